Background: an optimization exercise with open tools, aiming at a short achievable clock period and few clock cycles per item. Do not read the settings as production practice. Only simulation tests tie the RTL to the original design; equivalence was not proved. The runs stand in the order in which they began. Some may have run side by side, so a run need not build on the results above it, and the first need not be the original design. Not every run is shown, and edits may drop behaviour that the tests do not exercise. Power and IR drop assume default switching activity.

--- design/flow/design.v ---
package cpu_pkg;
	typedef logic [31:0] word_t;
	typedef logic [4:0] reg_idx_t;
	typedef logic [5:0] opcode_t;
	typedef logic [5:0] funct_t;
	localparam opcode_t OP_RTYPE = 6'h00;
	localparam opcode_t OP_J = 6'h02;
	localparam opcode_t OP_BEQ = 6'h04;
	localparam opcode_t OP_BNE = 6'h05;
	localparam opcode_t OP_ADDI = 6'h08;
	localparam opcode_t OP_SLTI = 6'h0a;
	localparam opcode_t OP_ANDI = 6'h0c;
	localparam opcode_t OP_ORI = 6'h0d;
	localparam opcode_t OP_LUI = 6'h0f;
	localparam opcode_t OP_LW = 6'h23;
	localparam opcode_t OP_SW = 6'h2b;
	localparam funct_t FN_SLL = 6'h00;
	localparam funct_t FN_SRL = 6'h02;
	localparam funct_t FN_ADD = 6'h20;
	localparam funct_t FN_SUB = 6'h22;
	localparam funct_t FN_AND = 6'h24;
	localparam funct_t FN_OR = 6'h25;
	localparam funct_t FN_NOR = 6'h27;
	localparam funct_t FN_SLT = 6'h2a;
	typedef enum logic [3:0] {
		ALU_ADD = 4'h1,
		ALU_SUB = 4'h2,
		ALU_SRL = 4'h4,
		ALU_SLL = 4'h5,
		ALU_AND = 4'h6,
		ALU_OR = 4'h7,
		ALU_NOR = 4'h8,
		ALU_SLT = 4'h9
	} alu_op_e;
	typedef enum logic [1:0] {
		OP2_RT,
		OP2_SIMM,
		OP2_ZIMM,
		OP2_SHAMT
	} op2_sel_e;
	typedef enum logic [2:0] {
		PH_FETCH = 3'd0,
		PH_DECODE = 3'd1,
		PH_EXE = 3'd2,
		PH_MEM = 3'd3,
		PH_WB = 3'd4
	} proc_phase_e;
	typedef struct packed {
		reg_idx_t rs;
		reg_idx_t rt;
		reg_idx_t dest;
		alu_op_e alu_op;
		op2_sel_e op2_sel;
		logic [15:0] imm;
		logic [25:0] jump_target;
		logic writes_reg;
		logic is_load;
		logic is_store;
		logic is_beq;
		logic is_bne;
		logic is_jump;
		logic is_lui;
	} dec_ctrl_t;
	typedef struct packed {
		logic rd;
		logic wr;
		word_t addr;
		word_t wdata;
	} mem_req_t;
endpackage
`timescale 1ns/1ps
module phase_sequencer (
	input logic CLK,
	input logic rst_n,
	output cpu_pkg::proc_phase_e phase
);
	cpu_pkg::proc_phase_e phase_nxt;
	always_comb begin
		case (phase)
			cpu_pkg::PH_FETCH: phase_nxt = cpu_pkg::PH_DECODE;
			cpu_pkg::PH_DECODE: phase_nxt = cpu_pkg::PH_EXE;
			cpu_pkg::PH_EXE: phase_nxt = cpu_pkg::PH_MEM;
			cpu_pkg::PH_MEM: phase_nxt = cpu_pkg::PH_WB;
			default: phase_nxt = cpu_pkg::PH_FETCH;
		endcase
	end
	always_ff @(posedge CLK or negedge rst_n) begin
		if (!rst_n) begin
			phase <= cpu_pkg::PH_FETCH;
		end else begin
			phase <= phase_nxt;
		end
	end
endmodule
`timescale 1ns/1ps
module instr_decoder (
	input logic CLK,
	input logic rst_n,
	input cpu_pkg::proc_phase_e phase,
	input cpu_pkg::word_t instr,
	output cpu_pkg::dec_ctrl_t ctrl
);
	cpu_pkg::opcode_t opcode;
	cpu_pkg::funct_t funct;
	cpu_pkg::dec_ctrl_t dec;
	assign opcode = instr[31:26];
	assign funct = instr[5:0];
	always_comb begin
		dec = '0;
		dec.rs = instr[25:21];
		dec.rt = instr[20:16];
		dec.dest = instr[20:16];
		dec.imm = instr[15:0];
		dec.jump_target = instr[25:0];
		dec.alu_op = cpu_pkg::ALU_ADD;
		dec.op2_sel = cpu_pkg::OP2_SIMM;
		case (opcode)
			cpu_pkg::OP_RTYPE: begin
				dec.dest = instr[15:11];
				dec.op2_sel = cpu_pkg::OP2_RT;
				dec.writes_reg = 1'b1;
				case (funct)
					cpu_pkg::FN_ADD: dec.alu_op = cpu_pkg::ALU_ADD;
					cpu_pkg::FN_SUB: dec.alu_op = cpu_pkg::ALU_SUB;
					cpu_pkg::FN_AND: dec.alu_op = cpu_pkg::ALU_AND;
					cpu_pkg::FN_OR: dec.alu_op = cpu_pkg::ALU_OR;
					cpu_pkg::FN_NOR: dec.alu_op = cpu_pkg::ALU_NOR;
					cpu_pkg::FN_SLT: dec.alu_op = cpu_pkg::ALU_SLT;
					cpu_pkg::FN_SLL: begin
						dec.alu_op = cpu_pkg::ALU_SLL;
						dec.op2_sel = cpu_pkg::OP2_SHAMT;
					end
					cpu_pkg::FN_SRL: begin
						dec.alu_op = cpu_pkg::ALU_SRL;
						dec.op2_sel = cpu_pkg::OP2_SHAMT;
					end
					default: dec.writes_reg = 1'b0;
				endcase
			end
			cpu_pkg::OP_ADDI: dec.writes_reg = 1'b1;
			cpu_pkg::OP_ANDI: begin
				dec.writes_reg = 1'b1;
				dec.alu_op = cpu_pkg::ALU_AND;
				dec.op2_sel = cpu_pkg::OP2_ZIMM;
			end
			cpu_pkg::OP_ORI: begin
				dec.writes_reg = 1'b1;
				dec.alu_op = cpu_pkg::ALU_OR;
				dec.op2_sel = cpu_pkg::OP2_ZIMM;
			end
			cpu_pkg::OP_SLTI: begin
				dec.writes_reg = 1'b1;
				dec.alu_op = cpu_pkg::ALU_SLT;
			end
			cpu_pkg::OP_LUI: begin
				dec.writes_reg = 1'b1;
				dec.is_lui = 1'b1;
			end
			cpu_pkg::OP_LW: begin
				dec.writes_reg = 1'b1;
				dec.is_load = 1'b1;
			end
			cpu_pkg::OP_SW: dec.is_store = 1'b1;
			cpu_pkg::OP_BEQ: begin
				dec.alu_op = cpu_pkg::ALU_SUB;
				dec.op2_sel = cpu_pkg::OP2_RT;
				dec.is_beq = 1'b1;
			end
			cpu_pkg::OP_BNE: begin
				dec.alu_op = cpu_pkg::ALU_SUB;
				dec.op2_sel = cpu_pkg::OP2_RT;
				dec.is_bne = 1'b1;
			end
			cpu_pkg::OP_J: dec.is_jump = 1'b1;
			default: ;
		endcase
	end
	always_ff @(posedge CLK or negedge rst_n) begin
		if (!rst_n) begin
			ctrl <= '0;
		end else if (phase == cpu_pkg::PH_DECODE) begin
			ctrl <= dec;
		end
	end
endmodule
`timescale 1ns/1ps
module reg_file (
	input logic CLK,
	input logic rst_n,
	input cpu_pkg::reg_idx_t rd_idx_a,
	input cpu_pkg::reg_idx_t rd_idx_b,
	output cpu_pkg::word_t rd_data_a,
	output cpu_pkg::word_t rd_data_b,
	input logic wr_en,
	input cpu_pkg::reg_idx_t wr_idx,
	input cpu_pkg::word_t wr_data
);
	localparam int unsigned NUM_REGS = 32;
	cpu_pkg::word_t regs [NUM_REGS];
	always_ff @(posedge CLK or negedge rst_n) begin
		if (!rst_n) begin
			for (int i = 0; i < NUM_REGS; i++) begin
				regs[i] <= '0;
			end
		end else if (wr_en) begin
			regs[wr_idx] <= wr_data;
		end
	end
	assign rd_data_a = regs[rd_idx_a];
	assign rd_data_b = regs[rd_idx_b];
endmodule
`timescale 1ns/1ps
module alu (
	input logic CLK,
	input logic rst_n,
	input cpu_pkg::proc_phase_e phase,
	input cpu_pkg::alu_op_e alu_op,
	input cpu_pkg::word_t op_a,
	input cpu_pkg::word_t op_b,
	output cpu_pkg::word_t result,
	output logic zero
);
	cpu_pkg::word_t result_c;
	always_comb begin
		case (alu_op)
			cpu_pkg::ALU_ADD: result_c = op_a + op_b;
			cpu_pkg::ALU_SUB: result_c = op_a - op_b;
			cpu_pkg::ALU_AND: result_c = op_a & op_b;
			cpu_pkg::ALU_OR: result_c = op_a | op_b;
			cpu_pkg::ALU_NOR: result_c = ~(op_a | op_b);
			cpu_pkg::ALU_SLT: result_c = {31'd0, $signed(op_a) < $signed(op_b)};
			cpu_pkg::ALU_SLL: result_c = op_a << op_b[4:0];
			cpu_pkg::ALU_SRL: result_c = op_a >> op_b[4:0];
			default: result_c = '0;
		endcase
	end
	always_ff @(posedge CLK or negedge rst_n) begin
		if (!rst_n) begin
			result <= '0;
			zero <= 1'b0;
		end else if (phase == cpu_pkg::PH_EXE) begin
			result <= result_c;
			zero <= (result_c == '0);
		end
	end
endmodule
`timescale 1ns/1ps
module pc_unit #(
	parameter cpu_pkg::word_t RESET_PC = '0
) (
	input logic CLK,
	input logic rst_n,
	input cpu_pkg::proc_phase_e phase,
	input cpu_pkg::dec_ctrl_t ctrl,
	input logic zero,
	output cpu_pkg::word_t pc
);
	cpu_pkg::word_t pc_seq;
	cpu_pkg::word_t pc_branch;
	cpu_pkg::word_t pc_jump;
	cpu_pkg::word_t pc_nxt;
	logic branch_taken;
	assign pc_seq = pc + 32'd1;
	assign pc_branch = pc_seq + {{16{ctrl.imm[15]}}, ctrl.imm};
	assign pc_jump = {6'd0, ctrl.jump_target};
	assign branch_taken = (ctrl.is_beq && zero) || (ctrl.is_bne && !zero);
	always_comb begin
		if (ctrl.is_jump) begin
			pc_nxt = pc_jump;
		end else if (branch_taken) begin
			pc_nxt = pc_branch;
		end else begin
			pc_nxt = pc_seq;
		end
	end
	always_ff @(posedge CLK or negedge rst_n) begin
		if (!rst_n) begin
			pc <= RESET_PC;
		end else if (phase == cpu_pkg::PH_WB) begin
			pc <= pc_nxt;
		end
	end
endmodule
`timescale 1ns/1ps
module cpu_core #(
	parameter cpu_pkg::word_t RESET_PC = '0
) (
	input logic CLK,
	input logic rst_n,
	output cpu_pkg::mem_req_t mem_req,
	input cpu_pkg::word_t mem_rdata
);
	cpu_pkg::proc_phase_e phase;
	cpu_pkg::dec_ctrl_t ctrl;
	cpu_pkg::word_t rs_data;
	cpu_pkg::word_t rt_data;
	cpu_pkg::word_t alu_op_b;
	cpu_pkg::word_t alu_result;
	logic zero;
	cpu_pkg::word_t pc;
	cpu_pkg::word_t wb_data;
	logic rf_wr_en;
	phase_sequencer u_phase_sequencer (
		.CLK(CLK),
		.rst_n(rst_n),
		.phase(phase)
	);
	instr_decoder u_instr_decoder (
		.CLK(CLK),
		.rst_n(rst_n),
		.phase(phase),
		.instr(mem_rdata),
		.ctrl(ctrl)
	);
	reg_file u_reg_file (
		.CLK(CLK),
		.rst_n(rst_n),
		.rd_idx_a(ctrl.rs),
		.rd_idx_b(ctrl.rt),
		.rd_data_a(rs_data),
		.rd_data_b(rt_data),
		.wr_en(rf_wr_en),
		.wr_idx(ctrl.dest),
		.wr_data(wb_data)
	);
	always_comb begin
		case (ctrl.op2_sel)
			cpu_pkg::OP2_RT: alu_op_b = rt_data;
			cpu_pkg::OP2_SIMM: alu_op_b = {{16{ctrl.imm[15]}}, ctrl.imm};
			cpu_pkg::OP2_ZIMM: alu_op_b = {16'd0, ctrl.imm};
			default: alu_op_b = {27'd0, ctrl.imm[10:6]};
		endcase
	end
	alu u_alu (
		.CLK(CLK),
		.rst_n(rst_n),
		.phase(phase),
		.alu_op(ctrl.alu_op),
		.op_a(rs_data),
		.op_b(alu_op_b),
		.result(alu_result),
		.zero(zero)
	);
	pc_unit #(
		.RESET_PC(RESET_PC)
	) u_pc_unit (
		.CLK(CLK),
		.rst_n(rst_n),
		.phase(phase),
		.ctrl(ctrl),
		.zero(zero),
		.pc(pc)
	);
	always_comb begin
		mem_req = '0;
		case (phase)
			cpu_pkg::PH_FETCH: begin
				mem_req.rd = rst_n;
				mem_req.addr = pc;
			end
			cpu_pkg::PH_MEM: begin
				mem_req.rd = ctrl.is_load;
				mem_req.wr = ctrl.is_store;
				mem_req.addr = alu_result;
				mem_req.wdata = rt_data;
			end
			default: ;
		endcase
	end
	assign wb_data = ctrl.is_lui ? {ctrl.imm, 16'd0}
		: (ctrl.is_load ? mem_rdata : alu_result);
	assign rf_wr_en = (phase == cpu_pkg::PH_WB) && ctrl.writes_reg;
endmodule
`timescale 1ns/1ps
module cpu_top (
	input logic clk,
	input logic rst_n,
	output logic mem_rd,
	output logic mem_wr,
	output logic [31:0] mem_addr,
	output logic [31:0] mem_wdata,
	input logic [31:0] mem_rdata
);
	cpu_pkg::mem_req_t mem_req;
	cpu_core #(
		.RESET_PC(32'd0)
	) u_cpu_core (
		.CLK(clk),
		.rst_n(rst_n),
		.mem_req(mem_req),
		.mem_rdata(mem_rdata)
	);
	assign mem_rd = mem_req.rd;
	assign mem_wr = mem_req.wr;
	assign mem_addr = mem_req.addr;
	assign mem_wdata = mem_req.wdata;
endmodule
--- design/flow/run.sh ---
#!/bin/bash
# synth_recipe.tcl (not shown) runs the flow's synth.tcl, then flattens the netlist and writes it again
# the make line also repeats each setting of config.mk as NAME=value (left out here)
make -C /OpenROAD-flow-scripts/flow DESIGN_CONFIG=/design/flow/config.mk WORK_HOME=/design/flow/orfs CLKGATE_MAP_FILE= SYNTH_SCRIPT=/design/flow/synth_recipe.tcl finish
--- design/flow/config.mk ---
export PLATFORM = sky130hd
export DESIGN_NAME = cpu_top
export DESIGN_NICKNAME = cpu_top
export VERILOG_FILES = /design/flow/design.v
export SDC_FILE = /design/flow/constraint.sdc
export NUM_CORES = 4
export LEC_CHECK = 0
export CAP_MARGIN = 20
export CORE_MARGIN = 2
export CORE_UTILIZATION = 25
export SLEW_MARGIN = 20
--- design/flow/constraint.sdc ---
create_clock -name core_clock -period 10.0 [get_ports {clk}]
set_input_delay 2.0000 -clock core_clock [delete_from_list [all_inputs] [get_ports {clk}]]
set_output_delay 2.0000 -clock core_clock [all_outputs]
set_load 0.01 [all_outputs]
==> results.toml, run 1 <==
[status]
outcome = "finished clean"

[route]
wl_mm = 409.5
drc = 0
antenna_left = 0
drt-initial-drc-count = 13454
first_pass_iters = 10
wl_per_cell_um = 35.52
vias = 72154
viasPerCell = 6.259

[worst_setup_path]
cpPeakStageDelay_ns = 0.96
crit_chain = "nand2b_1 > nor2_4 > buf_4 > a22oi_1 > nand2_1 > nor4_1 > a21oi_1 > mux2i_1 > nor2_1 > a21oi_1 > ha_1 > nor2b_1 > o21bai_1 > a21oi_1 > or4_1 > o21ai_0 > a31oi_1 > o31ai_1 > o41ai_1 > nor3_1 > o21ai_0 > or4_1 > nor4_2 > a22o_1"
setup.worst_path.end_class = "flop"
crit_top_cell = "a21oi_1"
r2r_slack_ns = 1.00
worstSetupPathType = "reg -> reg"
required_ns = 10.76
arrival_ns = 9.76
worst-path-max-fanout = 23
r2r_cells = 24
crit_slowest_cell = "nor2_4"
rr_startpoint = "u_cpu_core.u_instr_decoder.ctrl[64]"
startpoint_type = "flop"
r2r_end = "u_cpu_core.u_alu.zero"

[global_routing]
grt.total_usage = 0.2918
antenna_found_initial = 35
grt.overflow.total = 0
grt_pass1_vias = 66864
grt_max_degree = 175
grt_pass1_wl_mm = 559.9

[synthesis]
synth-async-reset-ratio = 1.000
synth_simple_gate_area_frac = 0.2074
synth_cell_types = 102
ys_seq_elements = 1136
synth_warnings = 7
synth_edf_count = 0
synth_fa_ha_area_frac = 0.02789
synth.area.top_cells = "dfrtp_1, nand2_1, o21ai_0, a22oi_1, nand3_1"
synth_mux_area_frac = 0.02682
synthesis.area_um2 = 66760
synth.largest_area_cell = "dfrtp_1"
yosysSeqAreaShare = 0.4258
synth_comb_area_leader = "compound AO/OA/AOI/OAI gates"
netlist_instances = 8054
syn_area_per_cell_um2 = 8.289
synth-xor-area-share = 0.008002
synthFlopType = "dfrtp_1"
syn_nets = 8235
synth_top_area_frac = 0.4258
synth-compound-area-share = 0.2536

[floorplan]
die_area_um2 = 271200
fp.coreArea_um2 = 265300
die_width_um = 520.8
start_util = 0.2516
die_h_um = 520.8
rows = 189
pin_count = 100

[cts]
cts.repair.resized = 0
cts_root_buffer = "clkbuf_16"
clk_latency_ns = 0.83
clock_path_buffers = 3
htree_levels = 4
cts_tree = "built"
clkSlewWorstSetupHoldPaths_ns = 0.06
cts_setup_buffers = 0
ctsHoldBuffers = 0
cts_buffers = 133
cts_sinks = 1136

[timing]
maxSlewHeadroom = 0.1290
rsz0062_at_grt = "false"
hold_viol = 0
period_share = 0.8997
timing.fmax_ghz = 0.1112
drv_slew = 0
fin_skew_ns = 0.03749
finalCriticalPeriod_ns = 8.997
tightest_slew_ns = 1.306
finalSetupViolations = 0
tns_ns = 0

[cells_and_area]
final_core_util = 0.2906
final_cells = 11528
nFillCells = 28125
drive_above_1_share = 0.09549
synthToLayoutAreaGrowth_pct = 15.47
final_nets = 8038

[min_path]
holdCritStartpoint = "u_cpu_core.u_instr_decoder.ctrl[4]"
whs_path_depth = 2
min_path_type = "reg -> reg"
holdPathEnd = "u_cpu_core.u_instr_decoder.ctrl[4]"

[pwr]
power.density_nw_per_um2 = 182.2
leakage_nw = 33.81
vdd_ir_drop_max_uv = 181.9
p_total_mw = 14.05

[placed_design]
place_inst = 11252
io_buffers = 99
place_congestion = 1.117
hpwlAfterDp_mm = 274.9

[job]
cap_violations = 0
power breakdown:
part           internal [mW]  total, mW  switching (mW)
logic                  0.950       3.71            2.76
clock network           3.04       5.19            2.16
registers               4.79       5.15           0.356
total                   8.78       14.0            5.27
through the flow:
stage	hold WS (ns)	setup slack [ns]	area, µm²
after floorplan	0.4349	3.125	66760
after global placement	0.4662	1.399	72310
after detailed placement	0.4698	1.390	72320
after CTS	0.4818	1.389	76890
after global routing	0.5283	0.8363	77000
final	0.4821	1.003	77090
cell usage after synthesis (all sizes together) (33+ instances only):
cell    instances
ha            144
o211ai         57
o21ai        1168
a22o           61
a221oi         39
and2           52
a31oi          33
and3           87
nor3           97
nor4           65
buf           172
nand4         172
nand2        1570
nand3         480
a21oi         249
a22oi         687
or2            35
mux2i         144
dfrtp        1136
inv            99
xnor2          34
clkbuf        559
nor2          321
a211oi         56
cell type report:
class | instances | area (µm²) | share of cell area
antenna | 36 | 90.09 | 0.001169
clock buffer | 187 | 3886 | 0.05041
clock inverter | 50 | 686.9 | 0.008910
inverter | 100 | 375.4 | 0.004869
multi-input combinational | 6087 | 35830 | 0.4648
sequential | 1136 | 28430 | 0.3688
tap | 3533 | 4420 | 0.05734
timing repair buffer | 399 | 3371 | 0.04372
routing by layer:
layer  share of wire  GRT usage
met2            0.40     0.4120
met4           0.088     0.2034
met1            0.37     0.3553
met5         0.00039          0
met3            0.14     0.1254
critical path: cells and delay by family, from the launching register on:
kind | cells | cell delay (ns)
flip-flops | 1 | 0.71
AO/OA/AOI/OAI | 11 | 3.49
AND/OR/NAND/NOR | 10 | 3.45
adder cells (fa/ha/maj) | 1 | 0.48
multiplexers | 1 | 0.17
buffers and inverters | 1 | 0.59
cells by family (layout without fill, tap and decap cells):
logic type	count (synthesis)	in the layout
DFF	1136	1136
xor gates and xnor gates	61	61
adders and majority gates	147	147
other	0	36
muxes	171	171
buffers and inverters	831	736
and+or+nand+nor	3048	3048
AOI/OAI and AO/OA	2660	2660
flip-flops by register name (all words and copies together) (netlist names):
signal                              count
u_cpu_core.u_alu.zero                   1
u_cpu_core.u_pc_unit.pc                32
u_cpu_core.u_phase_sequencer.phase      3
u_cpu_core.u_alu.result                32
u_cpu_core.u_reg_file.regs           1024
u_cpu_core.u_instr_decoder.ctrl        44
cells in the final DEF, fill, tap and decap left out, types with 137 or more instances in the layout:
master and n:
nand4_1 172, nand3_1 472, ha_1 144, mux2i_1 143
buf_4 291, nand2_1 1554, o21ai_0 1166, nor2_1 262
clkbuf_16 137, a22oi_1 687, a21oi_1 218, dfrtp_1 1134
how the worst max path moves through the flow:
| stage | start | to | slack, ns | depth (start not counted) |
|---|---|---|---|---|
| 6_report | u_cpu_core.u_instr_decoder.ctrl[64] | u_cpu_core.u_alu.zero | 1.00 | 24 |
| 4_1_cts | u_cpu_core.u_instr_decoder.ctrl[64] | u_cpu_core.u_alu.zero | 1.39 | 24 |
| 3_5_place_dp | u_cpu_core.u_instr_decoder.ctrl[64] | u_cpu_core.u_alu.zero | 1.39 | 24 |
| 2_1_floorplan | u_cpu_core.u_instr_decoder.ctrl[62] | u_cpu_core.u_alu.zero | 3.12 | 27 |
| 5_1_grt | u_cpu_core.u_instr_decoder.ctrl[64] | u_cpu_core.u_alu.zero | 0.84 | 25 |
| 3_3_place_gp | u_cpu_core.u_instr_decoder.ctrl[64] | u_cpu_core.u_alu.zero | 1.40 | 24 |
Testbench counts, summed over its fixed seeds: cycles 81,073, instrs 16,221.
==> run 2, diff against run 1 <==
==> design/flow/design.v (replaced) <==
package cpu_pkg;
	typedef logic [31:0] word_t;
	typedef logic [4:0] reg_idx_t;
	typedef logic [5:0] opcode_t;
	typedef logic [5:0] funct_t;
	typedef logic [9:0] pc_t;
	localparam opcode_t OP_RTYPE = 6'h00;
	localparam opcode_t OP_J = 6'h02;
	localparam opcode_t OP_BEQ = 6'h04;
	localparam opcode_t OP_BNE = 6'h05;
	localparam opcode_t OP_ADDI = 6'h08;
	localparam opcode_t OP_SLTI = 6'h0a;
	localparam opcode_t OP_ANDI = 6'h0c;
	localparam opcode_t OP_ORI = 6'h0d;
	localparam opcode_t OP_LUI = 6'h0f;
	localparam opcode_t OP_LW = 6'h23;
	localparam opcode_t OP_SW = 6'h2b;
	localparam funct_t FN_SLL = 6'h00;
	localparam funct_t FN_SRL = 6'h02;
	localparam funct_t FN_ADD = 6'h20;
	localparam funct_t FN_SUB = 6'h22;
	localparam funct_t FN_AND = 6'h24;
	localparam funct_t FN_OR = 6'h25;
	localparam funct_t FN_NOR = 6'h27;
	localparam funct_t FN_SLT = 6'h2a;
	typedef struct packed {
		logic rd;
		logic wr;
		word_t addr;
		word_t wdata;
	} mem_req_t;
endpackage
`timescale 1ns/1ps
module reg_file (
	input logic CLK,
	input logic rst_n,
	input logic [31:0] rd_sel_a,
	input logic [31:0] rd_sel_b,
	output cpu_pkg::word_t rd_data_a,
	output cpu_pkg::word_t rd_data_b,
	input logic wr_en_m,
	input cpu_pkg::reg_idx_t wr_idx_m,
	input cpu_pkg::word_t wr_data_m,
	input logic wr_en_w,
	input cpu_pkg::reg_idx_t wr_idx_w,
	input cpu_pkg::word_t wr_data_w
);
	localparam int unsigned NUM_REGS = 32;
	cpu_pkg::word_t regs [NUM_REGS];
	logic [NUM_REGS-1:0] written;
	logic [NUM_REGS-1:0] wsel_m;
	logic [NUM_REGS-1:0] wsel_w;
	always_comb begin
		for (int i = 0; i < NUM_REGS; i++) begin
			wsel_m[i] = wr_en_m && wr_idx_m == i[4:0];
			wsel_w[i] = wr_en_w && wr_idx_w == i[4:0];
		end
	end
	always_ff @(posedge CLK or negedge rst_n) begin
		if (!rst_n) begin
			written <= '0;
		end else begin
			written <= written | wsel_m | wsel_w;
		end
	end
	always_ff @(posedge CLK) begin
		for (int i = 0; i < NUM_REGS; i++) begin
			if (wsel_m[i]) begin
				regs[i] <= wr_data_m;
			end else if (wsel_w[i]) begin
				regs[i] <= wr_data_w;
			end
		end
	end
	always_comb begin
		rd_data_a = '0;
		rd_data_b = '0;
		for (int i = 0; i < NUM_REGS; i++) begin
			rd_data_a = rd_data_a | ({32{rd_sel_a[i] && written[i]}} & regs[i]);
			rd_data_b = rd_data_b | ({32{rd_sel_b[i] && written[i]}} & regs[i]);
		end
	end
endmodule
`timescale 1ns/1ps
module alu (
	input cpu_pkg::word_t op_a,
	input cpu_pkg::word_t op_b,
	input logic sub,
	input cpu_pkg::word_t op_s,
	input logic [3:0] sl1,
	input logic [3:0] sl2,
	input logic [1:0] sl3,
	input logic [3:0] sr1,
	input logic [3:0] sr2,
	input logic [1:0] sr3,
	input logic s_arith,
	input logic s_and,
	input logic s_or,
	input logic s_nor,
	input logic s_slt,
	input logic s_passb,
	output cpu_pkg::word_t sum,
	output cpu_pkg::word_t result
);
	logic lt;
	cpu_pkg::word_t l1;
	cpu_pkg::word_t l2;
	cpu_pkg::word_t l3;
	cpu_pkg::word_t r1;
	cpu_pkg::word_t r2;
	cpu_pkg::word_t r3;
	assign sum = op_a + op_b + {31'd0, sub};
	assign lt = (op_a[31] == op_b[31]) ? op_a[31] : sum[31];
	always_comb begin
		for (int i = 0; i < 32; i++) begin
			l1[i] = 1'b0;
			r1[i] = 1'b0;
			for (int k = 0; k < 4; k++) begin
				if (i - k >= 0) l1[i] = l1[i] | (sl1[k] & op_s[i-k]);
				if (i + k < 32) r1[i] = r1[i] | (sr1[k] & op_s[i+k]);
			end
		end
		for (int i = 0; i < 32; i++) begin
			l2[i] = 1'b0;
			r2[i] = 1'b0;
			for (int k = 0; k < 4; k++) begin
				if (i - 4 * k >= 0) l2[i] = l2[i] | (sl2[k] & l1[i-4*k]);
				if (i + 4 * k < 32) r2[i] = r2[i] | (sr2[k] & r1[i+4*k]);
			end
		end
		for (int i = 0; i < 32; i++) begin
			l3[i] = sl3[0] & l2[i];
			r3[i] = sr3[0] & r2[i];
			if (i >= 16) l3[i] = l3[i] | (sl3[1] & l2[i-16]);
			if (i < 16) r3[i] = r3[i] | (sr3[1] & r2[i+16]);
		end
	end
	assign result = ({32{s_arith}} & sum)
		| ({32{s_and}} & (op_a & op_b))
		| ({32{s_or}} & (op_a | op_b))
		| ({32{s_nor}} & ~(op_a | op_b))
		| ({32{s_slt}} & {31'd0, lt})
		| l3
		| r3
		| ({32{s_passb}} & op_b);
endmodule
`timescale 1ns/1ps
module cpu_core #(
	parameter cpu_pkg::word_t RESET_PC = '0
) (
	input logic CLK,
	input logic rst_n,
	output cpu_pkg::mem_req_t mem_req,
	input cpu_pkg::word_t mem_rdata
);
	localparam int IB_DEPTH = 4;
	localparam int BTB_BITS = 4;
	localparam int BTB_N = 1 << BTB_BITS;
	logic mr_rd;
	logic mr_wr;
	logic mr_fetch;
	logic mr_load;
	cpu_pkg::word_t mr_addr;
	cpu_pkg::word_t mr_wdata;
	cpu_pkg::reg_idx_t mr_ldest;
	logic r_fetch;
	cpu_pkg::pc_t r_pc;
	logic r_btb;
	cpu_pkg::pc_t r_npc;
	cpu_pkg::pc_t r_noff;
	logic r_nseq;
	cpu_pkg::pc_t r_pc1;
	logic w_load;
	cpu_pkg::reg_idx_t w_dest;
	cpu_pkg::pc_t fpc;
	logic finc;
	logic [IB_DEPTH-1:0] ib_v;
	cpu_pkg::word_t ib_ins [IB_DEPTH];
	cpu_pkg::pc_t ib_pc [IB_DEPTH];
	logic ib_btb [IB_DEPTH];
	cpu_pkg::pc_t ib_npc [IB_DEPTH];
	cpu_pkg::pc_t ib_noff [IB_DEPTH];
	logic ib_nseq [IB_DEPTH];
	logic [BTB_N-1:0] btb_v;
	logic [9-BTB_BITS:0] btb_tag [BTB_N];
	cpu_pkg::pc_t btb_tgt [BTB_N];
	cpu_pkg::pc_t btb_noff [BTB_N];
	logic btb_nseq [BTB_N];
	logic d_v;
	cpu_pkg::word_t ir;
	logic [31:0] ir_rs_oh;
	logic [31:0] ir_rt_oh;
	cpu_pkg::pc_t d_pc;
	logic d_btb;
	cpu_pkg::pc_t d_npc;
	cpu_pkg::pc_t d_noff;
	logic d_nseq;
	logic e_v;
	logic e_wen;
	logic e_load;
	logic e_store;
	logic e_br;
	logic e_bne;
	logic e_pred;
	cpu_pkg::reg_idx_t e_dest;
	cpu_pkg::pc_t e_alt;
	cpu_pkg::word_t e_a;
	cpu_pkg::word_t e_b;
	cpu_pkg::word_t e_bi;
	logic e_sub;
	cpu_pkg::word_t e_s;
	logic [3:0] e_sl1;
	logic [3:0] e_sl2;
	logic [1:0] e_sl3;
	logic [3:0] e_sr1;
	logic [3:0] e_sr2;
	logic [1:0] e_sr3;
	logic e_s_arith;
	logic e_s_and;
	logic e_s_or;
	logic e_s_nor;
	logic e_s_slt;
	logic e_s_passb;
	logic m_wen;
	cpu_pkg::reg_idx_t m_dest;
	cpu_pkg::word_t m_res;
	logic [5:0] op;
	logic [5:0] fn;
	cpu_pkg::reg_idx_t rs;
	cpu_pkg::reg_idx_t rt;
	cpu_pkg::reg_idx_t rd;
	cpu_pkg::word_t simm;
	cpu_pkg::word_t zimm;
	assign op = ir[31:26];
	assign fn = ir[5:0];
	assign rs = ir[25:21];
	assign rt = ir[20:16];
	assign rd = ir[15:11];
	assign simm = {{16{ir[15]}}, ir[15:0]};
	assign zimm = {16'd0, ir[15:0]};
	logic dc_wen;
	cpu_pkg::reg_idx_t dc_dest;
	logic dc_use_rs;
	logic dc_use_rt;
	logic dc_load;
	logic dc_store;
	logic dc_br;
	logic dc_bne;
	logic dc_j;
	logic dc_use_imm;
	cpu_pkg::word_t dc_imm;
	logic dc_sub;
	logic dc_s_arith;
	logic dc_s_and;
	logic dc_s_or;
	logic dc_s_nor;
	logic dc_s_slt;
	logic dc_s_sll;
	logic dc_s_srl;
	logic dc_s_passb;
	always_comb begin
		dc_wen = 1'b0;
		dc_dest = rt;
		dc_use_rs = 1'b0;
		dc_use_rt = 1'b0;
		dc_load = 1'b0;
		dc_store = 1'b0;
		dc_br = 1'b0;
		dc_bne = 1'b0;
		dc_j = 1'b0;
		dc_use_imm = 1'b1;
		dc_imm = simm;
		dc_sub = 1'b0;
		dc_s_arith = 1'b0;
		dc_s_and = 1'b0;
		dc_s_or = 1'b0;
		dc_s_nor = 1'b0;
		dc_s_slt = 1'b0;
		dc_s_sll = 1'b0;
		dc_s_srl = 1'b0;
		dc_s_passb = 1'b0;
		case (op)
			cpu_pkg::OP_RTYPE: begin
				dc_dest = rd;
				dc_use_imm = 1'b0;
				dc_use_rs = 1'b1;
				dc_use_rt = 1'b1;
				dc_wen = 1'b1;
				case (fn)
					cpu_pkg::FN_ADD: dc_s_arith = 1'b1;
					cpu_pkg::FN_SUB: begin
						dc_s_arith = 1'b1;
						dc_sub = 1'b1;
					end
					cpu_pkg::FN_AND: dc_s_and = 1'b1;
					cpu_pkg::FN_OR: dc_s_or = 1'b1;
					cpu_pkg::FN_NOR: dc_s_nor = 1'b1;
					cpu_pkg::FN_SLT: begin
						dc_s_slt = 1'b1;
						dc_sub = 1'b1;
					end
					cpu_pkg::FN_SLL: begin
						dc_s_sll = 1'b1;
						dc_use_rt = 1'b0;
					end
					cpu_pkg::FN_SRL: begin
						dc_s_srl = 1'b1;
						dc_use_rt = 1'b0;
					end
					default: begin
						dc_wen = 1'b0;
						dc_use_rs = 1'b0;
						dc_use_rt = 1'b0;
					end
				endcase
			end
			cpu_pkg::OP_ADDI: begin
				dc_wen = 1'b1;
				dc_use_rs = 1'b1;
				dc_s_arith = 1'b1;
			end
			cpu_pkg::OP_SLTI: begin
				dc_wen = 1'b1;
				dc_use_rs = 1'b1;
				dc_s_slt = 1'b1;
				dc_sub = 1'b1;
			end
			cpu_pkg::OP_ANDI: begin
				dc_wen = 1'b1;
				dc_use_rs = 1'b1;
				dc_s_and = 1'b1;
				dc_imm = zimm;
			end
			cpu_pkg::OP_ORI: begin
				dc_wen = 1'b1;
				dc_use_rs = 1'b1;
				dc_s_or = 1'b1;
				dc_imm = zimm;
			end
			cpu_pkg::OP_LUI: begin
				dc_wen = 1'b1;
				dc_s_passb = 1'b1;
				dc_imm = {ir[15:0], 16'd0};
			end
			cpu_pkg::OP_LW: begin
				dc_load = 1'b1;
				dc_use_rs = 1'b1;
				dc_s_arith = 1'b1;
			end
			cpu_pkg::OP_SW: begin
				dc_store = 1'b1;
				dc_use_rs = 1'b1;
				dc_use_rt = 1'b1;
				dc_s_arith = 1'b1;
			end
			cpu_pkg::OP_BEQ: begin
				dc_br = 1'b1;
				dc_use_rs = 1'b1;
				dc_use_rt = 1'b1;
			end
			cpu_pkg::OP_BNE: begin
				dc_br = 1'b1;
				dc_bne = 1'b1;
				dc_use_rs = 1'b1;
				dc_use_rt = 1'b1;
			end
			cpu_pkg::OP_J: dc_j = 1'b1;
			default: ;
		endcase
	end
	cpu_pkg::word_t rf_a;
	cpu_pkg::word_t rf_b;
	reg_file u_reg_file (
		.CLK(CLK),
		.rst_n(rst_n),
		.rd_sel_a(ir_rs_oh),
		.rd_sel_b(ir_rt_oh),
		.rd_data_a(rf_a),
		.rd_data_b(rf_b),
		.wr_en_m(m_wen),
		.wr_idx_m(m_dest),
		.wr_data_m(m_res),
		.wr_en_w(w_load),
		.wr_idx_w(w_dest),
		.wr_data_w(mem_rdata)
	);
	logic fe_a;
	logic fe_b;
	logic stall_a;
	logic stall_b;
	logic d_stall;
	logic d_go;
	cpu_pkg::word_t d_a;
	cpu_pkg::word_t d_b;
	assign fe_a = e_wen && (e_dest == rs);
	assign fe_b = e_wen && (e_dest == rt);
	assign stall_a = dc_use_rs && ((e_load && e_dest == rs) || (mr_load && mr_ldest == rs));
	assign stall_b = dc_use_rt && ((e_load && e_dest == rt) || (mr_load && mr_ldest == rt));
	assign d_stall = d_v && (stall_a || stall_b);
	always_comb begin
		if (m_wen && m_dest == rs) d_a = m_res;
		else if (w_load && w_dest == rs) d_a = mem_rdata;
		else d_a = rf_a;
		if (m_wen && m_dest == rt) d_b = m_res;
		else if (w_load && w_dest == rt) d_b = mem_rdata;
		else d_b = rf_b;
	end
	logic d_pred;
	cpu_pkg::pc_t d_pc1;
	cpu_pkg::pc_t d_btgt;
	cpu_pkg::pc_t d_alt;
	assign d_pred = dc_bne ^ (rs == rt);
	assign d_pc1 = d_pc + 10'd1;
	assign d_btgt = d_pc1 + ir[9:0];
	assign d_alt = d_pred ? d_pc1 : d_btgt;
	cpu_pkg::word_t x_a;
	cpu_pkg::word_t x_b;
	cpu_pkg::word_t x_bi;
	cpu_pkg::word_t x_sum;
	cpu_pkg::word_t x_res;
	logic x_eq;
	logic flush_e;
	logic e_mem;
	assign x_a = e_a;
	assign x_b = e_b;
	assign x_bi = e_bi;
	alu u_alu (
		.op_a(x_a),
		.op_b(x_bi),
		.sub(e_sub),
		.op_s(e_s),
		.sl1(e_sl1),
		.sl2(e_sl2),
		.sl3(e_sl3),
		.sr1(e_sr1),
		.sr2(e_sr2),
		.sr3(e_sr3),
		.s_arith(e_s_arith),
		.s_and(e_s_and),
		.s_or(e_s_or),
		.s_nor(e_s_nor),
		.s_slt(e_s_slt),
		.s_passb(e_s_passb),
		.sum(x_sum),
		.result(x_res)
	);
	assign x_eq = (x_a == x_b);
	assign flush_e = e_br && ((e_bne ^ x_eq) != e_pred);
	assign e_mem = e_load || e_store;
	assign d_go = d_v && !d_stall && !flush_e;
	logic [5:0] r_op;
	logic r_take;
	logic r_redir;
	cpu_pkg::pc_t r_tgt;
	assign r_op = mem_rdata[31:26];
	assign r_take = (r_op == cpu_pkg::OP_BEQ && mem_rdata[25:21] == mem_rdata[20:16])
		|| (r_op == cpu_pkg::OP_BNE && mem_rdata[25:21] != mem_rdata[20:16]);
	assign r_tgt = r_pc1 + mem_rdata[9:0];
	assign r_redir = r_fetch && r_take && !r_btb && !flush_e && !d_fix;
	logic d_take;
	cpu_pkg::pc_t d_tgt;
	cpu_pkg::pc_t d_next;
	logic d_fix;
	assign d_take = dc_j || (dc_br && d_pred);
	assign d_tgt = dc_j ? ir[9:0] : d_btgt;
	assign d_next = d_take ? d_tgt : d_pc1;
	logic d_guess_ok;
	assign d_guess_ok = dc_j ? (ir[9:0] == d_npc)
		: (dc_br && d_pred) ? (ir[9:0] == d_noff)
		: d_nseq;
	assign d_fix = d_go && (d_btb ? !d_guess_ok : dc_j);
	logic [BTB_BITS-1:0] bl_idx;
	logic btb_use;
	cpu_pkg::pc_t bl_tgt;
	assign bl_idx = fpc[BTB_BITS-1:0];
	assign btb_use = finc && btb_v[bl_idx] && (btb_tag[bl_idx] == fpc[9:BTB_BITS]);
	assign bl_tgt = btb_tgt[bl_idx];
	logic [BTB_BITS-1:0] bw_idx;
	assign bw_idx = d_pc[BTB_BITS-1:0];
	logic bw_en;
	logic bw_v;
	logic [BTB_BITS-1:0] bw_idx_q;
	logic [9-BTB_BITS:0] bw_tag;
	cpu_pkg::pc_t bw_tgt;
	cpu_pkg::pc_t bw_noff;
	logic bw_nseq;
	always_ff @(posedge CLK or negedge rst_n) begin
		if (!rst_n) begin
			bw_en <= 1'b0;
			bw_v <= 1'b0;
			btb_v <= '0;
		end else begin
			bw_en <= d_go && (d_btb ? !d_guess_ok : d_take);
			bw_v <= d_take;
			if (bw_en) btb_v[bw_idx_q] <= bw_v;
		end
	end
	always_ff @(posedge CLK) begin
		bw_idx_q <= bw_idx;
		bw_tag <= d_pc[9:BTB_BITS];
		bw_tgt <= d_tgt;
		bw_noff <= ir[9:0];
		bw_nseq <= dc_j ? ir[9:0] == d_pc1 : ir[9:0] == 10'd0;
		if (bw_en) begin
			btb_tag[bw_idx_q] <= bw_tag;
			btb_tgt[bw_idx_q] <= bw_tgt;
			btb_noff[bw_idx_q] <= bw_noff;
			btb_nseq[bw_idx_q] <= bw_nseq;
		end
	end
	logic flush;
	logic pop;
	logic [IB_DEPTH:0] q_v;
	cpu_pkg::word_t q_ins [IB_DEPTH+1];
	cpu_pkg::pc_t q_pc [IB_DEPTH+1];
	logic q_btb [IB_DEPTH+1];
	cpu_pkg::pc_t q_npc [IB_DEPTH+1];
	cpu_pkg::pc_t q_noff [IB_DEPTH+1];
	logic q_nseq [IB_DEPTH+1];
	logic [IB_DEPTH-1:0] nib_v;
	logic can_fetch;
	logic can_fetch_r;
	assign flush = flush_e || d_fix;
	always_comb begin
		for (int i = 0; i < IB_DEPTH; i++) begin
			q_v[i] = ib_v[i];
			q_ins[i] = ib_ins[i];
			q_pc[i] = ib_pc[i];
			q_btb[i] = ib_btb[i];
			q_npc[i] = ib_npc[i];
			q_noff[i] = ib_noff[i];
			q_nseq[i] = ib_nseq[i];
		end
		q_v[IB_DEPTH] = 1'b0;
		q_ins[IB_DEPTH] = mem_rdata;
		q_pc[IB_DEPTH] = r_pc;
		q_btb[IB_DEPTH] = r_btb;
		q_npc[IB_DEPTH] = r_npc;
		q_noff[IB_DEPTH] = r_noff;
		q_nseq[IB_DEPTH] = r_nseq;
		for (int i = 0; i < IB_DEPTH; i++) begin
			if (!ib_v[i] && (i == 0 || ib_v[i-1])) begin
				q_v[i] = r_fetch;
				q_ins[i] = mem_rdata;
				q_pc[i] = r_pc;
				q_btb[i] = r_btb;
				q_npc[i] = r_npc;
				q_noff[i] = r_noff;
				q_nseq[i] = r_nseq;
			end
		end
		if (ib_v[IB_DEPTH-1]) q_v[IB_DEPTH] = r_fetch;
	end
	assign pop = (!d_v || !d_stall) && q_v[0];
	always_comb begin
		for (int i = 0; i < IB_DEPTH; i++) begin
			nib_v[i] = pop ? q_v[i+1] : q_v[i];
		end
	end
	assign can_fetch = !q_v[IB_DEPTH-1] && !(q_v[IB_DEPTH-2] && mr_fetch);
	assign can_fetch_r = !q_v[IB_DEPTH-1];
	always_ff @(posedge CLK or negedge rst_n) begin
		if (!rst_n) begin
			ib_v <= '0;
			d_v <= 1'b0;
		end else if (flush) begin
			ib_v <= '0;
			d_v <= 1'b0;
		end else begin
			ib_v <= nib_v;
			if (!d_v || !d_stall) d_v <= q_v[0];
		end
	end
	always_ff @(posedge CLK) begin
		for (int i = 0; i < IB_DEPTH; i++) begin
			ib_ins[i] <= pop ? q_ins[i+1] : q_ins[i];
			ib_pc[i] <= pop ? q_pc[i+1] : q_pc[i];
			ib_btb[i] <= pop ? q_btb[i+1] : q_btb[i];
			ib_npc[i] <= pop ? q_npc[i+1] : q_npc[i];
			ib_noff[i] <= pop ? q_noff[i+1] : q_noff[i];
			ib_nseq[i] <= pop ? q_nseq[i+1] : q_nseq[i];
		end
		if (pop) begin
			ir <= q_ins[0];
			for (int i = 0; i < 32; i++) begin
				ir_rs_oh[i] <= ib_v[0] ? ib_ins[0][25:21] == 5'(i) : mem_rdata[25:21] == 5'(i);
				ir_rt_oh[i] <= ib_v[0] ? ib_ins[0][20:16] == 5'(i) : mem_rdata[20:16] == 5'(i);
			end
			d_pc <= q_pc[0];
			d_btb <= q_btb[0];
			d_npc <= q_npc[0];
			d_noff <= q_noff[0];
			d_nseq <= q_nseq[0];
		end
	end
	always_ff @(posedge CLK or negedge rst_n) begin
		if (!rst_n) begin
			e_v <= 1'b0;
			e_wen <= 1'b0;
			e_load <= 1'b0;
			e_store <= 1'b0;
			e_br <= 1'b0;
			e_bne <= 1'b0;
			e_pred <= 1'b0;
			e_dest <= '0;
			e_alt <= '0;
			e_sub <= 1'b0;
			e_sl1 <= '0;
			e_sl2 <= '0;
			e_sl3 <= '0;
			e_sr1 <= '0;
			e_sr2 <= '0;
			e_sr3 <= '0;
			e_s_arith <= 1'b0;
			e_s_and <= 1'b0;
			e_s_or <= 1'b0;
			e_s_nor <= 1'b0;
			e_s_slt <= 1'b0;
			e_s_passb <= 1'b0;
		end else begin
			e_v <= d_go;
			e_wen <= d_go && dc_wen && !dc_load;
			e_load <= d_go && dc_load;
			e_store <= d_go && dc_store;
			e_br <= d_go && dc_br;
			e_bne <= dc_bne;
			e_pred <= d_pred;
			e_dest <= dc_dest;
			e_alt <= d_alt;
			e_sub <= dc_sub;
			for (int k = 0; k < 4; k++) begin
				e_sl1[k] <= dc_s_sll && ir[7:6] == 2'(k);
				e_sl2[k] <= dc_s_sll && ir[9:8] == 2'(k);
				e_sr1[k] <= dc_s_srl && ir[7:6] == 2'(k);
				e_sr2[k] <= dc_s_srl && ir[9:8] == 2'(k);
			end
			e_sl3 <= {dc_s_sll && ir[10], dc_s_sll && !ir[10]};
			e_sr3 <= {dc_s_srl && ir[10], dc_s_srl && !ir[10]};
			e_s_arith <= dc_s_arith;
			e_s_and <= dc_s_and;
			e_s_or <= dc_s_or;
			e_s_nor <= dc_s_nor;
			e_s_slt <= dc_s_slt;
			e_s_passb <= dc_s_passb;
		end
	end
	always_ff @(posedge CLK) begin
		e_a <= fe_a ? x_res : d_a;
		e_s <= (dc_s_sll || dc_s_srl) ? (fe_a ? x_res : d_a) : '0;
		e_b <= fe_b ? x_res : d_b;
		if (dc_use_imm) e_bi <= dc_imm ^ {32{dc_sub}};
		else e_bi <= (fe_b ? x_res : d_b) ^ {32{dc_sub}};
	end
	always_ff @(posedge CLK or negedge rst_n) begin
		if (!rst_n) begin
			m_wen <= 1'b0;
			m_dest <= '0;
		end else begin
			m_wen <= e_wen;
			m_dest <= e_dest;
		end
	end
	always_ff @(posedge CLK) begin
		m_res <= x_res;
	end
	logic b_rd;
	logic b_wr;
	logic b_fetch;
	logic b_load;
	cpu_pkg::word_t b_addr;
	cpu_pkg::pc_t b_fpc;
	logic b_finc;
	cpu_pkg::pc_t f_addr;
	logic sel_r;
	assign f_addr = btb_use ? bl_tgt : fpc + {9'd0, finc};
	always_comb begin
		b_rd = 1'b0;
		b_wr = 1'b0;
		b_fetch = 1'b0;
		b_load = 1'b0;
		b_addr = {22'd0, f_addr};
		b_fpc = f_addr;
		b_finc = 1'b0;
		if (e_mem) begin
			b_rd = e_load;
			b_wr = e_store;
			b_load = e_load;
			b_addr = x_sum;
			if (d_fix) b_fpc = d_next;
		end else if (flush_e) begin
			b_rd = 1'b1;
			b_fetch = 1'b1;
			b_addr = {22'd0, e_alt};
			b_fpc = e_alt;
			b_finc = 1'b1;
		end else if (d_fix) begin
			b_rd = 1'b1;
			b_fetch = 1'b1;
			b_addr = {22'd0, d_next};
			b_fpc = d_next;
			b_finc = 1'b1;
		end else if (can_fetch) begin
			b_rd = 1'b1;
			b_fetch = 1'b1;
			b_finc = 1'b1;
		end
	end
	assign sel_r = r_redir && !e_mem;
	always_ff @(posedge CLK or negedge rst_n) begin
		if (!rst_n) begin
			mr_rd <= 1'b0;
			mr_wr <= 1'b0;
			mr_fetch <= 1'b0;
			mr_load <= 1'b0;
			mr_ldest <= '0;
			fpc <= RESET_PC[9:0];
			finc <= 1'b0;
			r_fetch <= 1'b0;
			r_btb <= 1'b0;
			r_npc <= '0;
			r_noff <= '0;
			r_nseq <= 1'b0;
			r_pc <= '0;
			r_pc1 <= '0;
			w_load <= 1'b0;
			w_dest <= '0;
		end else begin
			r_fetch <= mr_fetch && !flush && !r_redir;
			r_btb <= btb_use;
			r_npc <= bl_tgt;
			r_noff <= btb_noff[bl_idx];
			r_nseq <= btb_nseq[bl_idx];
			r_pc <= fpc;
			r_pc1 <= fpc + 10'd1;
			w_load <= mr_load;
			w_dest <= mr_ldest;
			mr_ldest <= e_dest;
			mr_wr <= b_wr;
			mr_load <= b_load;
			mr_rd <= sel_r ? can_fetch_r : b_rd;
			mr_fetch <= sel_r ? can_fetch_r : b_fetch;
			fpc <= r_redir ? r_tgt : b_fpc;
			finc <= r_redir ? sel_r && can_fetch_r : b_finc;
		end
	end
	always_ff @(posedge CLK) begin
		mr_addr[31:10] <= b_addr[31:10];
		mr_addr[9:0] <= sel_r ? r_tgt : b_addr[9:0];
		mr_wdata <= x_b;
	end
	always_comb begin
		mem_req.rd = mr_rd;
		mem_req.wr = mr_wr;
		mem_req.addr = mr_addr;
		mem_req.wdata = mr_wdata;
	end
endmodule
`timescale 1ns/1ps
module cpu_top (
	input logic clk,
	input logic rst_n,
	output logic mem_rd,
	output logic mem_wr,
	output logic [31:0] mem_addr,
	output logic [31:0] mem_wdata,
	input logic [31:0] mem_rdata
);
	cpu_pkg::mem_req_t mem_req;
	cpu_core #(
		.RESET_PC(32'd0)
	) u_cpu_core (
		.CLK(clk),
		.rst_n(rst_n),
		.mem_req(mem_req),
		.mem_rdata(mem_rdata)
	);
	assign mem_rd = mem_req.rd;
	assign mem_wr = mem_req.wr;
	assign mem_addr = mem_req.addr;
	assign mem_wdata = mem_req.wdata;
endmodule
==> design/flow/flow/run.sh (new file) <==
#!/bin/bash
# Standard layout, with timing repair aimed well below the 10 ns clock.
set -euo pipefail
MARGIN=$(cat flow/margin.txt)
bash standard.sh SETUP_SLACK_MARGIN=$MARGIN finish > standard_flow.log 2>&1
==> design/flow/flow/margin.txt (new file) <==
7.0
==> design/flow/standard.sh (new file) <==
#!/bin/bash
# synth_recipe.tcl (not shown) runs the flow's synth.tcl, then flattens the netlist and writes it again
# the make line also repeats each setting of config.mk as NAME=value (left out here)
make -C /OpenROAD-flow-scripts/flow DESIGN_CONFIG=/design/flow/config.mk WORK_HOME=/design/flow/orfs CLKGATE_MAP_FILE= SYNTH_SCRIPT=/design/flow/synth_recipe.tcl "${@:-finish}"
--- a/design/flow/config.mk
+++ b/design/flow/config.mk
@@ -7,5 +7,8 @@
 export LEC_CHECK = 0
 export CAP_MARGIN = 20
+export CELL_PAD_IN_SITES_DETAIL_PLACEMENT = 1
+export CELL_PAD_IN_SITES_GLOBAL_PLACEMENT = 1
 export CORE_MARGIN = 2
 export CORE_UTILIZATION = 25
+export PLACE_DENSITY = 0.5
 export SLEW_MARGIN = 20
removed: design/flow/run.sh
==> run 2 against run 1 <==
Effect of this change:
- still clean
- die area increased by 63%
- register-to-register slack improved by 5.3 ns
- combinational power increased to 4.0 times the previous value
- synthesized cell count increased by 22%
- hold slack got worse by 0.11 ns
- largest power group is now combinational logic
- highest routed layer unchanged
==> results.toml, run 2 <==
[status]
outcome = "finished clean"

[global_routing]
grt_pass1_vias = 96623
grt.total_usage = 0.3011
grt_pass1_wl_mm = 905.9
grt.overflow.total = 0
grt_max_degree = 102
antenna_found_initial = 89

[synthesis]
synth_cell_types = 92
synthFlopType = "edfxtp_1"
synth_top_area_frac = 0.4367
synth_edf_count = 1584
synth.area.top_cells = "edfxtp_1, dfxtp_1, a22oi_1, nand2_1, o21ai_0"
syn_area_per_cell_um2 = 11.12
yosysSeqAreaShare = 0.5703
synth.largest_area_cell = "edfxtp_1"
synth_most_common_cell = "edfxtp_1"
synth-async-reset-ratio = 0.07628
synth_warnings = 17
synthTopCellsByCount = "edfxtp_1, nand2_1, o21ai_0"
netlist_instances = 9794
ys_seq_elements = 2268
synthesis.area_um2 = 108900
syn_nets = 9923

[placed_design]
io_buffers = 99
place_congestion = 0.9631
hpwlAfterDp_mm = 390.7

[worst_setup_path]
critPathTopFamily = "compound AO/OA/AOI/OAI gates"
rr_startpoint = "u_cpu_core.fpc[0]"
startpoint = "u_cpu_core.fpc[0]"
startpoint_type = "flop"
required_ns = 10.91
r2r_end = "u_cpu_core.fpc[1]"
worst-path-max-fanout = 5
cpPeakStageDelay_ns = 0.58
r2r_slack_ns = 6.34
r2r_cells = 12
crit_slowest_cell = "dfrtp_4"
setup.worst_path.end_class = "flop"
cp.buffers_inverters = 4
arrival_ns = 4.57
worstSetupPathType = "reg -> reg"
crit_chain = "buf_16 > mux4_2 > xor2_1 > or4_4 > a2111oi_4 > buf_4 > o21ai_4 > buf_6 > buf_6 > mux2i_4 > a2111oi_4 > a211o_1"

[min_path]
min_path_type = "reg -> reg"
holdCritStartpoint = "u_cpu_core.e_b[2]"
holdPathEnd = "u_cpu_core.mr_wdata[2]"
whs_path_depth = 0

[route]
drc = 0
antenna_left = 0
drt-initial-drc-count = 19590
viasPerCell = 6.280
first_pass_iters = 10
wl_per_cell_um = 43.69
vias = 102266
wl_mm = 711.6

[timing]
finalCriticalPeriod_ns = 3.659
hold_viol = 0
maxSlewHeadroom = 0.07118
period_share = 0.3659
timing.fmax_ghz = 0.2733
finalSetupViolations = 0
drv_slew = 0
rsz0062_at_grt = "true"
fin_skew_ns = 0.09456
tightest_slew_ns = 1.392
tns_ns = 0

[cts]
cts_tree = "built"
cts_sinks = 2268
cts_buffers = 276
ctsHoldBuffers = 0
cts_root_buffer = "clkbuf_16"
clock_path_buffers = 4
clkSlewWorstSetupHoldPaths_ns = 0.06
htree_levels = 5
clk_latency_ns = 1.01

[floorplan]
fp.coreArea_um2 = 434200
start_util = 0.2509
die_width_um = 664.1
die_h_um = 664.1
die_area_um2 = 441000
rows = 242
pin_count = 100

[pwr]
leakage_nw = 49.63
combPwrFrac = 0.385
vdd_ir_drop_max_uv = 159.3
swShare = 0.3872
power.share.clock = 0.272
power.density_nw_per_um2 = 268.2
internal-power_mw = 23.63
p_seq_frac = 0.343
p_sw_mw = 14.93

[cells_and_area]
nFillCells = 46605
final_cell_mix = "edfxtp_1, nand2_1, o21ai_0"
final_core_util = 0.3310
largest_register_ffs = 1024
final_nets = 10397
top_regs = "u_cpu_core.u_reg_file.regs (1024), u_cpu_core.btb_noff (160), u_cpu_core.btb_tgt (160)"
multi_input_area_um2 = 48970
synthToLayoutAreaGrowth_pct = 31.95
drive_above_1_share = 0.3067
layout_commonest_cell = "edfxtp_1"
seqCellArea_um2 = 62260
top_register = "u_cpu_core.u_reg_file.regs"

[job]
cap_violations = 0
## run 2: changes by cell type in the layout (fill, tap and decap cells not counted), moves of 224 or more
cell and delta:
a22o_1 +241, buf_6 +266, buf_4 +235, dfxtp_1 +441, mux2_2 +346, o21ai_0 -307
dfrtp_1 -973, a221oi_1 +224, edfxtp_1 +1584, nand3_1 -401, nand2_1 -330
## run 2: area by class of cell
type | instances | share of cell area
clock inverters | 135 | 0.009532
repair inverters | 15 | 0.0006442
multi-input cells | 6297 | 0.3407
clock buffers | 372 | 0.05392
diodes | 54 | 0.0009401
inverters | 221 | 0.006494
well taps | 5734 | 0.04991
flip-flops and latches | 2268 | 0.4332
repair buffers | 1189 | 0.1047
## run 2: per-layer routing
layer | vias up | global-route usage | wire length, µm
li1 | 38173 | - | -
met1 | 52670 | 0.3840 | 266600
met2 | 8839 | 0.4233 | 286500
met3 | 2546 | 0.1049 | 94760
met4 | 38 | 0.2100 | 63190
met5 | - | 0.0005426 | 502
## run 2: worst max-delay path by stage
stage	slack [ns]	cells after the start	endpoint
CTS	6.38	10	u_cpu_core.fpc[0]
global placement	3.95	10	u_cpu_core.mr_rd
floorplan	6.24	10	u_cpu_core.fpc[0]
finish	6.34	12	u_cpu_core.fpc[1]
detailed placement	3.97	10	u_cpu_core.mr_rd
global route	6.28	12	u_cpu_core.fpc[1]
## run 2: power groups by stage
| stage | clock network, mW | logic [mW] | registers (mW) |
|---|---|---|---|
| floorplan | 0 | 5.59 | 12.5 |
| global placement | 0 | 9.29 | 13.2 |
| detailed placement | 0 | 9.45 | 13.3 |
| CTS | 10.5 | 12.4 | 13.0 |
| global route | 10.8 | 15.2 | 13.3 |
| finish | 10.5 | 14.8 | 13.2 |
## run 2: stage by stage
stage / cell area [µm²] / hold WS (ns) / instances / setup slack, ns / power, mW
after floorplan: 109300 / 0.3462 / 9794 / 6.240 / 18.05
after CTS: 137100 / 0.3736 / 15970 / 6.380 / 35.99
after detailed placement: 117200 / 0.3705 / 14978 / 3.971 / 22.70
after global placement: 117100 / 0.3751 / 14974 / 3.946 / 22.48
after global routing: 143600 / 0.3848 / 16248 / 6.277 / 39.31
final: 143700 / 0.3677 / 16285 / 6.341 / 38.55
## run 2: what timing repair did
| item | in CTS | in global routing |
|---|---|---|
| gates resized for setup | 1676 | 758 |
| setup endpoints to repair | 2192 | 1125 |
| pin swaps | 303 | 290 |
| gates cloned | 83 | 50 |
| hold endpoints to repair | 0 | 0 |
| setup buffers | 402 | 211 |
## run 2: kinds of logic (layout without fill, tap and decap cells)
kind of cell	after synthesis	after routing	share of synthesized area
flops	2268	2268	0.5703
xor+xnor	201	201	0.01616
buf+inv	1245	1932	0.04344
compound gates	3029	3032	0.1878
fa+ha+maj	96	96	0.01128
other cells	0	54	0
simple gates	2363	2375	0.09754
mux	592	593	0.07348
Testbench counts for the RTL of run 2, summed over its fixed seeds: cycles 22,486, instrs 16,221.
==> run 3, diff against run 2 <==
--- a/design/flow/design.v
+++ b/design/flow/design.v
@@ -191,4 +191,6 @@
 	logic [31:0] ir_rs_oh;
 	logic [31:0] ir_rt_oh;
+	logic ir_use_rs;
+	logic ir_use_rt;
 	cpu_pkg::pc_t d_pc;
 	logic d_btb;
@@ -395,6 +397,6 @@
 	assign fe_a = e_wen && (e_dest == rs);
 	assign fe_b = e_wen && (e_dest == rt);
-	assign stall_a = dc_use_rs && ((e_load && e_dest == rs) || (mr_load && mr_ldest == rs));
-	assign stall_b = dc_use_rt && ((e_load && e_dest == rt) || (mr_load && mr_ldest == rt));
+	assign stall_a = ir_use_rs && ((e_load && e_dest == rs) || (mr_load && mr_ldest == rs));
+	assign stall_b = ir_use_rt && ((e_load && e_dest == rt) || (mr_load && mr_ldest == rt));
 	assign d_stall = d_v && (stall_a || stall_b);
 	always_comb begin
@@ -470,10 +472,19 @@
 		: d_nseq;
 	assign d_fix = d_go && (d_btb ? !d_guess_ok : dc_j);
-	logic [BTB_BITS-1:0] bl_idx;
+	cpu_pkg::pc_t s_addr;
+	logic [BTB_BITS-1:0] lk_idx;
+	logic lk_hit;
 	logic btb_use;
 	cpu_pkg::pc_t bl_tgt;
-	assign bl_idx = fpc[BTB_BITS-1:0];
-	assign btb_use = finc && btb_v[bl_idx] && (btb_tag[bl_idx] == fpc[9:BTB_BITS]);
-	assign bl_tgt = btb_tgt[bl_idx];
+	cpu_pkg::pc_t bl_noff;
+	logic bl_nseq;
+	assign s_addr = fpc + {9'd0, finc};
+	assign lk_idx = s_addr[BTB_BITS-1:0];
+	assign lk_hit = btb_v[lk_idx] && (btb_tag[lk_idx] == s_addr[9:BTB_BITS]);
+	always_ff @(posedge CLK) begin
+		bl_tgt <= btb_tgt[lk_idx];
+		bl_noff <= btb_noff[lk_idx];
+		bl_nseq <= btb_nseq[lk_idx];
+	end
 	logic [BTB_BITS-1:0] bw_idx;
 	assign bw_idx = d_pc[BTB_BITS-1:0];
@@ -553,4 +564,30 @@
 	end
 	assign pop = (!d_v || !d_stall) && q_v[0];
+	logic q_use_rs;
+	logic q_use_rt;
+	always_comb begin
+		q_use_rs = 1'b0;
+		q_use_rt = 1'b0;
+		case (q_ins[0][31:26])
+			cpu_pkg::OP_RTYPE: begin
+				case (q_ins[0][5:0])
+					cpu_pkg::FN_ADD, cpu_pkg::FN_SUB, cpu_pkg::FN_AND, cpu_pkg::FN_OR,
+					cpu_pkg::FN_NOR, cpu_pkg::FN_SLT: begin
+						q_use_rs = 1'b1;
+						q_use_rt = 1'b1;
+					end
+					cpu_pkg::FN_SLL, cpu_pkg::FN_SRL: q_use_rs = 1'b1;
+					default: ;
+				endcase
+			end
+			cpu_pkg::OP_ADDI, cpu_pkg::OP_SLTI, cpu_pkg::OP_ANDI, cpu_pkg::OP_ORI,
+			cpu_pkg::OP_LW: q_use_rs = 1'b1;
+			cpu_pkg::OP_SW, cpu_pkg::OP_BEQ, cpu_pkg::OP_BNE: begin
+				q_use_rs = 1'b1;
+				q_use_rt = 1'b1;
+			end
+			default: ;
+		endcase
+	end
 	always_comb begin
 		for (int i = 0; i < IB_DEPTH; i++) begin
@@ -583,4 +620,6 @@
 		if (pop) begin
 			ir <= q_ins[0];
+			ir_use_rs <= q_use_rs;
+			ir_use_rt <= q_use_rt;
 			for (int i = 0; i < 32; i++) begin
 				ir_rs_oh[i] <= ib_v[0] ? ib_ins[0][25:21] == 5'(i) : mem_rdata[25:21] == 5'(i);
@@ -673,5 +712,6 @@
 	cpu_pkg::pc_t f_addr;
 	logic sel_r;
-	assign f_addr = btb_use ? bl_tgt : fpc + {9'd0, finc};
+	logic b_seq;
+	assign f_addr = btb_use ? bl_tgt : s_addr;
 	always_comb begin
 		b_rd = 1'b0;
@@ -682,4 +722,5 @@
 		b_fpc = f_addr;
 		b_finc = 1'b0;
+		b_seq = 1'b0;
 		if (e_mem) begin
 			b_rd = e_load;
@@ -703,4 +744,5 @@
 			b_rd = 1'b1;
 			b_fetch = 1'b1;
+			b_seq = !btb_use;
 			b_finc = 1'b1;
 		end
@@ -715,4 +757,5 @@
 			mr_ldest <= '0;
 			fpc <= RESET_PC[9:0];
+			btb_use <= 1'b0;
 			finc <= 1'b0;
 			r_fetch <= 1'b0;
@@ -729,6 +772,6 @@
 			r_btb <= btb_use;
 			r_npc <= bl_tgt;
-			r_noff <= btb_noff[bl_idx];
-			r_nseq <= btb_nseq[bl_idx];
+			r_noff <= bl_noff;
+			r_nseq <= bl_nseq;
 			r_pc <= fpc;
 			r_pc1 <= fpc + 10'd1;
@@ -741,4 +784,5 @@
 			mr_fetch <= sel_r ? can_fetch_r : b_fetch;
 			fpc <= r_redir ? r_tgt : b_fpc;
+			btb_use <= lk_hit && b_seq && !r_redir;
 			finc <= r_redir ? sel_r && can_fetch_r : b_finc;
 		end
==> run 3 against run 2 <==
Effect of this change:
- sequential share of layout area is 2.2 points higher
- worst setup slack worse by 0.011 ns
- wire length is 11% lower
- clock skew is 0.016 ns lower
==> results.toml, run 3 <==
[cells_and_area]
largest_register_ffs = 1024
drive_above_1_share = 0.3594
synthToLayoutAreaGrowth_pct = 24.71
final_cell_mix = "edfxtp_1, mux2_2, a22oi_1"
seqCellArea_um2 = 62770
nFillCells = 46943
final_nets = 9279
stdcell_area_um2 = 138000
top_register = "u_cpu_core.u_reg_file.regs"
final_cells = 15300
top_regs = "u_cpu_core.u_reg_file.regs (1024), u_cpu_core.btb_noff (160), u_cpu_core.btb_tgt (160)"
layout_commonest_cell = "edfxtp_1"
multi_input_area_um2 = 48800
final_core_util = 0.3129

[worst_setup_path]
cp.depth = 14
worst-path-max-fanout = 5
cp.buffers_inverters = 5
crit_slowest_cell = "nor3_4"
critPathTopFamily = "simple AND/OR/NAND/NOR gates"
cpPeakStageDelay_ns = 0.36
rr_startpoint = "u_cpu_core.u_reg_file.written[6]"
crit_chain = "buf_16 > buf_12 > xor2_4 > nor3_4 > nand3_2 > xnor2_2 > nand4_1 > buf_6 > a211oi_4 > buf_6 > buf_12 > nor2_4 > o211ai_1 > o211ai_1"
critPathCapture = "u_cpu_core.mr_addr[0]"
setup.worst_path.end_class = "flop"
startpoint_type = "primary input"
r2r_end = "u_cpu_core.e_s[29]"
r2r_cells = 11
arrival_ns = 4.45
required_ns = 10.78
r2r_slack_ns = 6.38
startpoint = "mem_rdata[22]"
worstSetupPathType = "in -> reg"

[global_routing]
grt_pass1_wl_mm = 827.6
grt.total_usage = 0.2680
grt.overflow.total = 0
use_met3 = 0.08542
grt_max_degree = 109
grt_most_used_layer = "met2"
antenna_found_initial = 52
grt_use_met1 = 0.3521
use_met2 = 0.3837
grt_pass1_vias = 89833

[synthesis]
syn_area_per_cell_um2 = 12.42
ys_seq_elements = 2292
synth_top_area_frac = 0.4303
synth_fa_ha_area_frac = 0.01101
synthFlopType = "edfxtp_1"
netlist_instances = 8910
synth-async-reset-ratio = 0.07592
synth_edf_count = 1586
synth.largest_area_cell = "edfxtp_1"
synth-xor-area-share = 0.01519
synth.area.top_cells = "edfxtp_1, mux2_2, dfxtp_1, a22oi_1, dfrtp_1"
synthTopCellsByCount = "edfxtp_1, mux2_2, clkbuf_1"
synth-compound-area-share = 0.1367
synth_simple_gate_area_frac = 0.07968
syn_nets = 9039
synth_warnings = 17
synthesis.area_um2 = 110700
synth_mux_area_frac = 0.1559
synth_most_common_cell = "edfxtp_1"
synth_cell_types = 95
yosysSeqAreaShare = 0.5659
synth_comb_area_leader = "multiplexers"

[cts]
cts_root_buffer = "clkbuf_16"
cts_sinks = 2292
clk_latency_ns = 0.96
clkSlewWorstSetupHoldPaths_ns = 0.06
cts_buffers = 270
clock_path_buffers = 4
htree_levels = 5
cts_tree = "built"

[pwr]
vdd_ir_drop_max_uv = 278.8
combPwrFrac = 0.417
internal-power_mw = 25.03
leakage_nw = 47.83
p_seq_frac = 0.339
power.density_nw_per_um2 = 303.3
p_sw_mw = 16.83
power.share.clock = 0.244
p_total_mw = 41.86
swShare = 0.4020

[timing]
hold_viol = 0
rsz0062_at_grt = "true"
period_share = 0.3670
fin_ws_ns = 6.330
tightest_slew_ns = 1.326
finalCriticalPeriod_ns = 3.670
finalSetupViolations = 0
tns_ns = 0
fin_skew_ns = 0.07860
timing.fmax_ghz = 0.2725
drv_slew = 0
hold_ws_ns = 0.3296
maxSlewHeadroom = 0.1160

[placed_design]
place_inst = 14347
placed_area_um2 = 119200
place_congestion = 0.9448
io_buffers = 99
dp_worst_setup_slack_ns = 3.969
hpwlAfterDp_mm = 359.3

[route]
drt-initial-drc-count = 16205
antenna_left = 0
wl_per_cell_um = 41.51
wl_mm = 635.2
viasPerCell = 6.092
drc = 0
first_pass_iters = 8
vias = 93212

[floorplan]
pin_count = 100
rows = 244
die_h_um = 669.4
die_width_um = 669.4
start_util = 0.2509
die_area_um2 = 448100
fp.coreArea_um2 = 441100

[job]
cap_violations = 0

[status]
outcome = "finished clean"

[min_path]
min_path_type = "reg -> reg"
-- run 3: cell types whose count changed after synthesis, sizes merged, moves of 16 or more --
| cell | delta |
|---|---|
| nor2 | +241 |
| nor3 | +27 |
| o21ai | -762 |
| mux2 | +796 |
| a22oi | -38 |
| nand2 | -783 |
| clkbuf | -125 |
| inv | -85 |
| nand3 | +31 |
| o31ai | -16 |
| dfxtp | +21 |
| a21oi | -118 |
| o211ai | -24 |
-- run 3: worst reg2reg max path: stages, from the launching register on --
cell and delay, ns:
dfrtp_1 0.40, and2_4 0.48, buf_4 0.41, buf_6 0.47, a22oi_1 0.18, nand4_1 0.14, nor2_1 0.08, nand4_1 0.10
o22ai_1 0.12, o21ai_0 0.73, mux2_4 0.34, and2_4 0.14
-- run 3: worst min path at each step --
| stage | start | to | cells past startpoint |
|---|---|---|---|
| final | u_cpu_core.bl_noff[0] | u_cpu_core.r_noff[0] | 0 |
| after global routing | u_cpu_core.bl_noff[0] | u_cpu_core.r_noff[0] | 0 |
| after CTS | u_cpu_core.bl_noff[0] | u_cpu_core.r_noff[0] | 0 |
| after detailed placement | u_cpu_core.bl_noff[0] | u_cpu_core.r_noff[0] | 0 |
| after global placement | u_cpu_core.bl_noff[0] | u_cpu_core.r_noff[0] | 0 |
| after floorplan | u_cpu_core.bl_noff[0] | u_cpu_core.r_noff[0] | 0 |
-- run 3: per-layer routing --
metal	vias up	wire [µm]
met5	-	638
met4	44	47360
met3	2145	78030
met2	7395	260100
met1	48527	249100
li1	35101	-
-- run 3: logic make-up after synthesis --
logic type | after synthesis
DFF | 2292
AOI/OAI and AO/OA | 2024
and+or+nand+nor | 1872
muxes | 1402
buffers and inverters | 1033
xor gates and xnor gates | 192
adders and majority gates | 95
-- run 3: power groups by stage --
stage          registers, mW  logic (mW)  clock network [mW]
3_3_place_gp            14.2        13.2                   0
6_report                14.2        17.5                10.2
3_5_place_dp            14.3        13.4                   0
4_1_cts                 14.1        16.1                10.3
2_1_floorplan           13.2        8.27                   0
5_1_grt                 14.4        18.1                10.6
-- run 3: final cells by class --
cell class                      instances  area share
Antenna cell                           26   0.0004714
Clock buffer                          382     0.05626
Clock inverter                        110    0.007904
Inverter                              138    0.004034
Multi-Input combinational cell       5597      0.3536
Sequential cell                      2292      0.4547
Tap cell                             5904     0.05352
Timing Repair Buffer                  848     0.06929
Timing Repair inverter                  3   0.0002085
-- run 3: timing repair --
item | 4_1_cts | 5_1_grt
setup endpoints to repair | 2198 | 767
setup buffers | 282 | 108
pin swaps | 188 | 149
cloned | 33 | 12
hold buffers | 0 | 0
gates resized for setup | 1286 | 316
Testbench counts for the RTL of run 3, summed over its fixed seeds: cycles 22,486, instrs 16,221.
==> run 4, diff against run 3 <==
==> design/flow/flow/run.sh (replaced) <==
#!/bin/bash
# Standard layout, with timing repair aimed well below the 10 ns clock and
# free to resize cells across footprints.
set -euo pipefail
MARGIN=$(cat flow/margin.txt)
bash standard.sh SETUP_SLACK_MARGIN=$MARGIN MATCH_CELL_FOOTPRINT=0 finish > standard_flow.log 2>&1
==> run 4 against run 3 <==
Effect of this change:
- non-clock buffer count shrank 106
- count of clock-buffer cells in the layout shrank 13
- core utilization shrank 0.52 points
- critical path depth is 2 lower
- power down 2.0%
- clock skew increased by 0.013 ns
- combinational power fell by 5%
- worst setup slack better by 0.070 ns
- register-to-register slack improved by 0.02 ns
- global-route usage is 0.068 points lower
- die area stayed put
- fmax up 1.9%
- highest routed layer unchanged
==> results.toml, run 4 <==
[worst_setup_path]
rr_startpoint = "u_cpu_core.ir[17]"
worstSetupPathType = "reg -> reg"
required_ns = 10.86
cp.depth = 12
r2r_slack_ns = 6.40
arrival_ns = 4.46
cp.buffers_inverters = 4
critPathCapture = "u_cpu_core.e_bi[28]"
r2r_end = "u_cpu_core.e_bi[28]"
startpoint = "u_cpu_core.ir[17]"
critPathTopFamily = "buffers and inverters"
setup.worst_path.end_class = "flop"
r2r_cells = 12
crit_slowest_cell = "edfxtp_1"
crit_chain = "buf_4 > xnor2_1 > nand3_1 > nor2_4 > buf_6 > clkinvlp_4 > buf_4 > o211ai_1 > and3_1 > nor3_2 > o21ai_1 > xnor2_1"
cpPeakStageDelay_ns = 0.49
worst-path-max-fanout = 32
startpoint_type = "flop"

[timing]
hold_viol = 0
rsz0062_at_grt = "true"
drv_slew = 0
finalSetupViolations = 0
fin_skew_ns = 0.09178
maxSlewHeadroom = 0.02539
period_share = 0.3600
tightest_slew_ns = 1.462
finalCriticalPeriod_ns = 3.600
tns_ns = 0
timing.fmax_ghz = 0.2778

[cells_and_area]
layout_commonest_cell = "edfxtp_1"
final_cell_mix = "edfxtp_1, mux2_2, a22oi_1"
drive_above_1_share = 0.3414
top_register = "u_cpu_core.u_reg_file.regs"
largest_register_ffs = 1024
top_regs = "u_cpu_core.u_reg_file.regs (1024), u_cpu_core.btb_noff (160), u_cpu_core.btb_tgt (160)"
final_nets = 9178
synthToLayoutAreaGrowth_pct = 22.63
stdcell_area_um2 = 135700

[route]
antenna_left = 0
wl_mm = 629.2
drt-initial-drc-count = 16393
wl_per_cell_um = 41.39
first_pass_iters = 8
viasPerCell = 6.085
drc = 0
vias = 92493

[synthesis]
synth_cell_types = 95
synthesis.area_um2 = 110700
synth_warnings = 17
synth-xor-area-share = 0.01519
synthTopCellsByCount = "edfxtp_1, mux2_2, clkbuf_1"
synth_fa_ha_area_frac = 0.01101
netlist_instances = 8910
yosysSeqAreaShare = 0.5659
synth-compound-area-share = 0.1367
syn_area_per_cell_um2 = 12.42
synth.area.top_cells = "edfxtp_1, mux2_2, dfxtp_1, a22oi_1, dfrtp_1"
synth_comb_area_leader = "multiplexers"
synth.largest_area_cell = "edfxtp_1"
synth_simple_gate_area_frac = 0.07968
synth_mux_area_frac = 0.1559
synth_top_area_frac = 0.4303
synth_most_common_cell = "edfxtp_1"
synth_edf_count = 1586
synth-async-reset-ratio = 0.07592
synthFlopType = "edfxtp_1"
ys_seq_elements = 2292
syn_nets = 9039

[job]
cap_violations = 0

[pwr]
vdd_ir_drop_max_uv = 207.1
internal-power_mw = 24.49
p_seq_frac = 0.348
power.density_nw_per_um2 = 302.3
power.share.clock = 0.244
combPwrFrac = 0.408
leakage_nw = 46.80
p_sw_mw = 16.54
swShare = 0.4030

[global_routing]
grt_pass1_vias = 88941
grt.total_usage = 0.2674
antenna_found_initial = 66
grt.overflow.total = 0
grt_pass1_wl_mm = 823.6
grt_max_degree = 109

[floorplan]
fp.coreArea_um2 = 441100
die_h_um = 669.4
rows = 244
pin_count = 100
start_util = 0.2509
die_area_um2 = 448100
die_width_um = 669.4

[cts]
cts_buffers = 267
cts_sinks = 2292
cts_tree = "built"
htree_levels = 5
cts_root_buffer = "clkbuf_16"
clkSlewWorstSetupHoldPaths_ns = 0.06
clk_latency_ns = 0.95
clock_path_buffers = 4

[status]
outcome = "finished clean"

[placed_design]
hpwlAfterDp_mm = 355.1
placed_area_um2 = 119000
io_buffers = 99
place_congestion = 0.9455

[min_path]
min_path_type = "reg -> reg"
whs_path_depth = 0
## run 4: changes by cell type in the layout (fill, tap and decap cells not counted), moves of 18 or more
cell / change
buf_4: -67
and2_4: +27
and2_2: -23
a221oi_1: +20
a221oi_2: -20
buf_16: -18
## run 4: worst min-delay path by stage
stage,end,from
floorplan,u_cpu_core.r_noff[0],u_cpu_core.bl_noff[0]
global placement,u_cpu_core.r_nseq,u_cpu_core.bl_nseq
detailed placement,u_cpu_core.r_nseq,u_cpu_core.bl_nseq
CTS,u_cpu_core.r_noff[3],u_cpu_core.bl_noff[3]
global route,u_cpu_core.r_nseq,u_cpu_core.bl_nseq
finish,u_cpu_core.r_noff[3],u_cpu_core.bl_noff[3]
## run 4: cells by family (layout without fill, tap and decap cells)
group / after synthesis / count (layout)
flops: 2292 / 2292
compound gates: 2024 / 2024
simple gates: 1872 / 1885
mux: 1402 / 1409
buf+inv: 1033 / 1367
xor+xnor: 192 / 192
fa+ha+maj: 95 / 95
other cells: 0 / 33
## run 4: power by group through the flow
stage	clock (mW)	sequential, mW	combinational (mW)
final	10.0	14.3	16.7
after global routing	10.4	14.4	17.4
after CTS	10.1	14.2	15.6
after detailed placement	0	14.4	13.2
after global placement	0	14.3	13.0
after floorplan	0	13.2	8.27
## run 4: through the flow
stage	setup slack (ns)	cells	power [mW]	hold slack (ns)	util
after CTS	6.406	15070	39.92	0.3275	0.3030
after global routing	6.394	15175	42.28	0.3319	0.3075
final	6.400	15201	41.03	0.3288	0.3077
after detailed placement	4.669	14314	27.55	0.3202	0.2698
after floorplan	6.316	8910	21.45	0.3163	-
after global placement	4.635	14310	27.31	0.3195	0.2695
## run 4: routing by layer
metal,up-vias,share of wire,track usage
met2,7432,0.41,0.3788
met3,2015,0.13,0.09001
met1,48151,0.39,0.3521
li1,34856,-,-
met5,-,0.00099,0.002126
met4,39,0.072,0.1557
## run 4: cell type report
type	count	area (µm²)
timing repair buffer	742	8045
timing repair inverter	3	33.78
clock inverter	115	1039
multi-input combinational	5605	48250
sequential	2292	62780
fill	46966	305400
antenna	33	82.58
inverter	138	564.3
clock buffer	369	7551
tap	5904	7387
## run 4: worst register-to-register path: stages, from the launching register on
cell and delay, ns:
edfxtp_1 0.49, buf_4 0.20, xnor2_1 0.21, nand3_1 0.16, nor2_4 0.11, buf_6 0.38
clkinvlp_4 0.46, buf_4 0.27, o211ai_1 0.47, and3_1 0.39, nor3_2 0.10, o21ai_1 0.17
xnor2_1 0.16
## run 4: what timing repair did
item / CTS / global route
setup endpoints to repair: 2059 / 798
setup buffers: 235 / 86
cloned: 37 / 11
hold buffers: 0 / 0
pin swaps: 136 / 97
resized for setup: 1158 / 241
==> run 5, diff against run 4 <==
--- a/design/flow/design.v
+++ b/design/flow/design.v
@@ -155,5 +155,5 @@
 );
 	localparam int IB_DEPTH = 4;
-	localparam int BTB_BITS = 4;
+	localparam int BTB_BITS = 3;
 	localparam int BTB_N = 1 << BTB_BITS;
 	logic mr_rd;
==> design/flow/flow/margin.txt (replaced) <==
7.5
==> run 5 against run 4 <==
Effect of this change:
- via count rose by 2.9%
- sequential share of layout area fell by 6.9 points
- highest routed layer unchanged
- critical path depth fell by 11
- largest power group unchanged
- still clean
==> results.toml, run 5 <==
[worst_setup_path]
r2r_end = "u_cpu_core.e_bi[2]"
setup.worst_path.end_class = "primary output"
startpoint = "u_cpu_core.mr_rd"
cpPeakStageDelay_ns = 0.49
required_ns = 8.00
worst-path-max-fanout = 1
r2r_cells = 14
critPathCapture = "mem_rd"
critPathTopFamily = "flip-flops"
startpoint_type = "flop"
r2r_slack_ns = 6.64
cp.buffers_inverters = 1
arrival_ns = 1.56
cp.depth = 1
rr_startpoint = "u_cpu_core.e_bi[0]"
crit_chain = "buf_6"
worstSetupPathType = "reg -> out"
crit_slowest_cell = "dfrtp_2"

[route]
drc = 0
wl_per_cell_um = 43.80
antenna_left = 0
vias = 95189
first_pass_iters = 8
wl_mm = 661.2
viasPerCell = 6.306
drt-initial-drc-count = 17882

[timing]
fin_ws_ns = 6.440
period_share = 0.3560
tns_ns = 0
timing.fmax_ghz = 0.2809
hold_viol = 0
finalCriticalPeriod_ns = 3.560
drv_slew = 0
tightest_slew_ns = 1.125
finalSetupViolations = 0
maxSlewHeadroom = 0.2419
hold_ws_ns = 0.3249
rsz0062_at_grt = "true"
fin_skew_ns = 0.1002

[global_routing]
grt_pass1_vias = 88761
grt_pass1_wl_mm = 830.7
grt_max_degree = 103
grt.total_usage = 0.2924
antenna_found_initial = 84
grt.overflow.total = 0

[cts]
cts_buffers = 233
cts_root_buffer = "clkbuf_16"
clkSlewWorstSetupHoldPaths_ns = 0.07
htree_levels = 4
clock_path_buffers = 4
cts_tree = "built"
ctsHoldBuffers = 0
clk_latency_ns = 0.98
cts_sinks = 2076

[synthesis]
synth_cell_types = 92
synth.largest_area_cell = "edfxtp_1"
synth.area.top_cells = "edfxtp_1, mux2_2, dfxtp_1, a22oi_1, dfrtp_1"
yosysSeqAreaShare = 0.5476
synth_most_common_cell = "edfxtp_1"
syn_area_per_cell_um2 = 11.90
synth_top_area_frac = 0.4033
netlist_instances = 8622
synthesis.area_um2 = 102600
syn_nets = 8749
synthTopCellsByCount = "edfxtp_1, mux2_2, clkbuf_1"
ys_seq_elements = 2076
synthFlopType = "edfxtp_1"
synth_edf_count = 1378
synth-async-reset-ratio = 0.07996
synth_warnings = 17

[placed_design]
hpwlAfterDp_mm = 349.5
place_congestion = 0.9473
io_buffers = 99
place_inst = 13594
dp_worst_setup_slack_ns = 4.788

[cells_and_area]
final_nets = 9521
final_cells = 15094
largest_register_ffs = 1024
layout_commonest_cell = "edfxtp_1"
final_cell_mix = "edfxtp_1, mux2_2, a22oi_1"
top_register = "u_cpu_core.u_reg_file.regs"
synthToLayoutAreaGrowth_pct = 40.01
top_regs = "u_cpu_core.u_reg_file.regs (1024), u_cpu_core.ib_ins (128)"
drive_above_1_share = 0.4577
final_core_util = 0.3510

[pwr]
leakage_nw = 52.53
power.share.clock = 0.200
internal-power_mw = 25.65
combPwrFrac = 0.502
vdd_ir_drop_max_uv = 203.6
power.density_nw_per_um2 = 308.6
swShare = 0.4215
p_sw_mw = 18.69
p_seq_frac = 0.298

[status]
outcome = "finished clean"

[floorplan]
pin_count = 100
die_width_um = 644.6
die_h_um = 644.6
fp.coreArea_um2 = 409300
die_area_um2 = 415500
start_util = 0.2507
rows = 235

[min_path]
min_path_type = "reg -> reg"

[job]
cap_violations = 0
==> run 5: cell types whose count changed after synthesis, sizes merged, moves of 16 or more <==
| cell | previous run | this run |
|---|---|---|
| o31ai | 11 | 30 |
| nor2 | 589 | 605 |
| edfxtp | 1586 | 1378 |
| mux2i | 89 | 69 |
| nand3 | 110 | 83 |
| mux4 | 139 | 58 |
| mux2 | 1174 | 1202 |
==> run 5: through the flow <==
stage | total power, mW | cell area (µm²)
floorplan | 20.38 | 106400
global placement | 26.41 | 112400
detailed placement | 26.61 | 112500
CTS | 40.70 | 135400
global route | 45.35 | 143600
finish | 44.34 | 143700
==> run 5: logic make-up after synthesis <==
logic type | Yosys count | share of synthesized area
DFF | 2076 | 0.5476
buffers and inverters | 1023 | 0.03828
adders and majority gates | 94 | 0.01173
muxes | 1329 | 0.1514
xor gates and xnor gates | 189 | 0.01613
AOI/OAI and AO/OA | 2060 | 0.1501
and+or+nand+nor | 1851 | 0.08470
==> run 5: timing repair <==
item | 4_1_cts | 5_1_grt
setup endpoints to repair | 2794 | 1404
setup buffers | 568 | 268
hold endpoints to repair | 0 | 0
pin swaps | 368 | 355
gates cloned | 107 | 73
resized for setup | 2264 | 948
==> run 5: how the worst min path moves through the flow <==
| stage | start | end | cells after the start |
|---|---|---|---|
| global placement | u_cpu_core.bl_noff[5] | u_cpu_core.r_noff[5] | 0 |
| floorplan | u_cpu_core.bl_noff[0] | u_cpu_core.r_noff[0] | 0 |
| detailed placement | u_cpu_core.bl_noff[0] | u_cpu_core.r_noff[0] | 0 |
| global route | u_cpu_core.bl_noff[2] | u_cpu_core.r_noff[2] | 0 |
| CTS | u_cpu_core.bl_noff[8] | u_cpu_core.r_noff[8] | 0 |
| finish | u_cpu_core.bl_noff[8] | u_cpu_core.r_noff[8] | 0 |
==> run 5: power by group through the flow <==
stage	logic, mW	clock network [mW]	registers, mW
after floorplan	8.32	0	12.1
after global placement	13.4	0	13.0
after detailed placement	13.5	0	13.1
after CTS	18.8	8.89	13.0
after global routing	22.8	9.21	13.3
final	22.3	8.86	13.2
==> run 5: layer usage <==
metal / global-route usage / vias to the layer above / part of all wire
li1: - / 34941 / -
met1: 0.3822 / 48901 / 0.38
met2: 0.4099 / 8622 / 0.40
met3: 0.1044 / 2649 / 0.14
met4: 0.1768 / 76 / 0.082
met5: 0.002081 / - / 0.0018
==> run 5: final cells by class <==
class,instances,area (µm²)
clock inverters,125,1181
inverters,125,513.0
diodes,53,132.6
multi-input cells,5529,52960
flip-flops and latches,2076,56470
clock buffers,306,6329
well taps,5451,6820
repair buffers,1428,19240
repair inverters,1,11.26
fillers,42900,265600
Testbench counts for the RTL of run 5, summed over its fixed seeds: cycles 22,486, instrs 16,221.
==> run 6, diff against run 5 <==
--- a/design/flow/design.v
+++ b/design/flow/design.v
@@ -395,15 +395,23 @@
 	cpu_pkg::word_t d_a;
 	cpu_pkg::word_t d_b;
-	assign fe_a = e_wen && (e_dest == rs);
-	assign fe_b = e_wen && (e_dest == rt);
-	assign stall_a = ir_use_rs && ((e_load && e_dest == rs) || (mr_load && mr_ldest == rs));
-	assign stall_b = ir_use_rt && ((e_load && e_dest == rt) || (mr_load && mr_ldest == rt));
+	logic hz_e_a;
+	logic hz_e_b;
+	logic hz_m_a;
+	logic hz_m_b;
+	logic hz_w_a;
+	logic hz_w_b;
+	logic hz_l_a;
+	logic hz_l_b;
+	assign fe_a = hz_e_a;
+	assign fe_b = hz_e_b;
+	assign stall_a = ir_use_rs && hz_l_a;
+	assign stall_b = ir_use_rt && hz_l_b;
 	assign d_stall = d_v && (stall_a || stall_b);
 	always_comb begin
-		if (m_wen && m_dest == rs) d_a = m_res;
-		else if (w_load && w_dest == rs) d_a = mem_rdata;
+		if (hz_m_a) d_a = m_res;
+		else if (hz_w_a) d_a = mem_rdata;
 		else d_a = rf_a;
-		if (m_wen && m_dest == rt) d_b = m_res;
-		else if (w_load && w_dest == rt) d_b = mem_rdata;
+		if (hz_m_b) d_b = m_res;
+		else if (hz_w_b) d_b = mem_rdata;
 		else d_b = rf_b;
 	end
@@ -564,4 +572,33 @@
 	end
 	assign pop = (!d_v || !d_stall) && q_v[0];
+	cpu_pkg::reg_idx_t n_rs;
+	cpu_pkg::reg_idx_t n_rt;
+	logic n_e_wen;
+	logic n_e_load;
+	assign n_rs = pop ? q_ins[0][25:21] : rs;
+	assign n_rt = pop ? q_ins[0][20:16] : rt;
+	assign n_e_wen = d_v && !d_stall && dc_wen && !dc_load;
+	assign n_e_load = d_v && !d_stall && dc_load;
+	always_ff @(posedge CLK or negedge rst_n) begin
+		if (!rst_n) begin
+			hz_e_a <= 1'b0;
+			hz_e_b <= 1'b0;
+			hz_m_a <= 1'b0;
+			hz_m_b <= 1'b0;
+			hz_w_a <= 1'b0;
+			hz_w_b <= 1'b0;
+			hz_l_a <= 1'b0;
+			hz_l_b <= 1'b0;
+		end else begin
+			hz_e_a <= n_e_wen && dc_dest == n_rs;
+			hz_e_b <= n_e_wen && dc_dest == n_rt;
+			hz_m_a <= e_wen && e_dest == n_rs;
+			hz_m_b <= e_wen && e_dest == n_rt;
+			hz_w_a <= mr_load && mr_ldest == n_rs;
+			hz_w_b <= mr_load && mr_ldest == n_rt;
+			hz_l_a <= (n_e_load && dc_dest == n_rs) || (e_load && e_dest == n_rs);
+			hz_l_b <= (n_e_load && dc_dest == n_rt) || (e_load && e_dest == n_rt);
+		end
+	end
 	logic q_use_rs;
 	logic q_use_rt;
==> design/flow/flow/margin.txt (replaced) <==
7.0
==> run 6 against run 5 <==
Effect of this change:
- power is 20% lower
- still clean
- combinational power is 38% lower
- cell area is 11% lower
- critical path type unchanged
- via count is 1.0% lower
==> results.toml, run 6 <==
[status]
outcome = "finished clean"

[worst_setup_path]
crit_chain = "buf_6"
crit_slowest_cell = "dfxtp_4"
critPathTopFamily = "flip-flops"
worst-path-max-fanout = 1
startpoint_type = "flop"
setup.worst_path.end_class = "primary output"
arrival_ns = 1.52
cp.buffers_inverters = 1
startpoint = "u_cpu_core.mr_wdata[6]"
required_ns = 8.00
rr_startpoint = "u_cpu_core.e_a[0]"
worstSetupPathType = "reg -> out"
cpPeakStageDelay_ns = 0.43
r2r_cells = 13
cp.depth = 1

[cts]
ctsHoldBuffers = 0
htree_levels = 4
cts_sinks = 2084
cts_tree = "built"
clock_path_buffers = 4
cts_buffers = 241
cts_root_buffer = "clkbuf_16"
clkSlewWorstSetupHoldPaths_ns = 0.06
clk_latency_ns = 1.04

[synthesis]
syn_nets = 9353
synth_edf_count = 1378
synthTopCellsByCount = "edfxtp_1, nand2_1, clkbuf_1"
yosysSeqAreaShare = 0.5547
synthFlopType = "edfxtp_1"
synthesis.area_um2 = 101600
ys_seq_elements = 2084
syn_area_per_cell_um2 = 11.02
synth_warnings = 17
synth.largest_area_cell = "edfxtp_1"
synth_top_area_frac = 0.4071
netlist_instances = 9226
synth_cell_types = 89
synth.area.top_cells = "edfxtp_1, dfxtp_1, mux2_2, a22oi_1, dfrtp_1"
synth_most_common_cell = "edfxtp_1"
synth-async-reset-ratio = 0.08349

[global_routing]
grt.total_usage = 0.3016
grt_pass1_vias = 89860
antenna_found_initial = 64
grt_max_degree = 142
grt.overflow.total = 0
grt_pass1_wl_mm = 840.9

[cells_and_area]
synthToLayoutAreaGrowth_pct = 25.90
largest_register_ffs = 1024
top_regs = "u_cpu_core.u_reg_file.regs (1024), u_cpu_core.ib_ins (128)"
layout_commonest_cell = "edfxtp_1"
final_nets = 9520
final_cell_mix = "edfxtp_1, nand2_1, a22oi_1"
top_register = "u_cpu_core.u_reg_file.regs"
drive_above_1_share = 0.2978

[route]
viasPerCell = 6.245
first_pass_iters = 10
wl_mm = 644.8
antenna_left = 0
drt-initial-drc-count = 17761
drc = 0
wl_per_cell_um = 42.74
vias = 94223

[placed_design]
dp_worst_setup_slack_ns = 4.386
io_buffers = 99
place_congestion = 0.9663
hpwlAfterDp_mm = 375.5

[timing]
hold_viol = 0
period_share = 0.3523
fin_ws_ns = 6.477
tns_ns = 0
rsz0062_at_grt = "true"
tightest_slew_ns = 1.306
timing.fmax_ghz = 0.2838
finalSetupViolations = 0
finalCriticalPeriod_ns = 3.523
maxSlewHeadroom = 0.1282
drv_slew = 0
hold_ws_ns = 0.3096
fin_skew_ns = 0.1431

[floorplan]
start_util = 0.2507
die_width_um = 641.6
fp.coreArea_um2 = 405500
die_h_um = 641.6
die_area_um2 = 411700
rows = 234
pin_count = 100

[min_path]
whs_path_depth = 0
holdCritStartpoint = "u_cpu_core.e_b[18]"
min_path_type = "reg -> reg"

[job]
cap_violations = 0

[pwr]
leakage_nw = 44.78
power.density_nw_per_um2 = 277.9
vdd_ir_drop_max_uv = 185.4
run 6: cell count changes after synthesis, moves of 50 or more:
cell,change
a21oi_1,+102
a221oi_1,-50
a222oi_1,+53
a22o_1,-71
clkbuf_1,+69
mux2_2,-509
nand2_1,+521
nand3_1,+107
nand4_1,-85
nor3_1,-55
o21ai_0,+468
run 6: cells by family (layout without fill, tap and decap cells):
logic type / count (synthesis) / count (layout) / share of synthesized area
adders and majority gates: 93 / 93 / 0.01174
buffers and inverters: 1127 / 1501 / 0.04211
xor gates and xnor gates: 199 / 199 / 0.01722
other: 0 / 54 / 0
and+or+nand+nor: 2323 / 2328 / 0.1019
DFF: 2084 / 2084 / 0.5547
muxes: 827 / 827 / 0.09710
AOI/OAI and AO/OA: 2573 / 2573 / 0.1752
run 6: final timing paths:
kind                                           end  slack, ns
hold / removal             u_cpu_core.mr_wdata[18]       0.31
setup reg to reg               u_cpu_core.e_bi[20]       6.59
min in group asynchronous     u_cpu_core.r_noff[8]       1.01
hold reg to reg            u_cpu_core.mr_wdata[18]       0.31
setup / recovery                      mem_wdata[6]       6.48
max in group asynchronous        u_cpu_core.fpc[4]       7.59
run 6: power breakdown:
part | internal, mW | leakage (nW) | switching, mW
clock | 5.11 | 3.94 | 4.06
sequential | 10.9 | 19.3 | 1.56
combinational | 5.27 | 21.5 | 8.67
total | 21.3 | 44.8 | 14.3
run 6: layout make-up:
| type | count | area, µm² |
|---|---|---|
| inverters | 174 | 773.2 |
| clock inverters | 109 | 994.7 |
| diodes | 54 | 135.1 |
| well taps | 5428 | 6792 |
| clock buffers | 346 | 7005 |
| fillers | 43929 | 277500 |
| repair inverters | 11 | 58.81 |
| multi-input cells | 6020 | 45870 |
| repair buffers | 861 | 9774 |
| flip-flops and latches | 2084 | 56580 |
run 6: repair_timing:
action	CTS	global route
pin swaps	193	160
setup buffers	273	95
resized for setup	1462	368
setup endpoints to repair	2434	417
cloned	44	4
run 6: layer usage:
metal,GRT usage,part of all wire
met5,0,0.00025
met4,0.2192,0.086
met3,0.1004,0.13
met2,0.4265,0.41
met1,0.3815,0.38
run 6: per-stage QoR:
| step | instances | power, mW | utilization | cell area (µm²) |
|---|---|---|---|---|
| 2_1_floorplan | 9226 | 17.74 | - | 102000 |
| 3_3_place_gp | 14159 | 22.94 | 0.2704 | 109700 |
| 3_5_place_dp | 14162 | 23.12 | 0.2706 | 109700 |
| 4_1_cts | 14934 | 34.40 | 0.3095 | 125500 |
| 5_1_grt | 15037 | 36.41 | 0.3153 | 127900 |
| 6_report | 15087 | 35.56 | 0.3156 | 128000 |
Testbench counts for the RTL of run 6, summed over its fixed seeds: cycles 22,486, instrs 16,221.
==> run 7, diff against run 6 <==
--- a/design/flow/design.v
+++ b/design/flow/design.v
@@ -788,6 +788,4 @@
 	always_ff @(posedge CLK or negedge rst_n) begin
 		if (!rst_n) begin
-			mr_rd <= 1'b0;
-			mr_wr <= 1'b0;
 			mr_fetch <= 1'b0;
 			mr_load <= 1'b0;
@@ -816,7 +814,5 @@
 			w_dest <= mr_ldest;
 			mr_ldest <= e_dest;
-			mr_wr <= b_wr;
 			mr_load <= b_load;
-			mr_rd <= sel_r ? can_fetch_r : b_rd;
 			mr_fetch <= sel_r ? can_fetch_r : b_fetch;
 			fpc <= r_redir ? r_tgt : b_fpc;
@@ -826,4 +822,6 @@
 	end
 	always_ff @(posedge CLK) begin
+		mr_rd <= sel_r ? can_fetch_r : b_rd;
+		mr_wr <= b_wr;
 		mr_addr[31:10] <= b_addr[31:10];
 		mr_addr[9:0] <= sel_r ? r_tgt : b_addr[9:0];
==> design/flow/flow/margin.txt (replaced) <==
7.5
==> run 7 against run 6 <==
Effect of this change:
- power rose by 19%
- clock skew is 0.034 ns lower
- area after synthesis is 0.35% lower
- count of clock-buffer cells in the layout rose by 21
- worst setup slack worse by 0.018 ns
- via count rose by 2.8%
- wire length up 4.1%
- sequential power up 4%
- fmax fell by 0.52%
- critical path depth up 16
==> results.toml, run 7 <==
[floorplan]
start_util = 0.2512
rows = 233
fp.coreArea_um2 = 403200
pin_count = 100
die_width_um = 640.5
die_h_um = 640.5
die_area_um2 = 410300

[worst_setup_path]
r2r_slack_ns = 6.46
crit_top_cell = "buf_6"
setup.worst_path.end_class = "flop"
r2r_end = "u_cpu_core.e_bi[15]"
startpoint_type = "flop"
rr_startpoint = "u_cpu_core.e_bi[0]"
crit_chain = "fa_2 > buf_6 > buf_6 > buf_6 > a211oi_4 > o21ai_4 > and4_4 > buf_6 > buf_6 > o31a_1 > o31ai_2 > buf_6 > nor2_4 > a31oi_4 > buf_12 > a21oi_4 > xnor2_2"
cpPeakStageDelay_ns = 0.40
worst-path-max-fanout = 4
startpoint = "u_cpu_core.e_bi[0]"
required_ns = 10.80
r2r_cells = 17
crit_slowest_cell = "fa_2"
arrival_ns = 4.34
critPathTopFamily = "compound AO/OA/AOI/OAI gates"
worstSetupPathType = "reg -> reg"
cp.buffers_inverters = 7

[route]
antenna_left = 0
vias = 96834
wl_per_cell_um = 43.57
viasPerCell = 6.286
wl_mm = 671.1
drt-initial-drc-count = 18924
drc = 0
first_pass_iters = 13

[global_routing]
grt_pass1_wl_mm = 866.3
grt.total_usage = 0.3122
antenna_found_initial = 72
grt_max_degree = 89
grt.overflow.total = 0
grt_pass1_vias = 92079
use_met3 = 0.1140
use_met2 = 0.4307
grt_most_used_layer = "met2"
grt_use_met1 = 0.4038

[cts]
clk_latency_ns = 0.99
cts_root_buffer = "clkbuf_16"
htree_levels = 4
ctsHoldBuffers = 0
cts_sinks = 2084
clkSlewWorstSetupHoldPaths_ns = 0.06
clock_path_buffers = 4
cts_tree = "built"
cts_buffers = 240

[timing]
drv_slew = 0
timing.fmax_ghz = 0.2823
fin_skew_ns = 0.1095
tns_ns = 0
rsz0062_at_grt = "true"
finalCriticalPeriod_ns = 3.542
period_share = 0.3542
hold_viol = 0
tightest_slew_ns = 1.422
finalSetupViolations = 0
maxSlewHeadroom = 0.05181

[min_path]
min_path_type = "reg -> reg"
holdPathEnd = "u_cpu_core.r_noff[1]"
holdCritStartpoint = "u_cpu_core.bl_noff[1]"
whs_path_depth = 0

[synthesis]
synthFlopType = "edfxtp_1"
yosysSeqAreaShare = 0.5566
ys_seq_elements = 2084
synth_warnings = 17
synth-async-reset-ratio = 0.08253
syn_nets = 9416
synthesis.area_um2 = 101300
synth_top_area_frac = 0.4085
synth_most_common_cell = "edfxtp_1"
synth_edf_count = 1378
synth.largest_area_cell = "edfxtp_1"
synth_cell_types = 87
synthTopCellsByCount = "edfxtp_1, nand2_1, clkbuf_1"
syn_area_per_cell_um2 = 10.90
netlist_instances = 9289
synth.area.top_cells = "edfxtp_1, dfxtp_1, mux2_2, a22oi_1, dfrtp_1"

[pwr]
internal-power_mw = 24.21
swShare = 0.4302
combPwrFrac = 0.482
leakage_nw = 48.21
p_seq_frac = 0.305
power.density_nw_per_um2 = 315.9
p_sw_mw = 18.28
power.share.clock = 0.214
vdd_ir_drop_max_uv = 184.9

[cells_and_area]
multi_input_area_um2 = 47980
drive_above_1_share = 0.3190
synthToLayoutAreaGrowth_pct = 32.77
final_core_util = 0.3335
final_nets = 9847
top_register = "u_cpu_core.u_reg_file.regs"
largest_register_ffs = 1024
nFillCells = 43204
top_regs = "u_cpu_core.u_reg_file.regs (1024), u_cpu_core.ib_ins (128)"
seqCellArea_um2 = 56560
layout_commonest_cell = "edfxtp_1"
final_cell_mix = "edfxtp_1, nand2_1, a22oi_1"

[job]
cap_violations = 0

[placed_design]
place_congestion = 0.9586
io_buffers = 99
hpwlAfterDp_mm = 374.9

[status]
outcome = "finished clean"
-- run 7: power groups by stage --
stage | registers (mW) | logic, mW | clock network (mW)
global placement | 13.0 | 14.4 | 0
CTS | 12.9 | 18.7 | 9.11
floorplan | 12.1 | 8.47 | 0
detailed placement | 13.1 | 14.5 | 0
global route | 13.1 | 20.9 | 9.40
finish | 13.0 | 20.5 | 9.07
-- run 7: routing by layer --
metal,up-vias,share of wire
li1,36082,-
met1,49695,0.38
met2,8599,0.39
met3,2422,0.14
met4,36,0.085
met5,-,0.00080
-- run 7: cell type report --
type | count | area share
Clock inverter | 88 | 0.006513
Tap cell | 5405 | 0.05029
Antenna cell | 67 | 0.001247
Inverter | 179 | 0.008188
Timing Repair Buffer | 1126 | 0.1042
Multi-Input combinational cell | 6084 | 0.3568
Timing Repair inverter | 5 | 0.0003070
Clock buffer | 367 | 0.05184
Sequential cell | 2084 | 0.4206
-- run 7: cells by family (layout without fill, tap and decap cells) --
| kind of cell | after synthesis | after routing | synth area share |
|---|---|---|---|
| buffers and inverters | 1134 | 1765 | 0.04222 |
| multiplexers | 704 | 704 | 0.08391 |
| flip-flops | 2084 | 2084 | 0.5566 |
| XOR/XNOR | 196 | 196 | 0.01695 |
| other | 0 | 67 | 0 |
| AO/OA/AOI/OAI | 2717 | 2717 | 0.1851 |
| AND/OR/NAND/NOR | 2361 | 2374 | 0.1034 |
| adder cells (fa/ha/maj) | 93 | 93 | 0.01178 |
-- run 7: timing repair --
item	4_1_cts	5_1_grt
endpoints found under the setup margin	2902	919
cloned	64	12
gates resized for setup	1916	369
setup buffers	498	136
pin swaps	316	209
-- run 7: worst max-delay path by stage --
stage	end	slack, ns	depth (start not counted)
2_1_floorplan	u_cpu_core.fpc[9]	6.31	9
3_3_place_gp	u_cpu_core.fpc[8]	4.05	12
3_5_place_dp	u_cpu_core.fpc[8]	4.12	12
4_1_cts	mem_wdata[16]	6.46	1
5_1_grt	u_cpu_core.e_bi[16]	6.40	16
6_report	u_cpu_core.e_bi[15]	6.46	17
-- run 7: per-stage QoR --
stage	instance area, µm²	hold slack, ns	std cells	worst slack [ns]	power [mW]
global placement	111300	0.3211	14172	4.048	27.35
finish	134500	0.3278	15405	6.458	42.49
detailed placement	111300	0.3202	14173	4.119	27.58
CTS	131400	0.3289	15190	6.464	40.64
global route	134400	0.3343	15361	6.404	43.38
floorplan	105000	0.3163	9289	6.314	20.55
Testbench counts for the RTL of run 7, summed over its fixed seeds: cycles 22,486, instrs 16,221.
==> run 8, diff against run 7 <==
==> design/flow/flow/margin.txt (replaced) <==
7.0
==> run 8 against run 7 <==
Effect of this change:
- core utilization fell by 2.1 points
- non-clock buffer count fell by 334
- cell area is 6.4% lower
- wire length fell by 2.9%
- highest routed layer unchanged
- hold slack worse by 0.0027 ns
- area after synthesis stayed put
- sequential share of layout area rose by 2.9 points
- register-to-register slack improved by 0.05 ns
- cell count down 2.3%
- global-route usage is 0.73 points lower
==> results.toml, run 8 <==
[worst_setup_path]
worst-path-max-fanout = 1
cpPeakStageDelay_ns = 0.43
startpoint = "u_cpu_core.mr_addr[27]"
worstSetupPathType = "reg -> out"
required_ns = 8.00
startpoint_type = "flop"
setup.worst_path.end_class = "primary output"
rr_startpoint = "u_cpu_core.e_sub"
crit_chain = "buf_6"
critPathTopFamily = "flip-flops"
cp.buffers_inverters = 1
arrival_ns = 1.54
crit_slowest_cell = "dfxtp_4"

[timing]
maxSlewHeadroom = 0.06225
finalSetupViolations = 0
rsz0062_at_grt = "true"
tns_ns = 0
fin_skew_ns = 0.09553
fin_ws_ns = 6.464
hold_ws_ns = 0.3251
drv_slew = 0
finalCriticalPeriod_ns = 3.536
tightest_slew_ns = 1.398
timing.fmax_ghz = 0.2828
hold_viol = 0
period_share = 0.3536

[cts]
clock_path_buffers = 4
ctsHoldBuffers = 0
cts_sinks = 2084
cts_tree = "built"
clk_latency_ns = 0.99
htree_levels = 4
cts_buffers = 234
clkSlewWorstSetupHoldPaths_ns = 0.07
cts_root_buffer = "clkbuf_16"

[route]
drt-initial-drc-count = 18424
first_pass_iters = 9
wl_mm = 651.8
antenna_left = 0
vias = 95420
viasPerCell = 6.342
wl_per_cell_um = 43.32
drc = 0

[cells_and_area]
top_regs = "u_cpu_core.u_reg_file.regs (1024), u_cpu_core.ib_ins (128)"
largest_register_ffs = 1024
stdcell_area_um2 = 125800
layout_commonest_cell = "edfxtp_1"
drive_above_1_share = 0.2702
final_nets = 9512
synthToLayoutAreaGrowth_pct = 24.24
final_cell_mix = "edfxtp_1, nand2_1, o21ai_0"
final_core_util = 0.3121
top_register = "u_cpu_core.u_reg_file.regs"
final_cells = 15046

[placed_design]
io_buffers = 99
placed_area_um2 = 109700
place_congestion = 0.9589
dp_worst_setup_slack_ns = 4.232
place_inst = 14203
hpwlAfterDp_mm = 385.7

[global_routing]
antenna_found_initial = 78
grt_pass1_vias = 90305
grt.total_usage = 0.3049
grt_max_degree = 98
grt.overflow.total = 0
grt_pass1_wl_mm = 846.3

[synthesis]
ys_seq_elements = 2084
yosysSeqAreaShare = 0.5566
synth_edf_count = 1378
synth.area.top_cells = "edfxtp_1, dfxtp_1, mux2_2, a22oi_1, dfrtp_1"
synth_top_area_frac = 0.4085
synth_most_common_cell = "edfxtp_1"
netlist_instances = 9289
synthFlopType = "edfxtp_1"
synthesis.area_um2 = 101300
syn_area_per_cell_um2 = 10.90
synthTopCellsByCount = "edfxtp_1, nand2_1, clkbuf_1"
syn_nets = 9416
synth_warnings = 17
synth.largest_area_cell = "edfxtp_1"
synth-async-reset-ratio = 0.08253
synth_cell_types = 87

[floorplan]
start_util = 0.2512
rows = 233
die_h_um = 640.5
fp.coreArea_um2 = 403200
die_area_um2 = 410300
die_width_um = 640.5
pin_count = 100

[job]
cap_violations = 0

[min_path]
min_path_type = "reg -> reg"
holdCritStartpoint = "u_cpu_core.bl_noff[5]"

[pwr]
swShare = 0.4332
p_sw_mw = 17.48
combPwrFrac = 0.449
internal-power_mw = 22.87
p_total_mw = 40.35
power.density_nw_per_um2 = 320.6
vdd_ir_drop_max_uv = 265.0
p_seq_frac = 0.326
leakage_nw = 43.56
power.share.clock = 0.225

[status]
outcome = "finished clean"
-- run 8: cell counts after synthesis --
No cell type changed its count.
-- run 8: routing by layer --
layer / track usage / wire length [µm] / vias to the layer above
met3: 0.1137 / 93250 / 2216
li1: - / - / 35351
met1: 0.4070 / 254500 / 49191
met2: 0.4146 / 255500 / 8597
met5: 0.0007090 / 679 / -
met4: 0.1820 / 47850 / 65
-- run 8: path summary, 6_finish.rpt --
path | to | slack (ns) | cells after the start
worst min-delay path | u_cpu_core.r_noff[5] | 0.33 | 0
worst max-delay path | mem_addr[27] | 6.46 | 1
worst min register to register | u_cpu_core.r_noff[5] | 0.33 | 0
worst max register to register | u_cpu_core.e_s[16] | 6.51 | 16
max in group asynchronous | u_cpu_core.hz_w_a | 7.39 | 2
min in group asynchronous | u_cpu_core.e_s_passb | 1.06 | 1
-- run 8: repair_timing --
item	4_1_cts	5_1_grt
endpoints found under the setup margin	2096	726
setup buffers	243	74
pin swaps	169	129
resized for setup	1287	312
cloned	26	6
-- run 8: cells by family (layout without fill, tap and decap cells) --
family	after synthesis	after routing	share of synthesized area
fa+ha+maj	93	93	0.01178
simple gates	2361	2368	0.1034
other cells	0	52	0
compound gates	2717	2719	0.1851
flops	2084	2084	0.5566
xor+xnor	196	196	0.01695
mux	704	704	0.08391
buf+inv	1134	1425	0.04222
-- run 8: layout make-up --
type,instances,area [µm²]
Sequential cell,2084,56550
Fill cell,43819,277300
Clock inverter,116,1194
Multi-Input combinational cell,6080,45130
Timing Repair inverter,14,76.32
Clock buffer,324,6601
Antenna cell,52,130.1
Inverter,179,769.5
Tap cell,5405,6763
Timing Repair Buffer,792,8626
-- run 8: power groups by stage --
stage / registers [mW] / logic (mW) / clock network (mW)
finish: 13.1 / 18.1 / 9.08
global route: 13.3 / 18.6 / 9.44
CTS: 13.1 / 16.6 / 9.14
detailed placement: 13.3 / 14.0 / 0
global placement: 13.2 / 13.8 / 0
floorplan: 12.1 / 7.97 / 0

## static timing again, ports no longer ideal
Ports are ideal in the flow. The routed layouts listed here were re-timed in OpenROAD.
Step 1: set_driving_cell puts a clkbuf_16 on clk and a buf_2 on each other input, an assumption about the parent block.
Step 2, shift: input delay + t, output delay - t, t = (earliest + latest rising clock arrival at the registers) / 2. This alone moves slack from input paths to output paths.
Three values: ideal, step 1, step 2; two values: the first two.
run	shift t [ns]	setup slack, ns	worst register clock-pin slew, ns	cell pins on the clock port's net
run 1	0.894	1.003 / 1.003 / 1.003	0.07 / 0.07	1
run 2	1.055	6.341 / 6.341 / 5.334	0.07 / 0.07	1
run 3	1.048	6.330 / 6.249 / 5.201	0.07 / 0.07	1
run 4	1.031	6.400 / 6.355 / 5.591	0.07 / 0.07	1
run 5	1.058	6.440 / 6.323 / 5.850	0.08 / 0.08	1
run 6	1.060	6.477 / 6.380 / 5.696	0.07 / 0.07	1
run 7	1.036	6.458 / 6.387 / 5.673	0.07 / 0.07	1
run 8	1.045	6.464 / 6.367 / 5.483	0.07 / 0.07	1
After both steps setup and hold are still met in every run listed. The setup slack of run 3, which loses most, moves by -0.081 ns with the drivers and by -1.129 ns with both steps.
